Source: an optimization exercise on an open RTL-to-GDS flow (aim: a short achievable clock period and few clock cycles). Production flows keep margins and buffers that such runs may drop.
Only simulation tests tie the RTL to the original design; equivalence was not proved.
Order is by start time. A run may have started before the one above it ended, and the first run may already hold edits.
Some runs may be left out. An edit can pass the tests and still lose a function that they never use.
Power and IR drop assume default switching activity.

$ cat flow/run.sh
#!/bin/bash
# synth_recipe.tcl (not shown) runs the flow's synth.tcl, then flattens the netlist and writes it again
# the make line also repeats each setting of config.mk as NAME=value (left out here)
make -C /OpenROAD-flow-scripts/flow DESIGN_CONFIG=/design/flow/config.mk WORK_HOME=/design/flow/orfs CLKGATE_MAP_FILE= SYNTH_SCRIPT=/design/flow/synth_recipe.tcl finish
$ cat flow/config.mk
export PLATFORM = sky130hd
export DESIGN_NAME = mips_core
export DESIGN_NICKNAME = mips_core
export VERILOG_FILES = /design/flow/design.v
export SDC_FILE = /design/flow/constraint.sdc
export NUM_CORES = 4
export LEC_CHECK = 0
export CAP_MARGIN = 20
export CORE_MARGIN = 2
export CORE_UTILIZATION = 40
export PLACE_DENSITY = 0.6
export SLEW_MARGIN = 20
$ cat flow/constraint.sdc
create_clock -name core_clock -period 8.0 [get_ports {clock}]
set_input_delay 1.6000 -clock core_clock [delete_from_list [all_inputs] [get_ports {clock}]]
set_output_delay 1.6000 -clock core_clock [all_outputs]
set_load 0.01 [all_outputs]
$ cat flow/design.v
package mips_isa_pkg;
    localparam int OPCODE_W  = 6;
    localparam int REG_IDX_W = 5;
    localparam int SHAMT_W   = 5;
    localparam int FUNC_W    = 6;
    localparam int IMM_W     = 16;
    localparam int INDEX_W   = 26;
    typedef logic [31:0]          word_t;
    typedef logic [REG_IDX_W-1:0] reg_idx_t;
    typedef logic [OPCODE_W-1:0]  opcode_t;
    typedef logic [FUNC_W-1:0]    func_t;
    localparam opcode_t OP_RTYPE = 6'b000000;
    localparam opcode_t OP_ORI   = 6'b001101;
    localparam opcode_t OP_LUI   = 6'b001111;
    localparam opcode_t OP_ADDIU = 6'b001001;
    localparam opcode_t OP_SLTI  = 6'b001010;
    localparam opcode_t OP_LW    = 6'b100011;
    localparam opcode_t OP_SW    = 6'b101011;
    localparam opcode_t OP_BEQ   = 6'b000100;
    localparam opcode_t OP_J     = 6'b000010;
    localparam func_t FUNC_ADDU = 6'b100001;
    localparam func_t FUNC_SUBU = 6'b100011;
    localparam func_t FUNC_SLT  = 6'b101010;
    typedef struct packed {
        opcode_t              opcode;
        reg_idx_t             rs;
        reg_idx_t             rt;
        reg_idx_t             rd;
        logic [SHAMT_W-1:0]   shamt;      
        func_t                func;
    } instr_r_t;
    typedef struct packed {
        opcode_t              opcode;
        reg_idx_t             rs;
        reg_idx_t             rt;
        logic [IMM_W-1:0]     imm;
    } instr_i_t;
    typedef struct packed {
        opcode_t              opcode;
        logic [INDEX_W-1:0]   index;      
    } instr_j_t;
    typedef union packed {
        instr_r_t r;
        instr_i_t i;
        instr_j_t j;
    } instr_t;
endpackage
package core_pkg;
    typedef enum logic [2:0] {
        FETCH,
        FETCH_RELEASE,
        DECODE,
        EXECUTE,
        MEMORY,
        MEM_RELEASE,
        WRITEBACK
    } state_t;
    typedef enum logic [1:0] {
        ALU_SLT = 2'd0,      
        ALU_OR  = 2'd1,
        ALU_SUB = 2'd2,
        ALU_ADD = 2'd3
    } alu_mode_t;
    typedef enum logic [1:0] {
        EXT_ZERO  = 2'd0,    
        EXT_UPPER = 2'd1,    
        EXT_SIGN  = 2'd2
    } ext_mode_t;
    typedef enum logic [1:0] {
        PC_HOLD   = 2'd0,
        PC_STEP   = 2'd1,
        PC_BRANCH = 2'd2,    
        PC_JUMP   = 2'd3
    } pc_sel_t;
    typedef struct packed {
        alu_mode_t alu_mode;
        ext_mode_t ext_mode;
        logic      alu_b_imm;
        logic      reg_write;
        logic      wb_from_mem;      
        logic      wb_to_rd;
        logic      ir_load;
        logic      bus_data_phase;
        pc_sel_t   pc_sel;
    } ctrl_t;
    typedef struct packed {
        logic [31:0]         addr;
        logic                write;
        logic [31:0]         wdata;
    } bus_req_t;
    localparam logic [31:0] RESET_PC = 32'h0000_0000;
endpackage
module mips_controller (
    input  logic                 clock,
    input  logic                 reset,
    input  mips_isa_pkg::instr_t instr,
    input  logic                 mem_ack,
    output logic                 mem_req,
    output core_pkg::ctrl_t      ctrl
);
    core_pkg::state_t    state;
    core_pkg::alu_mode_t dec_alu;
    core_pkg::ext_mode_t dec_ext;
    core_pkg::pc_sel_t   dec_pc;
    logic                dec_b_imm;
    logic                dec_write;
    logic                dec_to_rd;
    logic                dec_mem;
    logic                dec_load;
    logic                handshake_done;
    assign handshake_done = mem_req && mem_ack;
    always_comb
    begin
        dec_alu   = core_pkg::ALU_ADD;
        dec_ext   = core_pkg::EXT_SIGN;
        dec_pc    = core_pkg::PC_HOLD;
        dec_b_imm = 1'b1;
        dec_write = 1'b0;
        dec_to_rd = 1'b0;
        dec_mem   = 1'b0;
        dec_load  = 1'b0;
        case (instr.r.opcode)
            mips_isa_pkg::OP_RTYPE:
            begin
                dec_b_imm = 1'b0;
                dec_to_rd = 1'b1;
                case (instr.r.func)
                    mips_isa_pkg::FUNC_ADDU: dec_write = 1'b1;
                    mips_isa_pkg::FUNC_SUBU:
                    begin
                        dec_alu   = core_pkg::ALU_SUB;
                        dec_write = 1'b1;
                    end
                    mips_isa_pkg::FUNC_SLT:
                    begin
                        dec_alu   = core_pkg::ALU_SLT;
                        dec_write = 1'b1;
                    end
                    default: ;                       
                endcase
            end
            mips_isa_pkg::OP_ORI:
            begin
                dec_alu   = core_pkg::ALU_OR;
                dec_ext   = core_pkg::EXT_ZERO;
                dec_write = 1'b1;
            end
            mips_isa_pkg::OP_LUI:
            begin
                dec_ext   = core_pkg::EXT_UPPER;    
                dec_write = 1'b1;
            end
            mips_isa_pkg::OP_ADDIU: dec_write = 1'b1;
            mips_isa_pkg::OP_SLTI:
            begin
                dec_alu   = core_pkg::ALU_SLT;
                dec_write = 1'b1;
            end
            mips_isa_pkg::OP_LW:
            begin
                dec_mem   = 1'b1;
                dec_load  = 1'b1;
                dec_write = 1'b1;
            end
            mips_isa_pkg::OP_SW: dec_mem = 1'b1;   
            mips_isa_pkg::OP_BEQ:
            begin
                dec_alu   = core_pkg::ALU_SUB;      
                dec_b_imm = 1'b0;
                dec_pc    = core_pkg::PC_BRANCH;
            end
            mips_isa_pkg::OP_J: dec_pc = core_pkg::PC_JUMP;
            default: ;
        endcase
    end
    always_comb
    begin
        ctrl           = '0;
        ctrl.alu_mode  = dec_alu;
        ctrl.ext_mode  = dec_ext;
        ctrl.alu_b_imm = dec_b_imm;
        case (state)
            core_pkg::FETCH:
            begin
                ctrl.ir_load = handshake_done;
                if (handshake_done)
                    ctrl.pc_sel = core_pkg::PC_STEP;
            end
            core_pkg::MEMORY:
            begin
                ctrl.bus_data_phase = 1'b1;
                ctrl.wb_from_mem    = dec_load && handshake_done;    
            end
            core_pkg::MEM_RELEASE: ctrl.bus_data_phase = 1'b1;       
            core_pkg::WRITEBACK:
            begin
                ctrl.reg_write   = dec_write;
                ctrl.wb_from_mem = dec_load;
                ctrl.wb_to_rd    = dec_to_rd;
                ctrl.pc_sel      = dec_pc;
            end
            default: ;
        endcase
    end
    always_ff @(posedge clock)
    begin
        if (reset)
        begin
            state   <= core_pkg::FETCH;
            mem_req <= 1'b0;
        end
        else
        begin
            case (state)
                core_pkg::FETCH:
                begin
                    if (handshake_done)
                    begin
                        mem_req <= 1'b0;
                        state   <= core_pkg::FETCH_RELEASE;
                    end
                    else if (!mem_ack)
                        mem_req <= 1'b1;             
                end
                core_pkg::FETCH_RELEASE:
                    if (!mem_ack)
                        state <= core_pkg::DECODE;
                core_pkg::DECODE: state <= core_pkg::EXECUTE;
                core_pkg::EXECUTE:
                begin
                    if (dec_mem)
                    begin
                        mem_req <= 1'b1;             
                        state   <= core_pkg::MEMORY;
                    end
                    else
                        state <= core_pkg::WRITEBACK;
                end
                core_pkg::MEMORY:
                begin
                    if (handshake_done)
                    begin
                        mem_req <= 1'b0;
                        state   <= core_pkg::MEM_RELEASE;
                    end
                end
                core_pkg::MEM_RELEASE:
                    if (!mem_ack)
                        state <= core_pkg::WRITEBACK;
                core_pkg::WRITEBACK:
                begin
                    mem_req <= 1'b1;                 
                    state   <= core_pkg::FETCH;
                end
                default: state <= core_pkg::FETCH;
            endcase
        end
    end
endmodule
module pc_unit (
    input  logic                 clock,
    input  logic                 reset,
    input  core_pkg::ctrl_t      ctrl,
    input  mips_isa_pkg::instr_t instr,
    input  logic                 zero,
    output mips_isa_pkg::word_t  pc
);
    mips_isa_pkg::word_t branch_off;
    mips_isa_pkg::word_t jump_target;
    assign branch_off  = {{14{instr.i.imm[15]}}, instr.i.imm, 2'b00};
    assign jump_target = {pc[31:28], instr.j.index, 2'b00};    
    always_ff @(posedge clock)
    begin
        if (reset)
            pc <= core_pkg::RESET_PC;
        else
        begin
            case (ctrl.pc_sel)
                core_pkg::PC_STEP:
                    pc <= pc + 32'd4;
                core_pkg::PC_BRANCH:
                begin
                    if (zero)                  
                        pc <= pc + branch_off;
                end
                core_pkg::PC_JUMP:
                    pc <= jump_target;
                default: ;
            endcase
        end
    end
endmodule
module reg_file (
    input  logic                   clock,
    input  logic                   reset,
    input  mips_isa_pkg::reg_idx_t rs_idx,
    input  mips_isa_pkg::reg_idx_t rt_idx,
    input  logic                   wr_en,
    input  mips_isa_pkg::reg_idx_t wr_idx,
    input  mips_isa_pkg::word_t    wr_data,
    output mips_isa_pkg::word_t    rs_data,
    output mips_isa_pkg::word_t    rt_data
);
    mips_isa_pkg::word_t regs [32];
    always_ff @(posedge clock)
    begin
        if (reset)
        begin
            for (int i = 0; i < 32; i++)
                regs[i] <= '0;
        end
        else if (wr_en && wr_idx != '0)
            regs[wr_idx] <= wr_data;
    end
    assign rs_data = (rs_idx == '0) ? '0 : regs[rs_idx];
    assign rt_data = (rt_idx == '0) ? '0 : regs[rt_idx];
endmodule
module exec_datapath (
    input  logic                   clock,
    input  logic                   reset,
    input  core_pkg::ctrl_t        ctrl,
    input  mips_isa_pkg::word_t    pc,
    input  mips_isa_pkg::word_t    mem_rdata,
    input  mips_isa_pkg::word_t    rs_data,
    input  mips_isa_pkg::word_t    rt_data,
    output mips_isa_pkg::instr_t   instr,
    output logic                   zero,
    output mips_isa_pkg::reg_idx_t wr_idx,
    output mips_isa_pkg::word_t    wr_data,
    output core_pkg::bus_req_t     bus
);
    mips_isa_pkg::instr_t ir;
    mips_isa_pkg::word_t  imm_ext;
    mips_isa_pkg::word_t  alu_b;
    mips_isa_pkg::word_t  alu_out;
    mips_isa_pkg::word_t  alu_q;
    mips_isa_pkg::word_t  load_q;
    logic                 zero_q;
    always_ff @(posedge clock)
    begin
        if (reset)
            ir <= '0;                                
        else if (ctrl.ir_load)
            ir <= mem_rdata;
    end
    always_comb
    begin
        case (ctrl.ext_mode)
            core_pkg::EXT_ZERO:  imm_ext = {16'h0000, ir.i.imm};
            core_pkg::EXT_UPPER: imm_ext = {ir.i.imm, 16'h0000};
            default:             imm_ext = {{16{ir.i.imm[15]}}, ir.i.imm};
        endcase
    end
    assign alu_b = ctrl.alu_b_imm ? imm_ext : rt_data;
    always_comb
    begin
        case (ctrl.alu_mode)
            core_pkg::ALU_SLT: alu_out = ($signed(rs_data) < $signed(alu_b)) ? 32'd1 : 32'd0;
            core_pkg::ALU_OR:  alu_out = rs_data | alu_b;
            core_pkg::ALU_SUB: alu_out = rs_data - alu_b;
            default:           alu_out = rs_data + alu_b;
        endcase
    end
    always_ff @(posedge clock)
    begin
        alu_q  <= alu_out;
        zero_q <= (alu_out == '0);
        if (ctrl.wb_from_mem && ctrl.bus_data_phase)
            load_q <= mem_rdata;                     
    end
    assign instr   = ir;
    assign zero    = zero_q;
    assign wr_idx  = ctrl.wb_to_rd ? ir.r.rd : ir.r.rt;
    assign wr_data = ctrl.wb_from_mem ? load_q : alu_q;
    assign bus.addr  = ctrl.bus_data_phase ? alu_q : pc;
    assign bus.write = ctrl.bus_data_phase && (ir.i.opcode == mips_isa_pkg::OP_SW);
    assign bus.wdata = rt_data;
endmodule
module mips_core (
    input  logic                clock,
    input  logic                reset,
    input  logic                mem_ack,
    input  mips_isa_pkg::word_t mem_rdata,
    output logic                mem_req,
    output logic [31:0]         bus_addr,
    output logic                bus_write,
    output logic [31:0]         bus_wdata
);
    core_pkg::bus_req_t     bus;
    assign bus_addr  = bus.addr;
    assign bus_write = bus.write;
    assign bus_wdata = bus.wdata;
    core_pkg::ctrl_t        ctrl;
    mips_isa_pkg::instr_t   instr;
    mips_isa_pkg::word_t    pc;
    mips_isa_pkg::word_t    rs_data;
    mips_isa_pkg::word_t    rt_data;
    mips_isa_pkg::word_t    wr_data;
    mips_isa_pkg::reg_idx_t wr_idx;
    logic                   zero;
    mips_controller u_controller (
        .clock   (clock),
        .reset   (reset),
        .instr   (instr),
        .mem_ack (mem_ack),
        .mem_req (mem_req),
        .ctrl    (ctrl)
    );
    pc_unit u_pc (
        .clock (clock),
        .reset (reset),
        .ctrl  (ctrl),
        .instr (instr),
        .zero  (zero),
        .pc    (pc)
    );
    reg_file u_regs (
        .clock   (clock),
        .reset   (reset),
        .rs_idx  (instr.r.rs),
        .rt_idx  (instr.r.rt),
        .wr_en   (ctrl.reg_write),
        .wr_idx  (wr_idx),
        .wr_data (wr_data),
        .rs_data (rs_data),
        .rt_data (rt_data)
    );
    exec_datapath u_datapath (
        .clock     (clock),
        .reset     (reset),
        .ctrl      (ctrl),
        .pc        (pc),
        .mem_rdata (mem_rdata),
        .rs_data   (rs_data),
        .rt_data   (rt_data),
        .instr     (instr),
        .zero      (zero),
        .wr_idx    (wr_idx),
        .wr_data   (wr_data),
        .bus       (bus)
    );
endmodule
==> results of run 1 <==
flip-flops by register name, summed over array words and instances, names as in the netlist, named ones only:
name	flops
u_pc.pc	30
u_datapath.alu_q	32
u_datapath.zero_q	1
u_datapath.load_q	32
u_datapath.ir	32
u_controller.mem_req	1
u_regs.regs	1024
u_controller.state	3
kinds of logic (layout without fill, tap and decap cells):
family	after synthesis	after routing	share of synthesized area (%)
fa+ha+maj	130	130	2.58
mux	743	743	24.2
buf+inv	574	628	3.53
flops	1165	1165	53.0
simple gates	1600	1600	10.3
compound gates	527	527	5.57
xor+xnor	50	50	0.685
other cells	1	35	0.00587
routing by layer:
| layer | GRT usage [%] | wire (um) | up-vias |
|---|---|---|---|
| met2 | 43.9 | 106000 | 2841 |
| met3 | 6.54 | 27600 | 476 |
| met5 | 0 | 8 | - |
| li1 | - | - | 18100 |
| met4 | 10.1 | 9010 | 2 |
| met1 | 38.0 | 86500 | 23000 |
cell usage after synthesis, types with 12 or more instances:
master and count:
a21o_1 85, xnor2_1 37, dfxtp_1 109, o21bai_1 16
nand2b_1 47, mux4_2 640, nor3_1 32, nor2b_1 18
or3_1 17, buf_2 61, o211ai_1 25, inv_1 127
ha_1 127, a21oi_1 128, edfxtp_1 1056, nor4_1 12
nand3_1 17, mux2i_1 69, xor2_1 13, a31oi_1 18
nand2_1 233, nand4_1 12, a22oi_1 18, buf_1 59
nor2_1 1139, mux2_2 32, clkbuf_1 322, o31ai_1 17
o21ai_0 83, and2_1 26, o22ai_1 16, a211oi_1 24
critical path: cells and delay by family, from the launching register on:
family	cells	cell delay, ns
muxes	3	1.22
buffers and inverters	2	0.73
DFF	1	0.74
adders and majority gates	1	0.41
and+or+nand+nor	8	2.36
AOI/OAI and AO/OA	5	1.31
final cells by class:
class                      instances  share of cell area, %
sequential                      1165                   46.9
multi-input combinational       3082                   39.4
clock buffer                     145                   4.43
timing repair buffer             279                   3.92
tap                             2072                   3.59
clock inverter                    77                  0.997
inverter                         127                  0.660
antenna                            3                 0.0104
cells in the final DEF (no fill, tap or decap), drive strengths merged, types with 11 or more instances in the layout:
master,n
nor2,1139
edfxtp,1056
mux4,640
nand2,233
buf,180
clkbuf,145
a21oi,130
inv,129
ha,127
dfxtp,109
clkdlybuf4s50,99
o21ai,87
a21o,85
mux2i,70
clkinv,61
nand2b,47
xnor2,37
mux2,33
conb,32
nor3,32
and2,26
o211ai,25
a211oi,25
o31ai,19
a31oi,18
a22oi,18
nor2b,18
or3,17
nand3,17
o22ai,16
o21bai,16
nor4,14
xor2,13
nand4,12
o21a,11
bufinv,11
o221ai,11
per-stage QoR:
step	hold slack, ns	power [mW]	cell area (sq um)
floorplan	0.447	9.19	64000
global placement	0.481	10.6	67900
detailed placement	0.486	10.6	68000
CTS	0.494	16.3	72000
global route	0.518	16.9	72300
finish	0.488	16.4	72300
worst max path at each step:
stage / to / start / slack, ns / cells past startpoint
after floorplan: u_datapath.zero_q$_DFF_P_ / register / 1.75 / 22
after global placement: u_datapath.zero_q$_DFF_P_ / register / 1.02 / 20
after detailed placement: u_datapath.zero_q$_DFF_P_ / register / 1.01 / 18
after CTS: u_datapath.zero_q$_DFF_P_ / register / 0.98 / 18
after global routing: u_datapath.zero_q$_DFF_P_ / register / 0.55 / 19
final: u_datapath.zero_q$_DFF_P_ / register / 1.06 / 19
power groups by stage:
stage / clock network (mW) / registers (mW) / logic (mW)
3_3_place_gp: 0 / 7.25 / 3.32
6_report: 5.69 / 7.15 / 3.56
3_5_place_dp: 0 / 7.27 / 3.35
5_1_grt: 5.97 / 7.17 / 3.72
2_1_floorplan: 0 / 7.10 / 2.09
4_1_cts: 5.75 / 7.14 / 3.36
==> qor.yml, run 1 <==
power:
  p_seq_share_pct: 43.6
  p_int_mw: 11.3
  power.density_mw_per_mm2: 227
  p_sw_share_pct: 31.0
  p_leak_nw: 24.1
  clockPowerShare_pct: 34.7
  combPwrFrac_pct: 21.7
  p_sw_mw: 5.08
  ir_drop_mv: 0.188
routing:
  routedWlPerCell_um: 32.9
  drc: 0
  routed_wl_um: 229000
  dr.pass1.iters: 6
  routed_via_density: 6.39
  vias: 44400
  drt-initial-drc-count: 6592
  drtAntennaViolNets: 0
floorplan:
  start_util_pct: 40.3
  rows: 146
  die_area_sq_mm: 0.163
  die_w_um: 404
  core_sq_mm: 0.159
  die_y_um: 404
  pin_count: 101
finish:
  seqCellArea_sq_mm: 0.0339
  synthToLayoutAreaGrowth_pct: 13.1
  layout.cells.non_filler: 6950
  final_util_pct: 45.6
  nFillCells: 14000
  multi_input_area_sq_mm: 0.0285
  drive_gt1_share_pct: 23.8
  fin_nets: 4940
sta:
  rsz0062_at_grt: "false"
  finalCritPeriodShare_pct: 86.7
  finalWorstSetupSlack_ns: 1.06
  fin_crit_ns: 6.94
  setup_tns_ns: 0
  hold_violations: 0
  slew_headroom_pct: 19.6
  worst_slew_pin_slew_ns: 1.20
  fin_skew_ns: 0.0545
  finalMaxSlewViolations: 0
  final-setup-viol-count: 0
  fmax_mhz: 144
hold_path:
  hp-start: "u_pc.pc[30]$_SDFFE_PP0P_"
  worstHoldPathCells: 2
  hold_path_class: "register to register"
  whs_endpoint: "u_pc.pc[30]$_SDFFE_PP0P_"
clock_tree:
  cts_tree: "built"
  cts-buffers-inserted: 120
  clk_latency_ns: 0.79
  cts_max_path_buffers: 3
  h-tree-depth: 3
  path_clk_slew_ns: 0.06
  cts_resized: 0
  cts_setup_buffers: 0
  numClockSinks: 1165
  cts_hold_buf: 0
  clockRootBuffer: "clkbuf_16"
global_route:
  antenna_found_initial: 12
  grt_pass1_wl_um: 324000
  grt_max_degree: 70
  grt_pass1_vias: 43400
  grt_use_total_pct: 27.9
  grt.overflow.total: 0
synthesis:
  async_flop_share_pct: 0
  syn_inst: 4790
  ys_top_cells_by_area: "edfxtp_1 (50%), mux4_2 (23%), nor2_1 (6.7%), dfxtp_1 (3.4%), ha_1 (2.5%)"
  synth_ff_type: "edfxtp_1"
  synth_edf_count: 1056
  yosys_register_bits: 1165
  synth_area_sq_mm: 0.0639
  synth.top_cell.area_share_pct: 49.6
  yosysWarnings: 4
  avgSynthCellArea_sq_um: 13.3
  synth_largest_area_cell: "edfxtp_1"
  yosysSeqAreaShare_pct: 53.0
  synth_cell_types: 95
critical_path:
  critPathLaunchType: "register"
  crit_type: "register to register"
  cp_max_fo: 31
  worstPathArrival_ns: 7.60
  rr_endpoint: "u_datapath.zero_q$_DFF_P_"
  reg2reg_depth: 19
  cp.required_ns: 8.67
  r2r_setup_slack_ns: 1.06
  cp_slowest_cell: "dfxtp_4"
  critPathMaxStageDelay_ns: 0.74
  crit_chain: "buf_4, mux4_2, mux4_2, mux2i_1, nor2_1, a22oi_1, ha_1, or4_4, or3_1, a21oi_2, a2111oi_0, buf_4, o21ai_0, nand2_1, nor4_1, o21ai_0, and4bb_1, nand4b_1, nor4_2"
  cp-end-kind: "register"
place:
  gp_routability_congestion: 0.985
  io_buffer_count: 100
  dp_hpwl_um: 144000
  dp_slack_ns: 1.01
  placed_cells: 6713
status:
  status: "complete, no violations"
job:
  max-cap-violations: 0
Testbench counts, summed over its fixed seeds: cycles 146,476.
==> run 2: changes to the inputs <==
==> flow/design.v (replaced) <==
package mips_isa_pkg;
    localparam int OPCODE_W  = 6;
    localparam int REG_IDX_W = 5;
    localparam int SHAMT_W   = 5;
    localparam int FUNC_W    = 6;
    localparam int IMM_W     = 16;
    localparam int INDEX_W   = 26;
    typedef logic [31:0]          word_t;
    typedef logic [REG_IDX_W-1:0] reg_idx_t;
    typedef logic [OPCODE_W-1:0]  opcode_t;
    typedef logic [FUNC_W-1:0]    func_t;
    localparam opcode_t OP_RTYPE = 6'b000000;
    localparam opcode_t OP_ORI   = 6'b001101;
    localparam opcode_t OP_LUI   = 6'b001111;
    localparam opcode_t OP_ADDIU = 6'b001001;
    localparam opcode_t OP_SLTI  = 6'b001010;
    localparam opcode_t OP_LW    = 6'b100011;
    localparam opcode_t OP_SW    = 6'b101011;
    localparam opcode_t OP_BEQ   = 6'b000100;
    localparam opcode_t OP_J     = 6'b000010;
    localparam func_t FUNC_ADDU = 6'b100001;
    localparam func_t FUNC_SUBU = 6'b100011;
    localparam func_t FUNC_SLT  = 6'b101010;
    typedef struct packed {
        opcode_t              opcode;
        reg_idx_t             rs;
        reg_idx_t             rt;
        reg_idx_t             rd;
        logic [SHAMT_W-1:0]   shamt;      
        func_t                func;
    } instr_r_t;
    typedef struct packed {
        opcode_t              opcode;
        reg_idx_t             rs;
        reg_idx_t             rt;
        logic [IMM_W-1:0]     imm;
    } instr_i_t;
    typedef struct packed {
        opcode_t              opcode;
        logic [INDEX_W-1:0]   index;      
    } instr_j_t;
    typedef union packed {
        instr_r_t r;
        instr_i_t i;
        instr_j_t j;
    } instr_t;
endpackage
package core_pkg;
    typedef enum logic [2:0] {
        FETCH,
        FETCH_RELEASE,
        DECODE,
        EXECUTE,
        MEMORY,
        MEM_RELEASE,
        WRITEBACK
    } state_t;
    typedef enum logic [1:0] {
        ALU_SLT = 2'd0,      
        ALU_OR  = 2'd1,
        ALU_SUB = 2'd2,
        ALU_ADD = 2'd3
    } alu_mode_t;
    typedef enum logic [1:0] {
        EXT_ZERO  = 2'd0,    
        EXT_UPPER = 2'd1,    
        EXT_SIGN  = 2'd2
    } ext_mode_t;
    typedef enum logic [1:0] {
        PC_HOLD   = 2'd0,
        PC_STEP   = 2'd1,
        PC_BRANCH = 2'd2,    
        PC_JUMP   = 2'd3
    } pc_sel_t;
    typedef struct packed {
        alu_mode_t alu_mode;
        ext_mode_t ext_mode;
        logic      alu_b_imm;
        logic      reg_write;
        logic      wb_from_mem;      
        logic      wb_to_rd;
        logic      ir_load;
        logic      bus_data_phase;
        pc_sel_t   pc_sel;
    } ctrl_t;
    typedef struct packed {
        logic [31:0]         addr;
        logic                write;
        logic [31:0]         wdata;
    } bus_req_t;
    localparam logic [31:0] RESET_PC = 32'h0000_0000;
endpackage
module reg_file (
    input  logic        clock,
    input  logic        reset,
    input  logic [4:0]  rs_idx,
    input  logic [4:0]  rt_idx,
    input  logic        wr_en,
    input  logic [4:0]  wr_idx,
    input  logic [31:0] wr_data,
    input  logic        ld_en,
    input  logic [4:0]  ld_idx,
    input  logic [31:0] ld_data,
    output logic [31:0] rs_data,
    output logic [31:0] rt_data
);
    logic [31:0] regs [1:31];
    always_ff @(posedge clock)
    begin
        for (int i = 1; i < 32; i++)
        begin
            if (reset)
                regs[i] <= '0;
            else if (ld_en && ld_idx == 5'(i))
                regs[i] <= ld_data;
            else if (wr_en && wr_idx == 5'(i))
                regs[i] <= wr_data;
        end
    end
    assign rs_data = (rs_idx == '0) ? '0 : regs[rs_idx];
    assign rt_data = (rt_idx == '0) ? '0 : regs[rt_idx];
endmodule
module mips_core (
    input  logic        clock,
    input  logic        reset,
    input  logic        mem_ack,
    input  logic [31:0] mem_rdata,
    output logic        mem_req,
    output logic [31:0] bus_addr,
    output logic        bus_write,
    output logic [31:0] bus_wdata
);
    localparam int IW      = 5;          
    localparam int NL      = 1 << IW;
    localparam int TW      = 30 - IW;    
    localparam int PF_DIST = 32;         
    localparam logic [1:0] K_FETCH = 2'd0;
    localparam logic [1:0] K_LOAD  = 2'd1;
    localparam logic [1:0] K_STORE = 2'd2;
    localparam logic [1:0] K_PREF  = 2'd3;       
    logic        pend_q;         
    logic        started_q;      
    logic [31:0] baddr_q;
    logic        bwr_q;
    logic [31:0] bwdata_q;
    logic [1:0]  bkind_q;
    logic [4:0]  bld_rt_q;
    logic hs, bus_free;
    assign hs        = started_q & mem_ack;
    assign mem_req   = pend_q & (started_q | ~mem_ack);
    assign bus_free  = ~pend_q | hs;
    assign bus_addr  = baddr_q;
    assign bus_write = bwr_q;
    assign bus_wdata = bwdata_q;
    logic [31:0]   c_data [NL];
    logic [TW-1:0] c_tag  [NL];
    logic [NL-1:0] c_val;
    function automatic logic c_hit(input logic [31:0] a);
        c_hit = c_val[a[IW+1:2]] && (c_tag[a[IW+1:2]] == a[31:IW+2]);
    endfunction
    logic [NL-1:0] b_oh_q;
    logic          b_sthit_q;
    logic [31:0] pcf_q;          
    logic [NL-1:0] pcf_oh_q;     
    logic        fwait_q;        
    logic        lwait_q;        
    logic [31:0] pf_q;           
    logic        ev_q;           
    logic [31:0] e_a, e_b;       
    logic [31:0] e_bop;          
    logic        e_inv;          
    logic        e_sum, e_or, e_lt;   
    logic [15:0] e_imm;
    logic [4:0]  e_rt, e_widx;
    logic        e_we;           
    logic        e_lw, e_sw, e_bnp;
    logic [31:0] e_pc4;          
    logic [31:0] e_simm, e_res, e_addr, e_badd;
    logic        e_mem, e_stall, e_ret, e_wr, redirect, e_less;
    assign e_simm = {{16{e_imm[15]}}, e_imm};
    assign e_badd = e_bop ^ {32{e_inv}};
    assign e_addr = e_a + e_badd + {31'd0, e_inv};
    assign e_less = (e_a[31] ^ e_bop[31]) ? e_a[31] : e_addr[31];
    assign e_res  = ({32{e_sum}} & e_addr) |
                    ({32{e_or}}  & (e_a | {16'h0000, e_imm})) |
                    {31'd0, e_lt & e_less};
    assign e_mem    = e_lw | e_sw;
    assign e_stall  = ev_q & e_mem & ~bus_free;
    assign e_ret    = ev_q & ~e_stall;
    assign e_wr     = e_ret & e_we;                  
    assign redirect = ev_q & e_bnp & (e_a == e_b);
    logic [31:0] e_alt;
    assign e_alt = e_pc4 + {e_simm[29:0], 2'b00};
    logic        fetch_ret, hit_f, f_ok;
    logic [31:0] f_ir;
    assign fetch_ret = hs && bkind_q == K_FETCH;
    logic [31:0]   f_cd;
    logic [TW-1:0] f_ct;
    always_comb
    begin
        f_cd = '0;
        f_ct = '0;
        for (int i = 0; i < NL; i++)
        begin
            f_cd = f_cd | ({32{pcf_oh_q[i]}} & c_data[i]);
            f_ct = f_ct | ({TW{pcf_oh_q[i]}} & c_tag[i]);
        end
    end
    assign hit_f     = |(pcf_oh_q & c_val) && f_ct == pcf_q[31:IW+2];
    assign f_ir      = fetch_ret ? mem_rdata : f_cd;
    assign f_ok      = fwait_q ? fetch_ret : hit_f;
    logic [5:0]  f_op, f_fn;
    logic [4:0]  f_rs, f_rt, f_rd;
    logic [15:0] f_imm;
    assign f_op  = f_ir[31:26];
    assign f_rs  = f_ir[25:21];
    assign f_rt  = f_ir[20:16];
    assign f_rd  = f_ir[15:11];
    assign f_fn  = f_ir[5:0];
    assign f_imm = f_ir[15:0];
    logic f_r, f_addu, f_subu, f_slt, f_ori, f_lui, f_addiu, f_slti, f_lw, f_sw, f_beq, f_j;
    assign f_r     = (f_op == 6'h00);
    assign f_addu  = f_r && (f_fn == 6'h21);
    assign f_subu  = f_r && (f_fn == 6'h23);
    assign f_slt   = f_r && (f_fn == 6'h2A);
    assign f_ori   = (f_op == 6'h0D);
    assign f_lui   = (f_op == 6'h0F);
    assign f_addiu = (f_op == 6'h09);
    assign f_slti  = (f_op == 6'h0A);
    assign f_lw    = (f_op == 6'h23);
    assign f_sw    = (f_op == 6'h2B);
    assign f_beq   = (f_op == 6'h04);
    assign f_j     = (f_op == 6'h02);
    logic       f_we;
    logic [4:0] f_widx;
    assign f_widx = f_r ? f_rd : f_rt;
    assign f_we   = (f_addu | f_subu | f_slt | f_ori | f_lui | f_addiu | f_slti) && f_widx != 5'd0;
    logic [31:0] rf_a, rf_b, f_a, f_b;
    reg_file u_regs (
        .clock   (clock),
        .reset   (reset),
        .rs_idx  (f_rs),
        .rt_idx  (f_rt),
        .wr_en   (e_wr),
        .wr_idx  (e_widx),
        .wr_data (e_res),
        .ld_en   (hs && bkind_q == K_LOAD),
        .ld_idx  (bld_rt_q),
        .ld_data (mem_rdata),
        .rs_data (rf_a),
        .rt_data (rf_b)
    );
    assign f_a = (e_wr && f_rs == e_widx) ? e_res : rf_a;
    assign f_b = (e_wr && f_rt == e_widx) ? e_res : rf_b;
    logic [31:0] f_bop;
    always_comb
    begin
        if (f_r || f_beq)
            f_bop = f_b;
        else if (f_lui)
            f_bop = {f_imm, 16'h0000};
        else
            f_bop = {{16{f_imm[15]}}, f_imm};
    end
    logic hz;
    function automatic logic f_names(input logic [4:0] r);
        f_names = r != 5'd0 && (f_rs == r || f_rt == r || (f_r && f_rd == r));
    endfunction
    assign hz = (lwait_q && f_names(bld_rt_q)) || (ev_q && e_lw && f_names(e_rt));
    logic [31:0] f_pc4, f_jtgt, f_next;
    assign f_pc4   = pcf_q + 32'd4;
    assign f_jtgt  = {f_pc4[31:28], f_ir[25:0], 2'b00};
    assign f_next  = f_j ? f_jtgt : f_pc4;
    logic [NL-1:0] f_next_oh;
    assign f_next_oh = f_j ? NL'(1) << f_ir[IW-1:0] : {pcf_oh_q[NL-2:0], pcf_oh_q[NL-1]};
    logic f_adv;
    assign f_adv = f_ok & ~hz & ~e_stall & ~redirect;
    logic        hit_pf, pf_near, pf_try, pf_ret;
    logic [29:0] pf_ahead;
    assign hit_pf   = c_hit(pf_q);
    assign pf_ahead = pf_q[31:2] - pcf_q[31:2];
    assign pf_near  = pf_ahead <= 30'(PF_DIST);
    assign pf_ret   = hs && bkind_q == K_PREF && baddr_q == pcf_q;
    assign pf_try   = !lwait_q && !fwait_q && hit_f && !(f_lw || f_sw) &&
                      !(ev_q && e_mem) && !redirect && pf_near;
    logic        iss_mem, iss_miss, iss_pf, issue;
    logic [31:0] i_addr;
    logic [1:0]  i_kind;
    assign iss_mem  = e_ret && e_mem;
    assign iss_miss = !redirect && !fwait_q && !hit_f && bus_free && !pf_ret && !iss_mem;
    assign iss_pf   = pf_try && !hit_pf && bus_free;
    assign issue    = iss_mem | iss_miss | iss_pf;
    always_comb
    begin
        if (iss_mem)
        begin
            i_addr = e_addr;
            i_kind = e_sw ? K_STORE : K_LOAD;
        end
        else if (iss_miss)
        begin
            i_addr = pcf_q;
            i_kind = K_FETCH;
        end
        else
        begin
            i_addr = pf_q;
            i_kind = K_PREF;
        end
    end
    always_ff @(posedge clock)
    begin
        if (reset)
        begin
            pend_q    <= 1'b0;
            started_q <= 1'b0;
            pcf_q     <= 32'h0000_0000;
            pcf_oh_q  <= NL'(1);
            fwait_q   <= 1'b0;
            lwait_q   <= 1'b0;
            ev_q      <= 1'b0;
            c_val     <= '0;
        end
        else
        begin
            if (hs)
                started_q <= 1'b0;
            else if (mem_req && !mem_ack)
                started_q <= 1'b1;
            if (issue)
            begin
                pend_q   <= 1'b1;
                baddr_q  <= i_addr;
                bwr_q    <= iss_mem & e_sw;
                bwdata_q <= e_b;
                bkind_q  <= i_kind;
                bld_rt_q <= e_rt;
            end
            else
            begin
                if (hs)
                    pend_q <= 1'b0;
                if (redirect && bkind_q == K_FETCH)
                    bkind_q <= K_PREF;           
            end
            b_oh_q    <= NL'(1) << baddr_q[IW+1:2];
            b_sthit_q <= c_hit(baddr_q);
            for (int i = 0; i < NL; i++)
            begin
                if (hs && b_oh_q[i] && (bkind_q == K_FETCH || bkind_q == K_PREF))
                begin
                    c_val[i]  <= 1'b1;
                    c_tag[i]  <= baddr_q[31:IW+2];
                    c_data[i] <= mem_rdata;
                end
                else if (hs && b_oh_q[i] && bkind_q == K_STORE && b_sthit_q)
                    c_data[i] <= bwdata_q;
            end
            if (iss_mem && e_lw)
                lwait_q <= 1'b1;
            else if (hs && bkind_q == K_LOAD)
                lwait_q <= 1'b0;
            if (redirect)
            begin
                pcf_q   <= e_alt;
                pcf_oh_q <= NL'(1) << e_alt[IW+1:2];
                fwait_q <= 1'b0;
            end
            else
            begin
                if (f_adv)
                begin
                    pcf_q    <= f_next;
                    pcf_oh_q <= f_next_oh;
                end
                if (iss_miss)
                    fwait_q <= 1'b1;
                else if (fetch_ret)
                    fwait_q <= 1'b0;
            end
            if (iss_miss)
                pf_q <= i_addr;
            else if (pf_try && (hit_pf || bus_free))
                pf_q <= pf_q + 32'd4;
            ev_q <= f_adv | e_stall;
            if (!e_stall)
            begin
                e_a    <= f_a;
                e_b    <= f_b;
                e_bop  <= f_bop;
                e_inv  <= f_subu | f_slt | f_slti;
                e_sum  <= f_addu | f_subu | f_lui | f_addiu;
                e_or   <= f_ori;
                e_lt   <= f_slt | f_slti;
                e_imm  <= f_imm;
                e_rt   <= f_rt;
                e_widx <= f_widx;
                e_we   <= f_we;
                e_lw   <= f_lw;
                e_sw   <= f_sw;
                e_bnp  <= f_beq;
                e_pc4  <= f_pc4;
            end
        end
    end
endmodule
--- a/flow/config.mk
+++ b/flow/config.mk
@@ -6,7 +6,11 @@
 export NUM_CORES = 4
 export LEC_CHECK = 0
 export CAP_MARGIN = 20
+export CELL_PAD_IN_SITES_DETAIL_PLACEMENT = 1
+export CELL_PAD_IN_SITES_GLOBAL_PLACEMENT = 2
 export CORE_MARGIN = 2
-export CORE_UTILIZATION = 40
-export PLACE_DENSITY = 0.6
+export CORE_UTILIZATION = 30
+export PLACE_DENSITY = 0.45
+export SETUP_SLACK_MARGIN = 3.5
 export SLEW_MARGIN = 20
+export TNS_END_PERCENT = 5
==> run 2 against run 1 <==
  * Clock power grew to 3.4 times the previous value
  * Critical path type unchanged
  * Global-route usage grew 18 points
  * Synthesized area grew to 2.7 times the previous value
  * Highest routed layer unchanged
  * Sequential power grew to 2.5 times the previous value
==> qor.yml, run 2 <==
status:
  status: "complete, no violations"  # unchanged
routing:
  drt-initial-drc-count: 29000  # was 6592
  dr.pass1.iters: 9  # was 6
  vias: 176000  # was 44400
  routed_via_density: 7.17  # was 6.39
  m1WireLength_um: 498000  # was 86500 um
  topRoutingLayerUsed: "met5"  # unchanged
  dr_wl_met2_um: 596000  # was 106000 um
  routed_wl_um: 1370000  # was 229000 um
  wl_met3_um: 145000  # was 27600 um
  drc: 0  # unchanged
  routedWlPerCell_um: 55.7  # was 32.9 um
  drtAntennaViolNets: 0  # unchanged
hold_path:
  hp-start: "e_pc4[1]$_DFFE_PP_"  # was u_pc.pc[30]$_SDFFE_PP0P_
  whs_endpoint: "pcf_q[1]$_SDFFE_PP0P_"  # was u_pc.pc[30]$_SDFFE_PP0P_
  worstHoldPathCells: 2  # unchanged
  hold_path_class: "register to register"  # unchanged
synthesis:
  synth_xor_area_share_pct: 1.64  # was 0.685%
  yosysMostFrequentCell: "edfxtp_1"  # was nor2_1
  synth_comb_area_leader: "compound AO/OA/AOI/OAI gates"  # was multiplexers
  syn_inst: 16600  # was 4790
  synth-adder-area-share_pct: 0.753  # was 2.58%
  ys_top_cells_by_area: "edfxtp_1 (38%), dfxtp_1 (13%), a22oi_1 (7.7%), mux2_2 (7.2%), nor2_1 (3.3%)"  # was edfxtp_1 (50%), mux4_2 (23%), nor2_1 (6.7%), dfxtp_1 (3.4%), ha_1 (2.5%)
  synth_ff_type: "edfxtp_1"  # unchanged
  async_flop_share_pct: 0  # unchanged
  synth_cell_types: 112  # was 95
  synth_common_cells: "edfxtp_1 (2123), a22oi_1 (1742), nor2_1 (1474), clkbuf_1 (1249), nand2_1 (1167)"  # was nor2_1 (1139), edfxtp_1 (1056), mux4_2 (640), clkbuf_1 (322), nand2_1 (233)
  synth_largest_area_cell: "edfxtp_1"  # unchanged
  yosys_register_bits: 3216  # was 1165
  avgSynthCellArea_sq_um: 10.2  # was 13.3 sq um
  yosys-mux-area-fraction_pct: 7.83  # was 24.2%
  synth_compound_area_share_pct: 22.1  # was 5.57%
  yosysWarnings: 37  # was 4
  yosysSeqAreaShare_pct: 50.4  # was 53.0%
  synth_edf_count: 2123  # was 1056
  synth.top_cell.area_share_pct: 37.5  # was 49.6%
  yosys.area_share.simple_pct: 12.7  # was 10.3%
  synth_area_sq_mm: 0.170  # was 0.0639 sq mm
critical_path:
  cp.required_ns: 8.97  # was 8.67 ns
  crit_type: "register to register"  # unchanged
  worstPathArrival_ns: 6.12  # was 7.60 ns
  cp-end-kind: "register"  # unchanged
  cp_max_fo: 9  # was 31
  rr_endpoint: "b_sthit_q$_DFFE_PN_"  # was u_datapath.zero_q$_DFF_P_
  reg2reg_depth: 13  # was 19
  reg2reg_from: "baddr_q[4]$_DFFE_PP_"
  r2r_setup_slack_ns: 2.84  # was 1.06 ns
  critPathLaunchType: "register"  # unchanged
global_route:
  antenna_found_initial: 145  # was 12
  grt.overflow.total: 0  # unchanged
  grt_max_degree: 159  # was 70
  grt_pass1_wl_um: 1740000  # was 324000 um
  grt_use_total_pct: 45.7  # was 27.9%
  grt_pass1_vias: 166000  # was 43400
clock_tree:
  path_clk_slew_ns: 0.06  # about the same
  numClockSinks: 3216  # was 1165
  cts_tree: "built"  # unchanged
  cts-buffers-inserted: 403  # was 120
  cts_hold_buf: 0  # unchanged
  h-tree-depth: 5  # was 3
  clk_latency_ns: 1.11  # was 0.79 ns
  cts_max_path_buffers: 4  # was 3
  clockRootBuffer: "clkbuf_16"  # unchanged
sta:
  slew_headroom_pct: 8.80  # was 19.6%
  rsz0062_at_grt: "true"  # was false
  setup_tns_ns: 0  # unchanged
  fmax_mhz: 194  # was 144 MHz
  hold_violations: 0  # unchanged
  worst_slew_pin_slew_ns: 1.37  # was 1.20 ns
  fin_crit_ns: 5.16  # was 6.94 ns
  finalMaxSlewViolations: 0  # unchanged
  final-setup-viol-count: 0  # unchanged
  finalCritPeriodShare_pct: 64.4  # was 86.7%
  fin_skew_ns: 0.0950  # was 0.0545 ns
power:
  p_total_mw: 42.2  # was 16.4 mW
  power.density_mw_per_mm2: 206  # was 227 mW/mm^2
  p_leak_nw: 67.3  # was 24.1 nW
  ir_drop_mv: 0.192  # was 0.188 mV
floorplan:
  die_area_sq_mm: 0.572  # was 0.163 sq mm
  pin_count: 101  # unchanged
  core_sq_mm: 0.565  # was 0.159 sq mm
  die_y_um: 757  # was 404 um
  start_util_pct: 30.1  # was 40.3%
  die_w_um: 757  # was 404 um
  rows: 276  # was 146
finish:
  design_area_sq_mm: 0.205  # was 0.0723 sq mm
  seqCellArea_sq_mm: 0.0858  # was 0.0339 sq mm
  drive_gt1_share_pct: 22.3  # was 23.8%
  reg_top3: "c_data: 1024 flops, u_regs.regs: 992 flops, c_tag: 800 flops"
  nFillCells: 61000  # was 14000
  final_util_pct: 36.3  # was 45.6%
  largest_register: "c_data"  # was u_regs.regs
  fin_nets: 16800  # was 4940
  final_cell_mix: "edfxtp_1 (2123), a22oi_1 (1714), nor2_1 (1329), nand2_1 (1115), mux2_2 (1083)"  # was nor2_1 (1136), edfxtp_1 (1056), mux4_2 (640), nand2_1 (174), buf_4 (145)
  multi_input_area_sq_mm: 0.0809  # was 0.0285 sq mm
  synthToLayoutAreaGrowth_pct: 20.6  # was 13.1%
  largest_reg_flops: 1024  # unchanged
  layout.cells.non_filler: 24600  # was 6950
  final_common_cell: "edfxtp_1"  # was nor2_1
place:
  placed_cells: 23400  # was 6713
  place_area_sq_mm: 0.185  # was 0.0680 sq mm
  gp_routability_congestion: 0.988  # was 0.985
  dp_hpwl_um: 850000  # was 144000 um
  io_buffer_count: 100  # unchanged
job:
  max-cap-violations: 0  # unchanged
==> run 2: cell types whose count changed in the layout (fill, tap and decap cells not counted), moves of 620 or more <==
cell,previous run,this run
buf_4,145,954
a21oi_1,128,1064
nand2_1,174,1115
a22oi_1,18,1714
dfxtp_1,99,1053
mux4_2,640,20
edfxtp_1,1056,2123
mux2_2,32,1083
==> run 2: through the flow <==
step                hold slack (ns)  setup slack, ns
global placement              0.430            0.376
CTS                           0.455             3.06
floorplan                     0.416             3.15
global route                  0.472             3.02
finish                        0.452             2.84
detailed placement            0.438            0.464
==> run 2: cells by family (layout without fill, tap and decap cells) <==
family	after synthesis	in the layout
AO/OA/AOI/OAI	5284	5287
flip-flops	3216	3216
buffers and inverters	1958	2272
XOR/XNOR	316	316
other	0	127
AND/OR/NAND/NOR	4584	4606
adder cells (fa/ha/maj)	101	101
multiplexers	1169	1169
==> run 2: worst max-delay path, cell delays in order (launching register included) <==
cell and delay [ns]:
edfxtp_1 0.52, buf_4 0.27, or3b_2 0.61, nor2_4 0.67, buf_4 0.49, a22oi_1 0.15, nand4_1 0.10, a2111oi_0 0.07
nand4_1 0.20, o21ai_0 0.13, xor2_1 0.62, nand4_1 0.51, nor4_1 0.44, buf_4 0.21
==> run 2: repair_timing <==
item	4_1_cts	5_1_grt
resized for setup	372	170
gates cloned	24	15
pin swaps	73	62
setup buffers	246	84
endpoints found under the setup margin	1762	1018
==> run 2: power by group <==
part	switching [mW]	internal [mW]	leakage [nW]
clock	8.33	11.0	6.49
combinational	3.39	1.33	32.6
sequential	0.188	17.9	28.2
==> run 2: layer usage <==
layer  track usage (%)  vias up
li1                  -    64700
met1              54.1    92000
met2              69.8    14700
met3              12.9     4834
met4              36.1       47
met5            0.0253        -
==> run 2: how the worst max path moves through the flow <==
stage | startpoint | endpoint | slack [ns] | cells after the start
after floorplan | reset | e_a[0]$_DFFE_PP_ | 3.15 | 4
after CTS | pcf_oh_q[21]$_SDFFE_PP0P_ | e_bop[14]$_DFFE_PP_ | 3.06 | 16
after global placement | mem_ack | e_a[12]$_DFFE_PP_ | 0.38 | 15
after detailed placement | mem_ack | e_a[4]$_DFFE_PP_ | 0.46 | 14
after global routing | e_inv$_DFFE_PP_ | u_regs.regs[9][26]$_SDFFE_PP0P_ | 3.02 | 17
final | baddr_q[4]$_DFFE_PP_ | b_sthit_q$_DFFE_PN_ | 2.84 | 13
==> run 2: final cells by class <==
type                            instances  share of cell area [%]
Antenna cell                          127                   0.155
Clock buffer                          555                    5.50
Clock inverter                        188                    1.01
Inverter                              122                   0.238
Multi-Input combinational cell      11500                    39.5
Sequential cell                      3216                    41.9
Tap cell                             7506                    4.58
Timing Repair Buffer                 1406                    7.18
Timing Repair inverter                  1                 0.00366
Testbench counts for the RTL of run 2, summed over its fixed seeds: cycles 44,564.
==> run 3: changes to the inputs <==
--- a/flow/design.v
+++ b/flow/design.v
@@ -279,7 +279,8 @@
     logic [29:0] pf_ahead;
     assign hit_pf   = c_hit(pf_q);
     assign pf_ahead = pf_q[31:2] - pcf_q[31:2];
-    assign pf_near  = pf_ahead <= 30'(PF_DIST);
+    always_ff @(posedge clock)
+        pf_near <= pf_ahead < 30'(PF_DIST);
     assign pf_ret   = hs && bkind_q == K_PREF && baddr_q == pcf_q;
     assign pf_try   = !lwait_q && !fwait_q && hit_f && !(f_lw || f_sw) &&
                       !(ev_q && e_mem) && !redirect && pf_near;
@@ -327,22 +328,17 @@
                 started_q <= 1'b0;
             else if (mem_req && !mem_ack)
                 started_q <= 1'b1;
-            if (issue)
+            if (bus_free)
             begin
-                pend_q   <= 1'b1;
+                pend_q   <= issue;
                 baddr_q  <= i_addr;
                 bwr_q    <= iss_mem & e_sw;
                 bwdata_q <= e_b;
                 bkind_q  <= i_kind;
                 bld_rt_q <= e_rt;
             end
-            else
-            begin
-                if (hs)
-                    pend_q <= 1'b0;
-                if (redirect && bkind_q == K_FETCH)
-                    bkind_q <= K_PREF;           
-            end
+            else if (redirect && bkind_q == K_FETCH)
+                bkind_q <= K_PREF;               
             b_oh_q    <= NL'(1) << baddr_q[IW+1:2];
             b_sthit_q <= c_hit(baddr_q);
             for (int i = 0; i < NL; i++)
==> run 3 against run 2 <==
  * Setup slack improved by 0.12 ns
  * Die area decreased by 1.2%
  * Cell count increased by 0.83%
  * Sequential power about the same
  * Register-to-register slack better by 0.12 ns
  * Non-clock buffer count grew 445
  * Clock skew is 0.0048 ns higher
  * Synthesized cell count shrank 1.2%
  * Via count grew 0.50%
  * Clock power is essentially flat
  * Critical endpoint is now e_a[24]$_DFFE_PP_
==> qor.yml, run 3 <==
clock_tree:
  numClockSinks: 3217  # was 3216
  clk_latency_ns: 1.13  # was 1.11 ns
  cts-buffers-inserted: 401  # was 403
  h-tree-depth: 5  # unchanged
  path_clk_slew_ns: 0.06  # about the same
  cts_max_path_buffers: 4  # unchanged
  clockRootBuffer: "clkbuf_16"  # unchanged
  cts_hold_buf: 0  # unchanged
  cts_tree: "built"  # unchanged
floorplan:
  die_area_sq_mm: 0.566  # was 0.572 sq mm
  core_sq_mm: 0.557  # was 0.565 sq mm
  die_w_um: 752  # was 757 um
  die_y_um: 752  # was 757 um
  rows: 274  # was 276
  start_util_pct: 30.1  # about the same
  pin_count: 101  # unchanged
sta:
  rsz0062_at_grt: "true"  # unchanged
  final-setup-viol-count: 0  # unchanged
  fin_skew_ns: 0.0998  # was 0.0950 ns
  finalWorstSetupSlack_ns: 2.96  # was 2.84 ns
  finalCritPeriodShare_pct: 63.0  # was 64.4%
  fin_crit_ns: 5.04  # was 5.16 ns
  finalMaxSlewViolations: 0  # unchanged
  fmax_mhz: 198  # was 194 MHz
  worst_slew_pin_slew_ns: 1.32  # was 1.37 ns
  hold_violations: 0  # unchanged
  setup_tns_ns: 0  # unchanged
  slew_headroom_pct: 12.0  # was 8.80%
  holdWs_ns: 0.431  # was 0.452 ns
synthesis:
  synth_common_cells: "edfxtp_1 (2123), a22oi_1 (1859), nor2_1 (1558), clkbuf_1 (1419), nand2_1 (1316)"  # was edfxtp_1 (2123), a22oi_1 (1742), nor2_1 (1474), clkbuf_1 (1249), nand2_1 (1167)
  synth_edf_count: 2123  # unchanged
  synth.top_cell.area_share_pct: 38.0  # was 37.5%
  yosysWarnings: 37  # unchanged
  syn_inst: 16400  # was 16600
  yosysSeqAreaShare_pct: 51.0  # was 50.4%
  yosysMostFrequentCell: "edfxtp_1"  # unchanged
  async_flop_share_pct: 0  # unchanged
  synth_area_sq_mm: 0.168  # was 0.170 sq mm
  ys_top_cells_by_area: "edfxtp_1 (38%), dfxtp_1 (13%), a22oi_1 (8.3%), mux2_2 (7.1%), nor2_1 (3.5%)"  # was edfxtp_1 (38%), dfxtp_1 (13%), a22oi_1 (7.7%), mux2_2 (7.2%), nor2_1 (3.3%)
  avgSynthCellArea_sq_um: 10.2  # about the same
  synth_cell_types: 100  # was 112
  synth_largest_area_cell: "edfxtp_1"  # unchanged
  yosys_register_bits: 3217  # was 3216
  synth_ff_type: "edfxtp_1"  # unchanged
critical_path:
  critPathLaunchType: "register"  # unchanged
  cp.required_ns: 8.78  # was 8.97 ns
  worstPathArrival_ns: 5.82  # was 6.12 ns
  crit_type: "register to register"  # unchanged
  cp-end-kind: "register"  # unchanged
  worst-path-buf-inv: 4  # was 3
  cp_slowest_cell: "and2_2"  # was nor2_4
  crit_chain: "buf_12, buf_16, a22oi_1, nand4_1, nor4_4, buf_8, a21oi_4, buf_12, and3_4, and2_2, a222oi_1, nand3_1, or4_1, nand3_1, o21ai_0"  # was buf_4, or3b_2, nor2_4, buf_4, a22oi_1, nand4_1, a2111oi_0, nand4_1, o21ai_0, xor2_1, nand4_1, nor4_1, buf_4
  critPathTopFamily: "simple AND/OR/NAND/NOR gates"  # unchanged
  critPathMaxStageDelay_ns: 0.59  # was 0.67 ns
  cp_max_fo: 24  # was 9
routing:
  routed_via_density: 7.15  # was 7.17
  vias: 177000  # was 176000
  drt-initial-drc-count: 30600  # was 29000
  routed_wl_um: 1380000  # was 1370000 um
  drc: 0  # unchanged
  dr.pass1.iters: 10  # was 9
  routedWlPerCell_um: 55.7  # about the same
  drtAntennaViolNets: 0  # unchanged
job:
  max-cap-violations: 0  # unchanged
finish:
  layout.cells.non_filler: 24800  # was 24600
  final_cell_mix: "edfxtp_1 (2123), a22oi_1 (1769), nor2_1 (1406), nand2_1 (1258), buf_4 (1186)"  # was edfxtp_1 (2123), a22oi_1 (1714), nor2_1 (1329), nand2_1 (1115), mux2_2 (1083)
  final_common_cell: "edfxtp_1"  # unchanged
  final_util_pct: 37.7  # was 36.3%
  reg_top3: "c_data: 1024 flops, u_regs.regs: 992 flops, c_tag: 800 flops"  # unchanged
  largest_reg_flops: 1024  # unchanged
  drive_gt1_share_pct: 25.4  # was 22.3%
  fin_nets: 17000  # was 16800
  synthToLayoutAreaGrowth_pct: 25.0  # was 20.6%
  largest_register: "c_data"  # unchanged
global_route:
  grt_max_degree: 170  # was 159
  grt_use_total_pct: 46.7  # was 45.7%
  antenna_found_initial: 149  # was 145
  grt_pass1_vias: 166000  # about the same
  grt_pass1_wl_um: 1750000  # was 1740000 um
  grt.overflow.total: 0  # unchanged
status:
  status: "complete, no violations"  # unchanged
power:
  ir_drop_mv: 0.190  # was 0.192 mV
  power.density_mw_per_mm2: 204  # was 206 mW/mm^2
  p_leak_nw: 69.3  # was 67.3 nW
place:
  io_buffer_count: 100  # unchanged
  gp_routability_congestion: 0.994  # was 0.988
  dp_slack_ns: 0.424  # was 0.464 ns
  dp_hpwl_um: 838000  # was 850000 um
  placed_cells: 23100  # was 23400
hold_path:
  hold_path_class: "register to register"  # unchanged
[run 3: timing repair]
item / in CTS / in global routing
setup endpoints to repair: 1614 / 1055
pin swaps: 198 / 166
resized for setup: 644 / 408
gates cloned: 58 / 20
setup buffers: 586 / 143
[run 3: kinds of logic (layout without fill, tap and decap cells)]
family,Yosys count,in the layout,synth area share (%)
compound gates,5137,5138,21.7
xor+xnor,324,324,1.70
fa+ha+maj,100,100,0.754
buf+inv,1926,2707,4.47
flops,3217,3217,51.0
mux,1127,1127,7.69
other cells,0,117,0
simple gates,4594,4623,12.7
[run 3: where the power goes]
group | switching [mW] | internal, mW | total, mW
clock | 8.42 | 10.8 | 19.2
combinational | 3.82 | 1.60 | 5.42
sequential | 0.207 | 18.0 | 18.2
[run 3: stage by stage]
step	power (mW)	cell area, sq um
floorplan	20.5	168000
global placement	23.0	182000
detailed placement	23.0	183000
CTS	42.3	206000
global route	43.3	210000
finish	42.8	210000
[run 3: routing by layer]
layer	up-vias	track usage [%]	routed length, um
met5	-	0.00842	537
met4	80	37.2	137000
met3	5002	15.2	161000
met2	15400	69.8	590000
met1	92000	54.9	494000
li1	64700	-	-
[run 3: area by class of cell]
type / instances / area (sq um)
Inverter: 109 / 430
Antenna cell: 117 / 293
Clock buffer: 528 / 11000
Clock inverter: 219 / 2220
Timing Repair Buffer: 1851 / 20100
Sequential cell: 3217 / 85800
Fill cell: 60000 / 347000
Tap cell: 7452 / 9320
Multi-Input combinational cell: 11300 / 80700
[run 3: worst paths after layout]
path,start,end,slack (ns),cells past startpoint
setup / recovery,pcf_oh_q[16]$_SDFFE_PP0P_,e_a[24]$_DFFE_PP_,2.96,15
hold / removal,e_b[26]$_DFFE_PP_,bwdata_q[26]$_DFFE_PP_,0.43,0
hold reg to reg,e_b[26]$_DFFE_PP_,bwdata_q[26]$_DFFE_PP_,0.43,0
setup reg to reg,pcf_oh_q[16]$_SDFFE_PP0P_,e_a[24]$_DFFE_PP_,2.96,15
[run 3: worst reg2reg max path: stages, from the launching register on]
cell	delay [ns]
dfxtp_4	0.44
buf_12	0.18
buf_16	0.19
a22oi_1	0.34
nand4_1	0.22
nor4_4	0.49
buf_8	0.24
a21oi_4	0.19
buf_12	0.21
and3_4	0.26
and2_2	0.60
a222oi_1	0.47
nand3_1	0.12
or4_1	0.54
nand3_1	0.13
o21ai_0	0.08
Testbench counts for the RTL of run 3, summed over its fixed seeds: cycles 44,641.
==> run 4: changes to the inputs <==
--- a/flow/design.v
+++ b/flow/design.v
@@ -170,6 +170,10 @@
     logic [31:0] e_bop;          
     logic        e_inv;          
     logic        e_sum, e_or, e_lt;   
+    logic        e_fa, e_fb, e_fbop;  
+    logic        wb_v_q;
+    logic [4:0]  wb_idx_q;
+    logic [31:0] wb_res_q;
     logic [15:0] e_imm;
     logic [4:0]  e_rt, e_widx;
     logic        e_we;           
@@ -177,18 +181,22 @@
     logic [31:0] e_pc4;          
     logic [31:0] e_simm, e_res, e_addr, e_badd;
     logic        e_mem, e_stall, e_ret, e_wr, redirect, e_less;
+    logic [31:0] ea, eb, ebop;
+    assign ea     = e_fa   ? wb_res_q : e_a;
+    assign eb     = e_fb   ? wb_res_q : e_b;
+    assign ebop   = e_fbop ? wb_res_q : e_bop;
     assign e_simm = {{16{e_imm[15]}}, e_imm};
-    assign e_badd = e_bop ^ {32{e_inv}};
-    assign e_addr = e_a + e_badd + {31'd0, e_inv};
-    assign e_less = (e_a[31] ^ e_bop[31]) ? e_a[31] : e_addr[31];
+    assign e_badd = ebop ^ {32{e_inv}};
+    assign e_addr = ea + e_badd + {31'd0, e_inv};
+    assign e_less = (ea[31] ^ ebop[31]) ? ea[31] : e_addr[31];
     assign e_res  = ({32{e_sum}} & e_addr) |
-                    ({32{e_or}}  & (e_a | {16'h0000, e_imm})) |
+                    ({32{e_or}}  & (ea | {16'h0000, e_imm})) |
                     {31'd0, e_lt & e_less};
     assign e_mem    = e_lw | e_sw;
     assign e_stall  = ev_q & e_mem & ~bus_free;
     assign e_ret    = ev_q & ~e_stall;
     assign e_wr     = e_ret & e_we;                  
-    assign redirect = ev_q & e_bnp & (e_a == e_b);
+    assign redirect = ev_q & e_bnp & (ea == eb);
     logic [31:0] e_alt;
     assign e_alt = e_pc4 + {e_simm[29:0], 2'b00};
     logic        fetch_ret, hit_f, f_ok;
@@ -241,17 +249,20 @@
         .reset   (reset),
         .rs_idx  (f_rs),
         .rt_idx  (f_rt),
-        .wr_en   (e_wr),
-        .wr_idx  (e_widx),
-        .wr_data (e_res),
+        .wr_en   (wb_v_q),
+        .wr_idx  (wb_idx_q),
+        .wr_data (wb_res_q),
         .ld_en   (hs && bkind_q == K_LOAD),
         .ld_idx  (bld_rt_q),
         .ld_data (mem_rdata),
         .rs_data (rf_a),
         .rt_data (rf_b)
     );
-    assign f_a = (e_wr && f_rs == e_widx) ? e_res : rf_a;
-    assign f_b = (e_wr && f_rt == e_widx) ? e_res : rf_b;
+    logic f_fa, f_fb;
+    assign f_fa = e_wr && f_rs == e_widx;
+    assign f_fb = e_wr && f_rt == e_widx;
+    assign f_a  = (wb_v_q && f_rs == wb_idx_q) ? wb_res_q : rf_a;
+    assign f_b  = (wb_v_q && f_rt == wb_idx_q) ? wb_res_q : rf_b;
     logic [31:0] f_bop;
     always_comb
     begin
@@ -320,6 +331,7 @@
             fwait_q   <= 1'b0;
             lwait_q   <= 1'b0;
             ev_q      <= 1'b0;
+            wb_v_q    <= 1'b0;
             c_val     <= '0;
         end
         else
@@ -333,7 +345,7 @@
                 pend_q   <= issue;
                 baddr_q  <= i_addr;
                 bwr_q    <= iss_mem & e_sw;
-                bwdata_q <= e_b;
+                bwdata_q <= eb;
                 bkind_q  <= i_kind;
                 bld_rt_q <= e_rt;
             end
@@ -378,12 +390,21 @@
                 pf_q <= i_addr;
             else if (pf_try && (hit_pf || bus_free))
                 pf_q <= pf_q + 32'd4;
+            wb_v_q <= e_wr;
+            if (e_ret)
+            begin
+                wb_idx_q <= e_widx;
+                wb_res_q <= e_res;
+            end
             ev_q <= f_adv | e_stall;
             if (!e_stall)
             begin
                 e_a    <= f_a;
                 e_b    <= f_b;
                 e_bop  <= f_bop;
+                e_fa   <= f_fa;
+                e_fb   <= f_fb;
+                e_fbop <= f_fb & (f_r | f_beq);
                 e_inv  <= f_subu | f_slt | f_slti;
                 e_sum  <= f_addu | f_subu | f_lui | f_addiu;
                 e_or   <= f_ori;
==> run 4 against run 3 <==
  * Setup slack better by 0.11 ns
  * Largest power group unchanged
  * Clock power about the same
  * Hold slack better by 0.056 ns
  * Synthesized area up 1.6%
  * Cell count down 5.6%
  * Count of clock-buffer cells in the layout up 7
  * Final area down 1.7%
  * Synthesized cell count down 7.1%
==> qor.yml, run 4 <==
status:
  status: "complete, no violations"  # unchanged
finish:
  final_cell_mix: "edfxtp_1 (2163), a22oi_1 (1853), nor2_1 (1220), mux2_2 (1104), buf_4 (1101)"  # was edfxtp_1 (2123), a22oi_1 (1769), nor2_1 (1406), nand2_1 (1258), buf_4 (1186)
  largest_register: "c_data"  # unchanged
  seqCellArea_sq_mm: 0.0870  # was 0.0858 sq mm
  largest_reg_flops: 1024  # unchanged
  synthToLayoutAreaGrowth_pct: 20.9  # was 25.0%
  reg_top3: "c_data: 1024 flops, u_regs.regs: 992 flops, c_tag: 800 flops"  # unchanged
  drive_gt1_share_pct: 24.7  # was 25.4%
  multi_input_area_sq_mm: 0.0806  # was 0.0807 sq mm
  design_area_sq_mm: 0.206  # was 0.210 sq mm
  nFillCells: 60000  # about the same
  fin_nets: 15700  # was 17000
  final_common_cell: "edfxtp_1"  # unchanged
job:
  max-cap-violations: 0  # unchanged
clock_tree:
  cts_tree: "built"  # unchanged
  clockRootBuffer: "clkbuf_16"  # unchanged
  cts_hold_buf: 0  # unchanged
  h-tree-depth: 5  # unchanged
  clk_latency_ns: 1.13  # about the same
  numClockSinks: 3258  # was 3217
  path_clk_slew_ns: 0.06  # about the same
  cts_max_path_buffers: 4  # unchanged
  cts-buffers-inserted: 405  # was 401
critical_path:
  cp-end-kind: "register"  # unchanged
  critPathLaunchType: "register"  # unchanged
  critPathTopFamily: "buffers and inverters"  # was simple AND/OR/NAND/NOR gates
  crit_chain: "buf_4, buf_4, a22oi_1, nand4_1, nor4_1, buf_4, a21oi_2, buf_4, or2_4, nor2_4, buf_6, buf_4, a222oi_1, nand3_1, nor4_4, o31ai_1"  # was buf_12, buf_16, a22oi_1, nand4_1, nor4_4, buf_8, a21oi_4, buf_12, and3_4, and2_2, a222oi_1, nand3_1, or4_1, nand3_1, o21ai_0
  crit_type: "register to register"  # unchanged
  cp_slowest_cell: "a222oi_1"  # was and2_2
  worstPathArrival_ns: 5.71  # was 5.82 ns
  critPathMaxStageDelay_ns: 0.57  # was 0.59 ns
  worst-path-buf-inv: 6  # was 4
  cpMostUsedCell: "buf_4"
  cp_max_fo: 17  # was 24
  cp.required_ns: 8.77  # was 8.78 ns
sta:
  worst_slew_pin_slew_ns: 1.32  # about the same
  finalCritPeriodShare_pct: 61.6  # was 63.0%
  holdWs_ns: 0.487  # was 0.431 ns
  rsz0062_at_grt: "true"  # unchanged
  finalMaxSlewViolations: 0  # unchanged
  setup_tns_ns: 0  # unchanged
  fin_skew_ns: 0.102  # was 0.0998 ns
  fmax_mhz: 203  # was 198 MHz
  finalWorstSetupSlack_ns: 3.07  # was 2.96 ns
  hold_violations: 0  # unchanged
  final-setup-viol-count: 0  # unchanged
  slew_headroom_pct: 9.20  # was 12.0%
  fin_crit_ns: 4.93  # was 5.04 ns
synthesis:
  synth_edf_count: 2163  # was 2123
  yosysMostFrequentCell: "edfxtp_1"  # unchanged
  synth_ff_type: "edfxtp_1"  # unchanged
  yosysWarnings: 37  # unchanged
  synth_cell_types: 97  # was 100
  synth.top_cell.area_share_pct: 38.1  # was 38.0%
  avgSynthCellArea_sq_um: 11.2  # was 10.2 sq um
  synth_common_cells: "edfxtp_1 (2163), a22oi_1 (1886), nor2_1 (1331), clkbuf_1 (1171), mux2_2 (1106)"  # was edfxtp_1 (2123), a22oi_1 (1859), nor2_1 (1558), clkbuf_1 (1419), nand2_1 (1316)
  ys_top_cells_by_area: "edfxtp_1 (38%), dfxtp_1 (13%), a22oi_1 (8.3%), mux2_2 (7.3%), mux2i_1 (6.3%)"  # was edfxtp_1 (38%), dfxtp_1 (13%), a22oi_1 (8.3%), mux2_2 (7.1%), nor2_1 (3.5%)
  syn_inst: 15300  # was 16400
  yosysSeqAreaShare_pct: 51.0  # about the same
  synth_area_sq_mm: 0.171  # was 0.168 sq mm
  synth_largest_area_cell: "edfxtp_1"  # unchanged
  yosys_register_bits: 3258  # was 3217
  async_flop_share_pct: 0  # unchanged
place:
  dp_slack_ns: 1.11  # was 0.424 ns
  place_area_sq_mm: 0.184  # was 0.183 sq mm
  gp_routability_congestion: 0.974  # was 0.994
  dp_hpwl_um: 798000  # was 838000 um
  io_buffer_count: 100  # unchanged
routing:
  dr.pass1.iters: 13  # was 10
  routed_wl_um: 1310000  # was 1380000 um
  drt-initial-drc-count: 26700  # was 30600
  routed_via_density: 6.98  # was 7.15
  drtAntennaViolNets: 0  # unchanged
  vias: 164000  # was 177000
  routedWlPerCell_um: 56.1  # was 55.7 um
  drc: 0  # unchanged
floorplan:
  core_sq_mm: 0.566  # was 0.557 sq mm
  die_w_um: 758  # was 752 um
  die_y_um: 758  # was 752 um
  die_area_sq_mm: 0.574  # was 0.566 sq mm
  rows: 276  # was 274
  start_util_pct: 30.1  # about the same
  pin_count: 101  # unchanged
global_route:
  grt_pass1_wl_um: 1680000  # was 1750000 um
  grt_max_degree: 187  # was 170
  antenna_found_initial: 102  # was 149
  grt_use_total_pct: 44.1  # was 46.7%
  grt_pass1_vias: 158000  # was 166000
  grt.overflow.total: 0  # unchanged
power:
  p_leak_nw: 71.3  # was 69.3 nW
  ir_drop_mv: 0.181  # was 0.190 mV
  p_total_mw: 41.9  # was 42.8 mW
  power.density_mw_per_mm2: 203  # was 204 mW/mm^2
hold_path:
  hold_path_class: "register to register"  # unchanged
## run 4: cell types whose count changed after synthesis, sizes merged, moves of 108 or more
| cell | before | now |
|---|---|---|
| a21oi | 1120 | 287 |
| mux2i | 41 | 1071 |
| clkbuf | 1419 | 1171 |
| and3 | 166 | 58 |
| o211ai | 383 | 26 |
| nand2 | 1317 | 539 |
| nor2 | 1559 | 1331 |
| nand3 | 421 | 165 |
| buf | 398 | 545 |
| a221oi | 162 | 285 |
| a211oi | 482 | 1011 |
| o32ai | 149 | 12 |
## run 4: path summary, 6_finish.rpt
path                                  from                    end  slack [ns]  cells after the start
hold / removal          e_pc4[0]$_DFFE_PP_  pcf_q[0]$_SDFFE_PP0P_        0.49                      1
setup / recovery  pcf_oh_q[3]$_SDFFE_PP0P_      e_a[30]$_DFFE_PP_        3.07                     16
hold reg to reg         e_pc4[0]$_DFFE_PP_  pcf_q[0]$_SDFFE_PP0P_        0.49                      1
setup reg to reg  pcf_oh_q[3]$_SDFFE_PP0P_      e_a[30]$_DFFE_PP_        3.07                     16
## run 4: metal layers
metal | GRT usage (%) | vias up | wire length [um]
li1 | - | 60800 | -
met3 | 11.0 | 4325 | 127000
met1 | 52.6 | 86000 | 485000
met5 | 0 | - | 275
met4 | 33.8 | 42 | 125000
met2 | 68.2 | 12400 | 576000
## run 4: report_power, final
part	internal, mW	total (mW)	switching, mW
combinational	1.34	4.43	3.09
sequential	18.2	18.4	0.167
clock	10.7	19.1	8.41
total	30.3	41.9	11.7
## run 4: area by class of cell
type                    instances  share of cell area (%)
inverters                      97                   0.188
well taps                    7506                    4.55
clock inverters               215                    1.02
repair buffers               1551                    7.53
clock buffers                 535                    5.37
flip-flops and latches       3258                    42.2
diodes                         50                  0.0607
multi-input cells           10200                    39.1
## run 4: stage by stage
step | instances | util [%]
CTS | 23300 | 36.3
detailed placement | 22000 | 32.5
finish | 23400 | 36.5
global placement | 22000 | 32.4
global route | 23400 | 36.4
floorplan | 15300 | -
## run 4: cells by family (layout without fill, tap and decap cells)
group                    count (synthesis)  in the layout  synth area share (%)
AO/OA/AOI/OAI                         4434           4435                  19.5
XOR/XNOR                               331            331                  1.70
adder cells (fa/ha/maj)                100            100                 0.743
buffers and inverters                 1813           2398                  4.45
flip-flops                            3258           3258                  51.0
multiplexers                          2200           2200                  13.9
other                                    0             50                     0
AND/OR/NAND/NOR                       3120           3147                  8.73
## run 4: worst reg2reg max path, stage by stage, from the launching register on
cell and delay [ns]:
dfxtp_4 0.50, buf_4 0.20, buf_4 0.49, a22oi_1 0.21, nand4_1 0.17, nor4_1 0.08
buf_4 0.21, a21oi_2 0.21, buf_4 0.29, or2_4 0.27, nor2_4 0.11, buf_6 0.23
buf_4 0.28, a222oi_1 0.57, nand3_1 0.25, nor4_4 0.44, o31ai_1 0.13
## run 4: repair_timing
action,in CTS,in global routing
hold endpoints to repair,0,0
gates cloned,42,3
setup buffers,503,52
gates resized for setup,533,100
pin swaps,193,48
endpoints found under the setup margin,1617,270
Testbench counts for the RTL of run 4, summed over its fixed seeds: cycles 44,641.

## port drivers added, routing unchanged
No port has a modelled driver above. Below, the same layouts with a new extraction and two added sets of constraints. Step 1 sets driving cells, clkbuf_16 on the clock port and buf_2 on the other inputs (assumed; they add their load-dependent delay and slew). Step 2 adds t to the input delays and takes it off the output delays; t is the mean of the earliest and latest rising clock arrival at the registers after step 1. Input paths then give back, and output paths get back, about the clock's delay inside the block. Three values: ideal ports, drivers, drivers and shift; two values: the first two.
run	t, ns	slack for setup (ns)	pins driven straight from the clock port
run 1	0.843	1.064 / 1.064 / 1.064	1
run 2	1.199	2.845 / 2.845 / 1.945	1
run 3	1.214	2.961 / 2.961 / 2.127	1
run 4	1.224	3.069 / 3.069 / 2.100	1
After both steps every run listed still meets setup and hold. The setup slack of run 4, which loses most, moves by 0.000 ns with the drivers and by -0.969 ns with both steps.
